What follows belongs to an exercise in optimizing a design on an open flow for small area and a short achievable clock period; a production flow would make more cautious choices.
The RTL was checked by simulation tests, not by an equivalence proof against the original design.
Order is by start time. A run may have started before the one above it ended, and the first run may already hold edits.
The series may have gaps, and a smaller design here may also do less where the tests do not look.
Power figures rest on the tool's default switching activity, not on a simulated workload.

==> design.v <==
package spi_ram_pkg;
    localparam logic [1:0] CMD_WR_ADDR = 2'b00;
    localparam logic [1:0] CMD_WR_DATA = 2'b01;
    localparam logic [1:0] CMD_RD_ADDR = 2'b10;
    localparam logic [1:0] CMD_RD_DATA = 2'b11;
    localparam int TX_HOLD_DEFAULT = 8;
    typedef enum logic {
        ST_IDLE = 1'b0,
        ST_TX   = 1'b1
    } state_t;
endpackage
module spram_core #(
    parameter int ADDR_SIZE = 8,
    parameter int MEM_DEPTH = 256
) (
    input  logic                 clk,
    input  logic                 we,
    input  logic                 re,
    input  logic [ADDR_SIZE-1:0] addr,
    input  logic [7:0]           wdata,
    output logic [7:0]           rdata
);
    logic [7:0] mem [MEM_DEPTH];
    always_ff @(posedge clk) begin
        if (we) begin
            mem[addr] <= wdata;
        end else if (re) begin
            rdata <= mem[addr];
        end
    end
endmodule
module spi_ram_ctrl #(
    parameter int MEM_DEPTH = 256,
    parameter int ADDR_SIZE = 8,
    parameter int TX_HOLD   = spi_ram_pkg::TX_HOLD_DEFAULT
) (
    input  logic       clk,
    input  logic       rst_n,
    input  logic [9:0] din,
    input  logic       rx_valid,
    output logic [7:0] dout,
    output logic       tx_valid
);
    localparam int CNT_W = (TX_HOLD > 1) ? $clog2(TX_HOLD) : 1;
    logic                 rx_valid_q;
    logic                 cmd_accept;
    logic [1:0]           opcode;
    logic [7:0]           payload;
    logic [ADDR_SIZE-1:0] wr_addr;
    logic [ADDR_SIZE-1:0] rd_addr;
    logic [ADDR_SIZE-1:0] ram_addr;
    logic                 ram_we;
    logic                 ram_re;
    logic [7:0]           ram_rdata;
    logic                 dout_clr;
    spi_ram_pkg::state_t  state;
    spi_ram_pkg::state_t  state_nx;
    logic [CNT_W-1:0]     cnt;
    logic [CNT_W-1:0]     cnt_nx;
    assign opcode     = din[9:8];
    assign payload    = din[7:0];
    assign cmd_accept = rst_n && rx_valid && !rx_valid_q;
    assign ram_we     = cmd_accept && (opcode == spi_ram_pkg::CMD_WR_DATA);
    assign ram_re     = cmd_accept && (opcode == spi_ram_pkg::CMD_RD_DATA);
    assign ram_addr   = ram_re ? rd_addr : wr_addr;
    spram_core #(
        .ADDR_SIZE(ADDR_SIZE),
        .MEM_DEPTH(MEM_DEPTH)
    ) u_core (
        .clk  (clk),
        .we   (ram_we),
        .re   (ram_re),
        .addr (ram_addr),
        .wdata(payload),
        .rdata(ram_rdata)
    );
    always_ff @(posedge clk) begin
        if (!rst_n) begin
            rx_valid_q <= 1'b0;
            wr_addr    <= '0;
            rd_addr    <= '0;
        end else begin
            rx_valid_q <= rx_valid;
            if (cmd_accept) begin
                case (opcode)
                    spi_ram_pkg::CMD_WR_ADDR: wr_addr <= ADDR_SIZE'(payload);
                    spi_ram_pkg::CMD_WR_DATA: wr_addr <= wr_addr + 1'b1;
                    spi_ram_pkg::CMD_RD_ADDR: rd_addr <= ADDR_SIZE'(payload);
                    spi_ram_pkg::CMD_RD_DATA: rd_addr <= rd_addr + 1'b1;
                    default: ;
                endcase
            end
        end
    end
    always_ff @(posedge clk) begin
        if (!rst_n) begin
            state    <= spi_ram_pkg::ST_IDLE;
            cnt      <= '0;
            dout_clr <= 1'b1;
        end else begin
            state <= state_nx;
            cnt   <= cnt_nx;
            if (ram_re) begin
                dout_clr <= 1'b0;
            end
        end
    end
    always_comb begin
        state_nx = state;
        cnt_nx   = cnt;
        case (state)
            spi_ram_pkg::ST_IDLE: begin
                if (ram_re) begin
                    state_nx = spi_ram_pkg::ST_TX;
                    cnt_nx   = CNT_W'(TX_HOLD - 1);
                end
            end
            spi_ram_pkg::ST_TX: begin
                if (ram_re) begin
                    cnt_nx = CNT_W'(TX_HOLD - 1);
                end else if (cnt == '0) begin
                    state_nx = spi_ram_pkg::ST_IDLE;
                end else begin
                    cnt_nx = cnt - 1'b1;
                end
            end
            default: state_nx = spi_ram_pkg::ST_IDLE;
        endcase
    end
    assign tx_valid = (state == spi_ram_pkg::ST_TX);
    assign dout     = dout_clr ? 8'h00 : ram_rdata;
endmodule
==> run.sh <==
#!/bin/bash
# synth_recipe.tcl (not shown) runs the flow's synth.tcl, then flattens the netlist and writes it again
# the make line also repeats each setting of config.mk as NAME=value (left out here)
make -C /OpenROAD-flow-scripts/flow DESIGN_CONFIG=/design/flow/config.mk WORK_HOME=/design/flow/orfs CLKGATE_MAP_FILE= SYNTH_SCRIPT=/design/flow/synth_recipe.tcl finish
==> config.mk <==
export PLATFORM = sky130hd
export DESIGN_NAME = spi_ram_ctrl
export DESIGN_NICKNAME = spi_ram_ctrl
export VERILOG_FILES = /design/flow/design.v
export SDC_FILE = /design/flow/constraint.sdc
export NUM_CORES = 4
export LEC_CHECK = 0
export CAP_MARGIN = 20
export CORE_MARGIN = 2
export CORE_UTILIZATION = 40
export SLEW_MARGIN = 20
==> constraint.sdc <==
create_clock -name core_clock -period 4.5 [get_ports {clk}]
set_input_delay 0.9000 -clock core_clock [delete_from_list [all_inputs] [get_ports {clk}]]
set_output_delay 0.9000 -clock core_clock [all_outputs]
set_load 0.01 [all_outputs]
==> notes.md, run 1 <==
post-detail-place hpwl=142000 um; Die Area=about 200000 um2; CP max FO=77; synthesized netlist cell count=roughly 5.1k; vias per cell=roughly 6.0; CP Capture Type=flip-flop; Non-Filler Instances=8453; worst skew pair latency=0.84 ns; PwrDens=412 nW/um2; largest net degree at the start of global routing=around 130; Nets=approximately 5.7k; Worst Path Arrival=roughly 5 ns; CTS tree=built; headroom to the max-slew limit=29.7%; Ports=22; Sum Neg Setup Slack=0 ns; Finished Core Util=48.0%; synth warn=2; f_max=227 MHz; Syn Area/Cell=15.6 um2; share of layout cells above drive strength 1=between 10% and 20%; CTS Buf Count=200; share of flip-flops with an asynchronous set or reset=0%; clk_skew=0.0426 ns; Design Area, Final=94800 um2; unique cell type count in the Yosys netlist=53; worst slew pin tran=roughly 1.1 ns; number of clock sinks=roughly 2.1k; R2R setup slack=0.29 ns; Inst Count DP=8085; Min Clock Period, post-route=4.40 ns; final setup fails=0; worst vdd ir=~0.00038 V; Seq/Total Area, Yosys=78.0%; unrepaired setup endpoints after global routing=no; Max clock buf depth=3; placed cell areas=88600 um2; CP max stage delay=~0.8 ns; first-pass GRT wire length=between 300000 and 400000 um; max-cap check violation count=0; setup repair bufs after CTS=0; Leakage=29.4 nW; total grt overflow=0; RR Endpoint=u_core.rdata[5]$_DFFE_PP_; Row Count=163; PortBufs=21; fill cell count=16.6k; core area=198000 um2; Final ANT Viol Nets=0; clk root buf=clkbuf_16; Reg2Reg Depth=13; Reg-to-Reg Start=rx_valid_q$_SDFF_PN0_; Hold Crit Class=in2reg; wire per inst=27.4 um; antenna violations before repair=6; chip height=450 um; CP startpoint kind=input pin; CP most frequent cell=buf_4; crit-path cells=clkdlybuf4s50_1 > and3b_1 > buf_4 > a21boi_4 > or2_4 > buf_12 > buf_4 > a22oi_1 > a21oi_1 > o41ai_1 > buf_4 > nand4_1 > buf_4 > and4_1; critical path's slowest cell=o41ai_1; die width=450 um; gr usage total=22.3%; Final period util=97.7%; First-pass DRT Iterations=6; WL final=232000 um; status=no timing/DRC/antenna violations; Initial Util=40.3%; number of synthesized flops with an enable pin=2056; synthesized cell area=between 70000 and 80000 um2; CTS Hold Bufs=0; #FFs+latches synth=~2.1k; Reg clk slew, reported paths=0.06 ns; Worst Setup EP=u_core.rdata[5]$_DFFE_PP_; Vias=between 50k and 60k; global placer's final weighted congestion=0.896; Final Hold Fails=0; H-tree depth=4; Area Growth Syn to Fin=18.9%; Iter 0 DRT Violations=around 7.2k; Synth Flop Type=edfxtp_1; Pwr Total=~40 mW; Final Max Slew Viols=0; crit path from=rst_n; vias in the first global route=49.4k; Req. time, crit path=slightly above 5 ns; syn nets=approximately 5.1k; residual DRC count=0; CP Class=in2reg; post_cts resized=0
-- cells in the final DEF, fill, tap and decap left out, drive strengths merged, types with 80 or more instances in the layout --
| cell | synthesis | layout |
|---|---|---|
| edfxtp | 2056 | 2056 |
| o21ai | 789 | 789 |
| buf | 130 | 753 |
| a22oi | 641 | 641 |
| a21oi | 351 | 351 |
| nor2 | 277 | 277 |
| clkbuf | 297 | 258 |
| a41oi | 192 | 192 |
| clkinv | 1 | 89 |
| o41ai | 80 | 80 |
-- Yosys cell counts, drive strengths merged, types with 3 or more instances --
cell type	number	area (um2)
a211oi	3	27.5
a21boi	5	37.5
a21oi	351	1760
a22oi	641	4810
a31oi	10	62.6
a41oi	192	1680
and2	4	25.0
and3	3	18.8
and4	10	87.6
buf	130	790
clkbuf	297	1110
dfxtp	22	440
edfxtp	2056	61700
ha	4	50.1
inv	14	52.6
nand2	54	203
nand2b	7	43.8
nand3	12	60.1
nand4	35	219
nor2	277	1040
nor2b	8	50.1
nor3	4	20.0
nor4	36	231
o21a	5	37.5
o21ai	789	3950
o22a	17	149
o31ai	4	35.0
o41ai	80	701
or2	4	25.0
or4	16	120
-- worst max-delay path, delay by kind of cell --
| family | cells | cell delay, ns |
|---|---|---|
| buffers and inverters | 6 | 1.64 |
| and+or+nand+nor | 4 | 1.23 |
| AOI/OAI and AO/OA | 4 | 1.13 |
-- stage by stage --
step | hold slack, ns | setup WS [ns]
detailed placement | 0.545 | -0.596
global route | 0.537 | 0.149
CTS | 0.545 | 0.293
global placement | 0.527 | -0.551
floorplan | 0.509 | 0.930
finish | 0.534 | 0.104
-- how the worst min path moves through the flow --
stage | start | endpoint | slack [ns] | cells after the start
4_1_cts | din[7] | u_core.mem[9][7]$_DFFE_PP_ | 0.55 | 1
3_3_place_gp | cnt[1]$_SDFFE_PN0P_ | cnt[1]$_SDFFE_PN0P_ | 0.53 | 2
3_5_place_dp | cnt[1]$_SDFFE_PN0P_ | cnt[1]$_SDFFE_PN0P_ | 0.54 | 2
5_1_grt | din[0] | u_core.mem[59][0]$_DFFE_PP_ | 0.54 | 1
2_1_floorplan | rd_addr[7]$_SDFFE_PN0P_ | rd_addr[7]$_SDFFE_PN0P_ | 0.51 | 2
6_report | din[0] | u_core.mem[59][0]$_DFFE_PP_ | 0.53 | 1
-- metal layers --
metal	wire length (um)	global-route usage [%]
met4	7840	7.53
met2	109000	35.2
met3	19200	3.93
met1	95300	31.3
met5	13	0
-- report_power, final --
group / switching, mW / internal [mW] / total [mW]
registers: 0.0136 / 21.3 / 21.3
logic: 1.21 / 0.545 / 1.75
clock network: 7.19 / 8.82 / 16.0
total: 8.41 / 30.6 / 39.0
-- final cells by class --
cell class	count	area, um2	share of cell area (%)
clock buffers	258	5300	5.59
inverters	15	56.3	0.0594
repair buffers	766	7290	7.70
well taps	2640	3300	3.49
clock inverters	108	851	0.898
diodes	2	5.00	0.00528
multi-input cells	2586	15800	16.7
flip-flops and latches	2078	62200	65.6
-- registers in the layout, indices dropped and copies added, names as in the netlist --
register / flops
cnt: 3
dout_clr: 1
rd_addr: 8
rx_valid_q: 1
state: 1
u_core.mem: 2048
u_core.rdata: 8
wr_addr: 8
-- kinds of logic (layout without fill, tap and decap cells) --
kind of cell / Yosys count / after routing / synth area share, %
xor+xnor: 1 / 1 / 0.0110
flops: 2078 / 2078 / 78.0
fa+ha+maj: 4 / 4 / 0.0628
mux: 1 / 1 / 0.0126
simple gates: 474 / 474 / 2.73
other cells: 0 / 2 / 0
compound gates: 2106 / 2106 / 16.7
buf+inv: 442 / 1147 / 2.46
==> inputs of run 2 (changes only) <==
==> design.v (replaced) <==
package spi_ram_pkg;
    localparam logic [1:0] CMD_WR_ADDR = 2'b00;
    localparam logic [1:0] CMD_WR_DATA = 2'b01;
    localparam logic [1:0] CMD_RD_ADDR = 2'b10;
    localparam logic [1:0] CMD_RD_DATA = 2'b11;
    localparam int TX_HOLD_DEFAULT = 8;
endpackage
module spram_core #(
    parameter int ADDR_SIZE = 8,
    parameter int MEM_DEPTH = 256
) (
    input  logic                 clk,
    input  logic                 we,
    input  logic [ADDR_SIZE-1:0] waddr,
    input  logic [7:0]           wdata,
    input  logic [ADDR_SIZE-1:0] raddr,
    input  logic                 rst_q,
    output logic [7:0]           rdata
);
    logic [7:0]  mem [256];
    logic [7:0]  quarter [4];
    logic [7:0]  quarter_q [4];
    logic [63:0] rsel;
    always_ff @(posedge clk) begin
        for (int i = 0; i < 256; i++) begin
            if (we && waddr == 8'(i)) begin
                mem[i] <= wdata;
            end
        end
    end
    always_comb begin
        for (int j = 0; j < 64; j++) begin
            rsel[j] = (raddr[5:0] == 6'(j));
        end
        for (int k = 0; k < 4; k++) begin
            quarter[k] = '0;
            for (int j = 0; j < 64; j++) begin
                quarter[k] = quarter[k] | (mem[64*k+j] & {8{rsel[j]}});
            end
        end
    end
    always_ff @(posedge clk) begin
        for (int k = 0; k < 4; k++) begin
            quarter_q[k] <= quarter[k];
        end
    end
    assign rdata = rst_q ? mem[0] : quarter_q[raddr[7:6]];
endmodule
module spi_ram_ctrl #(
    parameter int MEM_DEPTH = 256,
    parameter int ADDR_SIZE = 8,
    parameter int TX_HOLD   = spi_ram_pkg::TX_HOLD_DEFAULT
) (
    input  logic       clk,
    input  logic       rst_n,
    input  logic [9:0] din,
    input  logic       rx_valid,
    output logic [7:0] dout,
    output logic       tx_valid
);
    localparam int CNT_W = (TX_HOLD > 1) ? $clog2(TX_HOLD) : 1;
    logic                 rx_valid_q;
    logic                 rst_q;
    logic                 cmd_accept;
    logic [1:0]           opcode;
    logic [7:0]           payload;
    logic [ADDR_SIZE-1:0] wr_addr;
    logic [ADDR_SIZE-1:0] rd_addr;
    logic                 ram_we;
    logic                 ram_re;
    logic [7:0]           ram_rdata;
    logic [7:0]           dout_q;
    logic                 tx_q;
    logic [CNT_W-1:0]     cnt;
    assign opcode     = din[9:8];
    assign payload    = din[7:0];
    assign cmd_accept = rst_n && rx_valid && !rx_valid_q;
    assign ram_we     = cmd_accept && (opcode == spi_ram_pkg::CMD_WR_DATA);
    assign ram_re     = cmd_accept && (opcode == spi_ram_pkg::CMD_RD_DATA);
    spram_core #(
        .ADDR_SIZE(ADDR_SIZE),
        .MEM_DEPTH(MEM_DEPTH)
    ) u_core (
        .clk  (clk),
        .we   (ram_we),
        .waddr(wr_addr),
        .wdata(payload),
        .raddr(rd_addr),
        .rst_q(rst_q),
        .rdata(ram_rdata)
    );
    always_ff @(posedge clk) begin
        rst_q <= !rst_n;
    end
    always_ff @(posedge clk) begin
        if (!rst_n) begin
            rx_valid_q <= 1'b0;
            wr_addr    <= '0;
            rd_addr    <= '0;
        end else begin
            rx_valid_q <= rx_valid;
            if (cmd_accept) begin
                case (opcode)
                    spi_ram_pkg::CMD_WR_ADDR: wr_addr <= ADDR_SIZE'(payload);
                    spi_ram_pkg::CMD_WR_DATA: wr_addr <= wr_addr + 1'b1;
                    spi_ram_pkg::CMD_RD_ADDR: rd_addr <= ADDR_SIZE'(payload);
                    spi_ram_pkg::CMD_RD_DATA: rd_addr <= rd_addr + 1'b1;
                    default: ;
                endcase
            end
        end
    end
    always_ff @(posedge clk) begin
        if (!rst_n) begin
            dout_q <= '0;
            tx_q   <= 1'b0;
            cnt    <= '0;
        end else if (ram_re) begin
            dout_q <= ram_rdata;
            tx_q   <= 1'b1;
            cnt    <= CNT_W'(TX_HOLD - 1);
        end else if (tx_q) begin
            if (cnt == '0) begin
                tx_q <= 1'b0;
            end else begin
                cnt <= cnt - 1'b1;
            end
        end
    end
    assign dout     = dout_q;
    assign tx_valid = tx_q;
endmodule
--- a/config.mk
+++ b/config.mk
@@ -8,4 +8,5 @@
 export CAP_MARGIN = 20
 export CORE_MARGIN = 2
-export CORE_UTILIZATION = 40
+export CORE_UTILIZATION = 60
+export SETUP_SLACK_MARGIN = 2.1
 export SLEW_MARGIN = 20
==> run 2 against run 1 <==
Still clean on timing, DRC and antenna. Sequential power is 2% higher. Power grew 2.5%. Via count up 11%. Non-clock buffer count grew 30. Utilization increased by 28 points. Critical path type is now reg2reg. Critical endpoint is now u_core.quarter_q[2][0]$_DFF_P_.
==> notes.md, run 2 <==
gr usage total=53.3% (was 22.3%); top cells by count, synth=2048 x edfxtp_1, 816 x a22oi_1, 361 x nor2_1, 192 x nand2_1, 165 x clkbuf_1 (was 2056 x edfxtp_1, 787 x o21ai_0, 641 x a22oi_1, 350 x a21oi_1, 297 x clkbuf_1); core area=128000 um2 (was 198000 um2); worst slew pin tran=1.34 ns (was 1.05 ns); f_max=327 MHz (was 227 MHz); PortBufs=21 (unchanged); share of flip-flops with an asynchronous set or reset=0% (unchanged); WL final=354000 um (was 232000 um); die width=364 um (was 450 um); Non-Filler Instances=7169 (was 8453); CTS Hold Bufs=0 (unchanged); global placer's final weighted congestion=1.05 (was 0.896); Max clock buf depth=3 (unchanged); top area cells in the synthesized netlist=edfxtp_1 79%, a22oi_1 7.9%, nor2_1 1.7% (was edfxtp_1 77%, a22oi_1 6.0%, o21ai_0 4.9%); Most flops, register=u_core.mem (unchanged); total grt overflow=0 (unchanged); R2R setup slack=1.44 ns (was 0.29 ns); commonest non-fill, non-tap cell in the layout=edfxtp_1 (unchanged); count leader, synth=edfxtp_1 (unchanged); Sw Pwr=8.72 mW (was 8.41 mW); Initial Util=60.7% (was 40.3%); Hold Crit Class=in2reg (unchanged); power share of the clock group=42.2% (was 41.0%); residual DRC count=0 (unchanged); Iter 0 DRT Violations=13.7k (was 7211); Syn Area/Cell=17.2 um2 (was 15.6 um2); Inst Count DP=6401 (was 8085); Sw Ratio=21.8% (was 21.5%); status=no timing/DRC/antenna violations (unchanged); Synth area leader=edfxtp_1 (unchanged); largest net degree at the start of global routing=126 (was 131); CTS tree=built (unchanged); Synth Flop Type=edfxtp_1 (unchanged); unrepaired setup endpoints after global routing=yes (was no); Final Hold Fails=0 (unchanged); worst vdd ir=0.000432 V (was 0.000381 V); synthesized netlist cell count=4510 (was 5106); post-synth top area share=79.2% (was 77.4%); First-pass DRT Iterations=13 (was 6); Nets=5277 (was 5664); crit path from=rd_addr[1]$_SDFFE_PN0P_ (was rst_n); Ports=22 (unchanged); max-cap check violation count=0 (unchanged); synth warn=5 (was 2); CP max FO=8 (was 77); Sum Neg Setup Slack=0 ns (unchanged); post-detail-place hpwl=220000 um (was 142000 um); wire per inst=49.4 um (was 27.4 um); Final ANT Viol Nets=0 (unchanged); Pint=31.3 mW (was 30.6 mW); Worst Path Arrival=3.78 ns (was 4.99 ns); share of layout cells above drive strength 1=29.5% (was 18.2%); first-pass GRT wire length=458000 um (was 339000 um); Reg power frac=54.3% (was 54.5%); number of synthesized flops with an enable pin=2048 (was 2056); vias per cell=7.83 (was 6.00); #FFs+latches synth=2110 (was 2078); unique cell type count in the Yosys netlist=70 (was 53); syn nets=4533 (was 5123); hold_sp=rst_n (was din[0]); vias in the first global route=51.1k (was 49.4k); CP startpoint kind=flip-flop (was input pin); Vias=56.1k (was 50.8k); CP Capture Type=flip-flop (unchanged); clk_skew=0.0454 ns (was 0.0426 ns); PwrDens=414 nW/um2 (was 412 nW/um2); worst skew pair latency=0.88 ns (was 0.84 ns); Req. time, crit path=5.22 ns (was 5.09 ns); Die Area=132000 um2 (was 203000 um2); most frequent cells in the layout=2048 x edfxtp_1, 676 x a22oi_1, 525 x buf_4 (was 2056 x edfxtp_1, 785 x o21ai_0, 641 x a22oi_1); Final period util=68.1% (was 97.7%); combinational share of power=3.6% (was 4.5%); Row Count=131 (was 163); clk root buf=clkbuf_16 (unchanged); Final Max Slew Viols=0 (unchanged); Area Growth Syn to Fin=24.7% (was 18.9%); Reg clk slew, reported paths=0.07 ns (was 0.06 ns); chip height=364 um (was 450 um); headroom to the max-slew limit=9.80% (was 29.7%); Seq/Total Area, Yosys=80.8% (was 78.0%); max reg flops=2048 (unchanged); H-tree depth=4 (unchanged); Min Clock Period, post-route=3.06 ns (was 4.40 ns); CTS Buf Count=202 (was 200); final setup fails=0 (unchanged); Reg-to-Reg Start=rd_addr[1]$_SDFFE_PN0P_ (was rx_valid_q$_SDFF_PN0_); CP Class=reg2reg (was in2reg); number of clock sinks=2110 (was 2078); Regs by FF count=u_core.mem (2048), u_core.quarter_q (32); Leakage=31.2 nW (was 29.4 nW); antenna violations before repair=27 (was 6); synthesized cell area=77600 um2 (was 79700 um2)
-- run 2: changes by cell type after synthesis, sizes merged, moves of 80 or more --
cell and change:
o21ai -771, a21oi -305, a41oi -191, a22oi +175
nand2 +139, clkbuf -132, nand4 +108, nor2 +87
o41ai -80
-- run 2: through the flow --
step / area (um2) / worst slack (ns) / power, mW / utilization, % / hold slack [ns]
floorplan: 78700 / 1.75 / 22.4 / - / 0.452
global placement: 83600 / 0.346 / 23.2 / 65.3 / 0.490
detailed placement: 83700 / 0.338 / 23.2 / 65.4 / 0.494
CTS: 95500 / 1.59 / 39.7 / 74.6 / 0.501
global route: 96800 / 1.51 / 40.5 / 75.6 / 0.455
finish: 96800 / 1.44 / 40.0 / 75.6 / 0.462
-- run 2: area by class of cell --
class	instances	area (um2)
flip-flops and latches	2110	62800
fillers	7519	31200
multi-input cells	2128	16900
repair buffers	796	8450
clock buffers	265	5460
well taps	1729	2160
clock inverters	110	998
inverters	16	65.1
diodes	15	37.5
-- run 2: critical path, stage by stage (launching register included) --
cell and delay [ns]:
dfxtp_4 0.41, inv_4 0.07, ha_4 0.23, buf_6 0.15
nand3_4 0.10, buf_12 0.16, nor2_4 0.13, buf_4 0.22
a2bb2oi_1 0.21, nand4_1 0.17, or4_4 0.56, or4_4 0.49
-- run 2: what timing repair did --
action	in CTS	in global routing
setup endpoints to repair	2103	295
endpoints found under the hold margin	0	0
cloned	15	1
setup buffers	308	54
pin swaps	192	120
resized for setup	433	132
-- run 2: power by group through the flow --
stage          Combinational [mW]  Sequential [mW]  Clock, mW
6_report                     1.42             21.7       16.9
4_1_cts                      1.29             21.7       16.7
5_1_grt                      1.38             21.7       17.4
3_3_place_gp                 1.08             22.1          0
3_5_place_dp                 1.09             22.1          0
2_1_floorplan               0.361             22.0          0
-- run 2: worst paths after layout --
path | end | cells past startpoint
worst max-delay path | u_core.quarter_q[2][0]$_DFF_P_ | 11
worst min-delay path | wr_addr[6]$_SDFFE_PN0P_ | 3
worst max register to register | u_core.quarter_q[2][0]$_DFF_P_ | 11
worst min register to register | dout_q[3]$_SDFFE_PN0P_ | 2
-- run 2: logic make-up after synthesis --
logic type	synth area share (%)
flip-flops	80.8
AO/OA/AOI/OAI	10.5
AND/OR/NAND/NOR	5.80
buffers and inverters	1.50
multiplexers	1.17
adder cells (fa/ha/maj)	0.161
XOR/XNOR	0.0338
-- run 2: metal layers --
layer  track usage, %  vias to the layer above  wire, um
li1                 -                    20100         -
met1             67.4                    27500    109000
met2             71.5                     6899    141000
met3             26.6                     1675     70000
met4             37.4                       24     33100
met5            0.109                        -       376
==> inputs of run 3 (changes only) <==
--- a/design.v
+++ b/design.v
@@ -14,12 +14,16 @@
     input  logic [ADDR_SIZE-1:0] waddr,
     input  logic [7:0]           wdata,
-    input  logic [ADDR_SIZE-1:0] raddr,
+    input  logic [15:0]          rsel_lo,
+    input  logic [3:0]           rsel_mid,
+    input  logic [1:0]           rsel_hi,
     input  logic                 rst_q,
     output logic [7:0]           rdata
 );
-    logic [7:0]  mem [256];
-    logic [7:0]  quarter [4];
-    logic [7:0]  quarter_q [4];
-    logic [63:0] rsel;
+    logic [7:0] mem [256];
+    logic [7:0] grp [4][4];
+    logic [7:0] quarter [4];
+    logic [7:0] quarter_q [4];
+    logic       hit;
+    logic       hit_q;
     always_ff @(posedge clk) begin
         for (int i = 0; i < 256; i++) begin
@@ -30,20 +34,31 @@
     end
     always_comb begin
-        for (int j = 0; j < 64; j++) begin
-            rsel[j] = (raddr[5:0] == 6'(j));
-        end
         for (int k = 0; k < 4; k++) begin
             quarter[k] = '0;
-            for (int j = 0; j < 64; j++) begin
-                quarter[k] = quarter[k] | (mem[64*k+j] & {8{rsel[j]}});
+            for (int m = 0; m < 4; m++) begin
+                grp[k][m] = '0;
+                for (int j = 0; j < 16; j++) begin
+                    grp[k][m] = grp[k][m] | (mem[64*k+16*m+j] & {8{rsel_lo[j]}});
+                end
+                quarter[k] = quarter[k] | (grp[k][m] & {8{rsel_mid[m]}});
             end
         end
     end
+    assign hit = we && rsel_lo[waddr[3:0]] && rsel_mid[waddr[5:4]] && (rsel_hi == waddr[7:6]);
     always_ff @(posedge clk) begin
         for (int k = 0; k < 4; k++) begin
             quarter_q[k] <= quarter[k];
         end
+        hit_q <= hit;
     end
-    assign rdata = rst_q ? mem[0] : quarter_q[raddr[7:6]];
+    always_comb begin
+        if (rst_q) begin
+            rdata = mem[0];
+        end else if (hit_q) begin
+            rdata = wdata;
+        end else begin
+            rdata = quarter_q[rsel_hi];
+        end
+    end
 endmodule
 module spi_ram_ctrl #(
@@ -66,6 +81,9 @@
     logic [7:0]           payload;
     logic [ADDR_SIZE-1:0] wr_addr;
-    logic [ADDR_SIZE-1:0] rd_addr;
-    logic                 ram_we;
+    logic                 wr_pend;
+    logic [7:0]           wr_data;
+    logic [15:0]          rd_lo;
+    logic [3:0]           rd_mid;
+    logic [1:0]           rd_hi;
     logic                 ram_re;
     logic [7:0]           ram_rdata;
@@ -76,5 +94,4 @@
     assign payload    = din[7:0];
     assign cmd_accept = rst_n && rx_valid && !rx_valid_q;
-    assign ram_we     = cmd_accept && (opcode == spi_ram_pkg::CMD_WR_DATA);
     assign ram_re     = cmd_accept && (opcode == spi_ram_pkg::CMD_RD_DATA);
     spram_core #(
@@ -82,11 +99,13 @@
         .MEM_DEPTH(MEM_DEPTH)
     ) u_core (
-        .clk  (clk),
-        .we   (ram_we),
-        .waddr(wr_addr),
-        .wdata(payload),
-        .raddr(rd_addr),
-        .rst_q(rst_q),
-        .rdata(ram_rdata)
+        .clk     (clk),
+        .we      (wr_pend),
+        .waddr   (wr_addr),
+        .wdata   (wr_data),
+        .rsel_lo (rd_lo),
+        .rsel_mid(rd_mid),
+        .rsel_hi (rd_hi),
+        .rst_q   (rst_q),
+        .rdata   (ram_rdata)
     );
     always_ff @(posedge clk) begin
@@ -94,16 +113,40 @@
     end
     always_ff @(posedge clk) begin
+        if (cmd_accept && opcode == spi_ram_pkg::CMD_WR_DATA) begin
+            wr_data <= payload;
+        end
+    end
+    always_ff @(posedge clk) begin
+        wr_pend <= cmd_accept && (opcode == spi_ram_pkg::CMD_WR_DATA);
+    end
+    always_ff @(posedge clk) begin
         if (!rst_n) begin
             rx_valid_q <= 1'b0;
             wr_addr    <= '0;
-            rd_addr    <= '0;
+            rd_lo      <= 16'h0001;
+            rd_mid     <= 4'h1;
+            rd_hi      <= '0;
         end else begin
             rx_valid_q <= rx_valid;
+            if (wr_pend) begin
+                wr_addr <= wr_addr + 1'b1;
+            end
             if (cmd_accept) begin
                 case (opcode)
                     spi_ram_pkg::CMD_WR_ADDR: wr_addr <= ADDR_SIZE'(payload);
-                    spi_ram_pkg::CMD_WR_DATA: wr_addr <= wr_addr + 1'b1;
-                    spi_ram_pkg::CMD_RD_ADDR: rd_addr <= ADDR_SIZE'(payload);
-                    spi_ram_pkg::CMD_RD_DATA: rd_addr <= rd_addr + 1'b1;
+                    spi_ram_pkg::CMD_RD_ADDR: begin
+                        rd_lo  <= 16'h0001 << payload[3:0];
+                        rd_mid <= 4'h1 << payload[5:4];
+                        rd_hi  <= payload[7:6];
+                    end
+                    spi_ram_pkg::CMD_RD_DATA: begin
+                        rd_lo <= {rd_lo[14:0], rd_lo[15]};
+                        if (rd_lo[15]) begin
+                            rd_mid <= {rd_mid[2:0], rd_mid[3]};
+                            if (rd_mid[3]) begin
+                                rd_hi <= rd_hi + 1'b1;
+                            end
+                        end
+                    end
                     default: ;
                 endcase
--- a/config.mk
+++ b/config.mk
@@ -9,4 +9,6 @@
 export CORE_MARGIN = 2
 export CORE_UTILIZATION = 60
+export CTS_CLUSTER_DIAMETER = 80
+export CTS_CLUSTER_SIZE = 20
 export SETUP_SLACK_MARGIN = 2.1
 export SLEW_MARGIN = 20
==> run 3 against run 2 <==
Clock power down 34%. Flip-flop and latch count up 24. First-iteration DRC count down 46%. Non-clock buffer count down 497. Sequential share of layout area up 8.1 points. Largest cell class unchanged. Largest power group unchanged.
==> notes.md, run 3 <==
first-pass GRT wire length=336000 um (was 458000 um); ANT cells=0 (was 15); chip height=366 um (was 364 um); CP max FO=8 (unchanged); worst skew pair latency=0.77 ns (was 0.88 ns); Die Area=134000 um2 (was 132000 um2); most frequent cells in the layout=2056 x edfxtp_1, 352 x a22o_1, 346 x a22oi_1 (was 2048 x edfxtp_1, 676 x a22oi_1, 525 x buf_4); die width=366 um (was 364 um); vias per cell=7.26 (was 7.83); residual DRC count=0 (unchanged); H-tree depth=3 (was 4); Worst Path Arrival=2.94 ns (was 3.78 ns); Max clock buf depth=3 (unchanged); CP max stage delay=0.54 ns (was 0.56 ns); WL final=243000 um (was 354000 um); CTS Buf Count=117 (was 202); Sum Neg Setup Slack=0 ns (unchanged); vias in the first global route=42.9k (was 51.1k); Nets=4467 (was 5277); core area=130000 um2 (was 128000 um2); R2R setup slack=2.00 ns (was 1.44 ns); Area Growth Syn to Fin=10.6% (was 24.7%); status=no timing/DRC/antenna violations (unchanged); f_max=400 MHz (was 327 MHz); #FFs+latches synth=2134 (was 2110); final setup fails=0 (unchanged); combinational share of power=4.7% (was 3.6%); max-cap check violation count=0 (unchanged); main combinational cell family by area after synthesis=compound AO/OA/AOI/OAI gates (unchanged); Final period util=55.5% (was 68.1%); post-synthesis xor/xnor area fraction=0.111% (was 0.0338%); crit path from=wr_addr[1]$_SDFF_PN0_ (was rd_addr[1]$_SDFFE_PN0P_); Min Clock Period, post-route=2.50 ns (was 3.06 ns); Sw Pwr=7.42 mW (was 8.72 mW); post-detail-place hpwl=137000 um (was 220000 um); worst vdd ir=0.000392 V (was 0.000432 V); Req. time, crit path=4.94 ns (was 5.22 ns); Final Max Slew Viols=0 (unchanged); CP Capture Type=flip-flop (unchanged); crit-path cells=ha_2 > nand2_1 > nor2_1 > nand3_2 > nor3_1 > buf_4 (was inv_4 > ha_4 > buf_6 > nand3_4 > buf_12 > nor2_4 > buf_4 > a2bb2oi_1 > nand4_1 > or4_4 > or4_4); power share of the clock group=32.5% (was 42.2%); Synth area leader=edfxtp_1 (unchanged); wire per inst=38.8 um (was 49.4 um); Ports=22 (unchanged); antenna violations before repair=6 (was 27); hold_sp=dout_q[0]$_SDFFE_PN0P_ (was rst_n); complex-gate fraction of the synthesized area=13.2% (was 10.5%); Crit path buffers/inverters=1 (was 4); post-synth top area share=78.5% (was 79.2%); Hold Crit Class=reg2reg (was in2reg); Synth Flop Type=edfxtp_1 (unchanged); CTS tree=built (unchanged); Vias=45.5k (was 56.1k); CP Class=reg2reg (unchanged); largest net degree at the start of global routing=203 (was 126); Final ANT Viol Nets=0 (unchanged); synthesized netlist cell count=4343 (was 4510); Top delay family on crit path=simple AND/OR/NAND/NOR gates (unchanged); Place WS=1.23 ns (was 0.338 ns); top cells by count, synth=2056 x edfxtp_1, 362 x a22oi_1, 352 x a22o_1, 289 x a221oi_1, 284 x nor2_1 (was 2048 x edfxtp_1, 816 x a22oi_1, 361 x nor2_1, 192 x nand2_1, 165 x clkbuf_1); mux contribution to synthesized area=0.143% (was 1.17%); syn nets=4366 (was 4533); Reg clk slew, reported paths=0.09 ns (was 0.07 ns); Final Hold Fails=0 (unchanged); share of flip-flops with an asynchronous set or reset=0% (unchanged); worst slew pin tran=1.15 ns (was 1.34 ns); Worst Setup EP=u_core.mem[63][0]$_DFFE_PP_ (was u_core.quarter_q[2][0]$_DFF_P_); PortBufs=21 (unchanged); Row Count=132 (was 131); top area cells in the synthesized netlist=edfxtp_1 79%, a22o_1 3.9%, a22oi_1 3.5% (was edfxtp_1 79%, a22oi_1 7.9%, nor2_1 1.7%); hold path depth=2 (was 3); unrepaired setup endpoints after global routing=yes (unchanged); simple logic cell fraction of the synthesized area=3.70% (was 5.80%); synthesized cell area=78600 um2 (was 77600 um2); First-pass DRT Iterations=8 (was 13); PwrDens=398 nW/um2 (was 414 nW/um2); Regs by FF count=u_core.mem (2048), u_core.quarter_q (32), rd_lo (16) (was u_core.mem (2048), u_core.quarter_q (32)); Sw Ratio=21.5% (was 21.8%); Initial Util=60.6% (was 60.7%); Iter 0 DRT Violations=7436 (was 13.7k); Worst path depth=6 (was 11); number of synthesized flops with an enable pin=2056 (was 2048); Design Area, Final=86900 um2 (was 96800 um2); unique cell type count in the Yosys netlist=44 (was 70); WHS=0.495 ns (was 0.462 ns); Pint=27.1 mW (was 31.3 mW); total grt overflow=0 (unchanged); Reg power frac=62.8% (was 54.3%); commonest non-fill, non-tap cell in the layout=edfxtp_1 (unchanged); Seq/Total Area, Yosys=80.5% (was 80.8%); Reg-to-Reg Start=wr_addr[1]$_SDFF_PN0_ (was rd_addr[1]$_SDFFE_PN0P_); clk_skew=0.0254 ns (was 0.0454 ns); share of layout cells above drive strength 1=17.4% (was 29.5%); CP startpoint kind=flip-flop (unchanged); clk root buf=clkbuf_16 (unchanged); headroom to the max-slew limit=23.2% (was 9.80%); final setup margin=2.00 ns (was 1.44 ns); max reg flops=2048 (unchanged); Syn Area/Cell=18.1 um2 (was 17.2 um2); placed cell areas=81400 um2 (was 83700 um2); critical path's slowest cell=dfxtp_1 (was or4_4); post-synthesis adder-cell area fraction=0.159% (was 0.161%); synth warn=6 (was 5); global placer's final weighted congestion=0.913 (was 1.05); Most flops, register=u_core.mem (unchanged); RR Endpoint=u_core.mem[63][0]$_DFFE_PP_ (was u_core.quarter_q[2][0]$_DFF_P_); Leakage=26.2 nW (was 31.2 nW); number of clock sinks=2134 (was 2110); count leader, synth=edfxtp_1 (unchanged); gr usage total=35.5% (was 53.3%); Reg2Reg Depth=6 (was 11)
run 3: changes by cell type after synthesis, moves of 38 or more:
| cell | delta |
|---|---|
| buf_2 | +87 |
| o21ai_1 | +38 |
| nor2_1 | -77 |
| clkbuf_1 | -57 |
| mux2i_1 | -65 |
| a22oi_1 | -454 |
| nand2_1 | -138 |
| nor3_1 | -49 |
| a221oi_2 | +83 |
| nand3_1 | +102 |
| a22o_1 | +302 |
| nand4_1 | -44 |
| a221oi_1 | +251 |
run 3: final cells by class:
cell class / instances / area (um2)
Tap cell: 1742 / 2180
Clock buffer: 190 / 3290
Clock inverter: 9 / 96.3
Fill cell: 8746 / 42900
Timing Repair Buffer: 299 / 3120
Sequential cell: 2134 / 63400
Inverter: 20 / 75.1
Multi-Input combinational cell: 1872 / 14800
run 3: timing repair:
action,4_1_cts,5_1_grt
pin swaps,10,10
endpoints found under the setup margin,1946,750
gates resized for setup,262,83
setup buffers,46,18
hold buffers,0,0
run 3: cells by family after synthesis:
kind of cell / count (synthesis)
flip-flops: 2134
AO/OA/AOI/OAI: 1214
AND/OR/NAND/NOR: 633
buffers and inverters: 337
XOR/XNOR: 10
adder cells (fa/ha/maj): 10
multiplexers: 5
run 3: worst min path at each step:
stage,endpoint,slack [ns]
floorplan,dout_q[0]$_SDFFE_PN0P_,0.48
global placement,cnt[1]$_SDFFE_PN0P_,0.52
detailed placement,dout_q[0]$_SDFFE_PN0P_,0.51
CTS,dout_q[0]$_SDFFE_PN0P_,0.50
global route,dout_q[4]$_SDFFE_PN0P_,0.52
finish,dout_q[0]$_SDFFE_PN0P_,0.50
run 3: power by group through the flow:
stage | Sequential [mW] | Combinational [mW] | Clock [mW]
after CTS | 21.7 | 1.53 | 11.3
after floorplan | 22.1 | 0.869 | 0
after global routing | 21.7 | 1.69 | 12.0
final | 21.7 | 1.63 | 11.2
after global placement | 22.2 | 1.41 | 0
after detailed placement | 22.2 | 1.41 | 0
run 3: routing by layer:
layer | wire, um | up-vias | GRT usage [%] | part of all wire, %
met5 | 46 | - | 0 | 0.019
met1 | 95300 | 23600 | 54.1 | 39
li1 | - | 18300 | - | -
met3 | 30500 | 373 | 7.32 | 13
met2 | 110000 | 3198 | 52.5 | 45
met4 | 7660 | 6 | 10.1 | 3.1
run 3: tightest hold or removal path, stage by stage, from the launching register on:
cell     delay (ns)
dfxtp_2        0.35
nand2_1        0.06
a21oi_1        0.05
run 3: per-stage QoR:
step,power (mW),util (%),std cells
6_report,34.6,67.0,6266
5_1_grt,35.3,67.0,6266
4_1_cts,34.5,66.5,6248
3_5_place_dp,23.6,62.7,6003
3_3_place_gp,23.6,62.7,6003
2_1_floorplan,22.9,-,4343
==> inputs of run 4 (changes only) <==
--- a/design.v
+++ b/design.v
@@ -21,5 +21,4 @@
 );
     logic [7:0] mem [256];
-    logic [7:0] grp [4][4];
     logic [7:0] quarter [4];
     logic [7:0] quarter_q [4];
@@ -33,14 +32,23 @@
         end
     end
-    always_comb begin
-        for (int k = 0; k < 4; k++) begin
-            quarter[k] = '0;
-            for (int m = 0; m < 4; m++) begin
-                grp[k][m] = '0;
-                for (int j = 0; j < 16; j++) begin
-                    grp[k][m] = grp[k][m] | (mem[64*k+16*m+j] & {8{rsel_lo[j]}});
-                end
-                quarter[k] = quarter[k] | (grp[k][m] & {8{rsel_mid[m]}});
-            end
+    for (genvar k = 0; k < 4; k++) begin : g_q
+        for (genvar b = 0; b < 8; b++) begin : g_b
+            logic [31:0] pair_n;
+            logic [7:0]  half;
+            logic [3:0]  mid_n;
+            for (genvar p = 0; p < 32; p++) begin : g_p
+                rd_aoi22 u_aoi (
+                    .a(mem[64*k+2*p][b]),   .b(rsel_lo[(2*p)%16]),
+                    .c(mem[64*k+2*p+1][b]), .d(rsel_lo[(2*p+1)%16]),
+                    .y(pair_n[p])
+                );
+            end
+            for (genvar h = 0; h < 8; h++) begin : g_h
+                rd_nand4 u_nand (.a(pair_n[4*h]), .b(pair_n[4*h+1]), .c(pair_n[4*h+2]), .d(pair_n[4*h+3]), .y(half[h]));
+            end
+            for (genvar m = 0; m < 4; m++) begin : g_m
+                rd_oai21 u_oai (.a(half[2*m]), .b(half[2*m+1]), .c(rsel_mid[m]), .y(mid_n[m]));
+            end
+            rd_nand4 u_out (.a(mid_n[0]), .b(mid_n[1]), .c(mid_n[2]), .d(mid_n[3]), .y(quarter[k][b]));
         end
     end
@@ -61,4 +69,30 @@
         end
     end
+endmodule
+module rd_aoi22 (
+    input  logic a,
+    input  logic b,
+    input  logic c,
+    input  logic d,
+    output logic y
+);
+    assign y = !((a && b) || (c && d));
+endmodule
+module rd_nand4 (
+    input  logic a,
+    input  logic b,
+    input  logic c,
+    input  logic d,
+    output logic y
+);
+    assign y = !(a && b && c && d);
+endmodule
+module rd_oai21 (
+    input  logic a,
+    input  logic b,
+    input  logic c,
+    output logic y
+);
+    assign y = !((a || b) && c);
 endmodule
 module spi_ram_ctrl #(
==> flow/run.sh (new file) <==
#!/bin/bash
# Standard layout, with one change after synthesis: the read-mux AOI cells
# that ABC maps at drive strength 2 are put back to drive strength 1 (the
# resizer upsizes any that timing needs). Registers are left as synthesized.
set -euo pipefail
NET=$PWD/orfs/results/sky130hd/spi_ram_ctrl/base/1_2_yosys.v
bash standard.sh "$NET" > synth.log 2>&1
cp "$NET" 1_2_yosys.orig.v
sed -i 's/\bsky130_fd_sc_hd__a22oi_2\b/sky130_fd_sc_hd__a22oi_1/g' "$NET"
bash standard.sh > layout.log 2>&1
==> standard.sh (new file) <==
#!/bin/bash
# synth_recipe.tcl (not shown) runs the flow's synth.tcl, then flattens the netlist and writes it again
# the make line also repeats each setting of config.mk as NAME=value (left out here)
make -C /OpenROAD-flow-scripts/flow DESIGN_CONFIG=/design/flow/config.mk WORK_HOME=/design/flow/orfs CLKGATE_MAP_FILE= SYNTH_SCRIPT=/design/flow/synth_recipe.tcl "${@:-finish}"
--- a/config.mk
+++ b/config.mk
@@ -13,2 +13,3 @@
 export SETUP_SLACK_MARGIN = 2.1
 export SLEW_MARGIN = 20
+export SYNTH_HIERARCHICAL = 1
removed: run.sh
==> run 4 against run 3 <==
Still clean on timing, DRC and antenna. Cell count shrank 2.8%. Hold slack worse by 0.019 ns. First-iteration DRC count down 15%. Critical path depth decreased by 1. Utilization about the same. Clock-buffer cell count is 12 lower. Critical path type unchanged. Largest cell class unchanged. Largest power group unchanged.
==> notes.md, run 4 <==
Reg clk slew, reported paths=0.09 ns (about the same); fill cell count=8455 (was 8746); residual DRC count=0 (unchanged); Most flops, register=u_core.mem (unchanged); Row Count=131 (was 132); first-pass GRT wire length=295000 um (was 336000 um); Nets=4378 (was 4467); max-cap check violation count=0 (unchanged); Sum Neg Setup Slack=0 ns (unchanged); PortBufs=21 (unchanged); commonest non-fill, non-tap cell in the layout=edfxtp_1 (unchanged); Max clock buf depth=3 (unchanged); WHS=0.476 ns (was 0.495 ns); wire per inst=34.5 um (was 38.8 um); f_max=405 MHz (was 400 MHz); WL final=210000 um (was 243000 um); Final period util=54.8% (was 55.5%); Req. time, crit path=4.91 ns (was 4.94 ns); CP max FO=15 (was 8); Syn Area/Cell=18.4 um2 (was 18.1 um2); synthesized netlist cell count=4177 (was 4343); CTS Hold Bufs=0 (unchanged); CP Capture Type=flip-flop (unchanged); syn nets=4193 (was 4366); Final ANT Viol Nets=0 (unchanged); PwrDens=398 nW/um2 (about the same); largest net degree at the start of global routing=171 (was 203); gr usage total=31.7% (was 35.5%); CP Class=reg2reg (unchanged); Leakage=24.4 nW (was 26.2 nW); most frequent cells in the layout=2056 x edfxtp_1, 1024 x a22oi_1, 295 x nand4_1 (was 2056 x edfxtp_1, 352 x a22o_1, 346 x a22oi_1); Vias=43.2k (was 45.5k); synth warn=13 (was 6); Regs by FF count=u_core.mem (2048), u_core.quarter_q (32), rd_lo (16) (unchanged); CP startpoint kind=flip-flop (unchanged); unrepaired setup endpoints after global routing=yes (unchanged); Hold Crit Class=reg2reg (unchanged); worst skew pair latency=0.76 ns (was 0.77 ns); total grt overflow=0 (unchanged); Die Area=131000 um2 (was 134000 um2); number of clock sinks=2134 (unchanged); CTS Buf Count=117 (unchanged); synthesized cell area=76700 um2 (was 78600 um2); global placer's final weighted congestion=0.897 (was 0.913); final setup fails=0 (unchanged); die width=362 um (was 366 um); antenna violations before repair=5 (was 6); worst vdd ir=0.000418 V (was 0.000392 V); status=no timing/DRC/antenna violations (unchanged); CTS tree=built (unchanged); Min Clock Period, post-route=2.47 ns (was 2.50 ns); Iter 0 DRT Violations=6355 (was 7436); max reg flops=2048 (unchanged); headroom to the max-slew limit=20.3% (was 23.2%); Initial Util=60.3% (was 60.6%); vias in the first global route=40.1k (was 42.9k); Final Max Slew Viols=0 (unchanged); core area=127000 um2 (was 130000 um2); worst slew pin tran=1.20 ns (was 1.15 ns); Area Growth Syn to Fin=11.0% (was 10.6%); vias per cell=7.10 (was 7.26); clk root buf=clkbuf_16 (unchanged); Finished Core Util=66.9% (was 67.0%); Ports=22 (unchanged); share of layout cells above drive strength 1=13.2% (was 17.4%); H-tree depth=3 (unchanged); chip height=362 um (was 366 um); First-pass DRT Iterations=6 (was 8); Final Hold Fails=0 (unchanged); clk_skew=0.0215 ns (was 0.0254 ns); Worst Path Arrival=2.88 ns (was 2.94 ns); post-detail-place hpwl=122000 um (was 137000 um)
## run 4: area by class of cell
class	count	area (um2)	area share, %
flip-flops and latches	2134	63400	74.4
well taps	1662	2080	2.44
multi-input cells	1973	14800	17.4
repair buffers	129	1500	1.76
diodes	2	5.00	0.00588
inverters	7	26.3	0.0309
clock buffers	178	3260	3.83
clock inverters	6	68.8	0.0808
## run 4: per-layer routing
metal	up-vias	GRT usage [%]	wire, um
met5	-	0	11
met2	2369	48.0	97000
li1	18200	-	-
met3	262	5.00	19800
met4	2	7.48	4730
met1	22500	49.3	88500
## run 4: stage by stage
| stage | setup WS [ns] | std cells | area, um2 | power (mW) |
|---|---|---|---|---|
| final | 2.03 | 6091 | 85100 | 33.9 |
| after global routing | 1.99 | 6090 | 85100 | 34.7 |
| after CTS | 1.76 | 6070 | 84200 | 33.9 |
| after detailed placement | 1.04 | 5881 | 79800 | 23.2 |
| after global placement | 1.15 | 5879 | 79700 | 23.2 |
| after floorplan | 0.437 | 4177 | 76700 | 22.7 |
## run 4: timing repair
action                      CTS  global route
resized for setup           343           159
setup endpoints to repair  2029          1874
pin swaps                     3             7
setup buffers                 5            19
## run 4: power breakdown
part	switching, mW	internal (mW)	total [mW]	leakage, nW
logic	0.828	0.333	1.16	3.70
registers	0.169	21.5	21.7	19.1
clock network	6.01	4.99	11.0	1.60
## run 4: worst max-delay path: stages (launching register included)
cell	delay (ns)
dfxtp_2	0.48
inv_1	0.24
nor3_4	0.24
buf_4	0.17
nand2_4	0.41
nor2_2	0.54
## run 4: final timing paths
| check | start | to | slack (ns) | depth (start not counted) |
|---|---|---|---|---|
| max | wr_pend$_DFF_P_ | u_core.mem[225][2]$_DFFE_PP_ | 2.03 | 5 |
| max reg2reg | wr_pend$_DFF_P_ | u_core.mem[225][2]$_DFFE_PP_ | 2.03 | 5 |
| min | dout_q[2]$_SDFFE_PN0P_ | dout_q[2]$_SDFFE_PN0P_ | 0.48 | 2 |
| min reg2reg | dout_q[2]$_SDFFE_PN0P_ | dout_q[2]$_SDFFE_PN0P_ | 0.48 | 2 |
==> inputs of run 5 (changes only) <==
--- a/design.v
+++ b/design.v
@@ -12,5 +12,6 @@
     input  logic                 clk,
     input  logic                 we,
-    input  logic [ADDR_SIZE-1:0] waddr,
+    input  logic [15:0]          wsel_lo,
+    input  logic [15:0]          wsel_hi,
     input  logic [7:0]           wdata,
     input  logic [15:0]          rsel_lo,
@@ -25,7 +26,17 @@
     logic       hit;
     logic       hit_q;
+    logic [15:0]  wlo_n;
+    logic [15:0]  whi_n;
+    logic [255:0] wen;
+    for (genvar j = 0; j < 16; j++) begin : g_wdec
+        wr_inv   u_lo (.a(wsel_lo[j]), .y(wlo_n[j]));
+        wr_nand2 u_hi (.a(wsel_hi[j]), .b(we), .y(whi_n[j]));
+    end
+    for (genvar i = 0; i < 256; i++) begin : g_wen
+        wr_nor2 u_en (.a(whi_n[i/16]), .b(wlo_n[i%16]), .y(wen[i]));
+    end
     always_ff @(posedge clk) begin
         for (int i = 0; i < 256; i++) begin
-            if (we && waddr == 8'(i)) begin
+            if (wen[i]) begin
                 mem[i] <= wdata;
             end
@@ -53,5 +64,11 @@
         end
     end
-    assign hit = we && rsel_lo[waddr[3:0]] && rsel_mid[waddr[5:4]] && (rsel_hi == waddr[7:6]);
+    logic [15:0] rsel_row;
+    always_comb begin
+        for (int g = 0; g < 16; g++) begin
+            rsel_row[g] = rsel_mid[g%4] && (rsel_hi == 2'(g/4));
+        end
+    end
+    assign hit = we && |(wsel_lo & rsel_lo) && |(wsel_hi & rsel_row);
     always_ff @(posedge clk) begin
         for (int k = 0; k < 4; k++) begin
@@ -95,4 +112,24 @@
 );
     assign y = !((a || b) && c);
+endmodule
+module wr_inv (
+    input  logic a,
+    output logic y
+);
+    assign y = !a;
+endmodule
+module wr_nand2 (
+    input  logic a,
+    input  logic b,
+    output logic y
+);
+    assign y = !(a && b);
+endmodule
+module wr_nor2 (
+    input  logic a,
+    input  logic b,
+    output logic y
+);
+    assign y = !(a || b);
 endmodule
 module spi_ram_ctrl #(
@@ -114,5 +151,6 @@
     logic [1:0]           opcode;
     logic [7:0]           payload;
-    logic [ADDR_SIZE-1:0] wr_addr;
+    logic [15:0]          wr_lo;
+    logic [15:0]          wr_hi;
     logic                 wr_pend;
     logic [7:0]           wr_data;
@@ -135,5 +173,6 @@
         .clk     (clk),
         .we      (wr_pend),
-        .waddr   (wr_addr),
+        .wsel_lo (wr_lo),
+        .wsel_hi (wr_hi),
         .wdata   (wr_data),
         .rsel_lo (rd_lo),
@@ -157,5 +196,6 @@
         if (!rst_n) begin
             rx_valid_q <= 1'b0;
-            wr_addr    <= '0;
+            wr_lo      <= 16'h0001;
+            wr_hi      <= 16'h0001;
             rd_lo      <= 16'h0001;
             rd_mid     <= 4'h1;
@@ -164,9 +204,15 @@
             rx_valid_q <= rx_valid;
             if (wr_pend) begin
-                wr_addr <= wr_addr + 1'b1;
+                wr_lo <= {wr_lo[14:0], wr_lo[15]};
+                if (wr_lo[15]) begin
+                    wr_hi <= {wr_hi[14:0], wr_hi[15]};
+                end
             end
             if (cmd_accept) begin
                 case (opcode)
-                    spi_ram_pkg::CMD_WR_ADDR: wr_addr <= ADDR_SIZE'(payload);
+                    spi_ram_pkg::CMD_WR_ADDR: begin
+                        wr_lo <= 16'h0001 << payload[3:0];
+                        wr_hi <= 16'h0001 << payload[7:4];
+                    end
                     spi_ram_pkg::CMD_RD_ADDR: begin
                         rd_lo  <= 16'h0001 << payload[3:0];
==> flow/run.sh (replaced) <==
#!/bin/bash
# Standard layout with two changes:
#  - after synthesis, the read-mux AOI cells that ABC maps at drive
#    strength 2 are put back to drive strength 1 (the resizer upsizes any
#    that timing needs); registers are left exactly as synthesized;
#  - the port buffers are plain buf_4 cells instead of the delay buffers
#    buffer_ports picks on its own.
set -euo pipefail
NET=$PWD/orfs/results/sky130hd/spi_ram_ctrl/base/1_2_yosys.v
bash standard.sh "$NET" > synth.log 2>&1
cp "$NET" 1_2_yosys.orig.v
sed -i 's/\bsky130_fd_sc_hd__a22oi_2\b/sky130_fd_sc_hd__a22oi_1/g' "$NET"
bash standard.sh "BUFFER_PORTS_ARGS=-buffer_cell sky130_fd_sc_hd__buf_4" finish > layout.log 2>&1
--- a/config.mk
+++ b/config.mk
@@ -11,5 +11,5 @@
 export CTS_CLUSTER_DIAMETER = 80
 export CTS_CLUSTER_SIZE = 20
-export SETUP_SLACK_MARGIN = 2.1
+export SETUP_SLACK_MARGIN = 2.2
 export SLEW_MARGIN = 20
 export SYNTH_HIERARCHICAL = 1
==> run 5 against run 4 <==
Synthesized cell count rose by 1.9%. Hold slack got worse by 0.075 ns. Non-clock buffer count down 17. Clock power is 4% higher. Power rose by 0.55%. Maximum frequency is 3.9% higher. Combinational power is 33% lower. Routed wire length rose by 2.9%. Via count increased by 2.4%. Global-route usage increased by 0.69 points. Largest cell class unchanged. Largest power group unchanged.
==> notes.md, run 5 <==
total grt overflow=0 (unchanged); Hold Crit Class=in2reg (was reg2reg); Reg clk slew, reported paths=0.10 ns (was 0.09 ns); PortBufs=21 (unchanged); Sum Neg Setup Slack=0 ns (unchanged); placed cell areas=80800 um2 (was 79800 um2); synthesized netlist cell count=4257 (was 4177); Final Hold Fails=0 (unchanged); Max clock buf depth=3 (unchanged); WL met2=98900 um (was 97000 um); Area Growth Syn to Fin=8.83% (was 11.0%); Inst Count DP=6056 (was 5881); final setup fails=0 (unchanged); Initial Util=60.2% (was 60.3%); Row Count=132 (was 131); Ports=22 (unchanged); Non-Filler Instances=6257 (was 6091); f_max=421 MHz (was 405 MHz); CP Class=reg2reg (unchanged); post-detail-place hpwl=123000 um (was 122000 um); max reg flops=2048 (unchanged); CTS Buf Count=119 (was 117); unrepaired setup endpoints after global routing=yes (unchanged); Final Max Slew Viols=0 (unchanged); worst slew pin tran=1.18 ns (was 1.20 ns); clk root buf=clkbuf_16 (unchanged); status=no timing/DRC/antenna violations (unchanged); Req. time, crit path=4.91 ns (about the same); fill cell count=8910 (was 8455); gr usage total=32.4% (was 31.7%); chip height=364 um (was 362 um); Leakage=24.6 nW (was 24.4 nW); Met3 Routed Length=19500 um (was 19800 um); antenna violations before repair=9 (was 5); PwrDens=403 nW/um2 (was 398 nW/um2); syn nets=4272 (was 4193); Vias=44.3k (was 43.2k); WHS=0.401 ns (was 0.476 ns); die width=364 um (was 362 um); residual DRC count=0 (unchanged); Design Area, Final=84600 um2 (was 85100 um2); headroom to the max-slew limit=21.2% (was 20.3%); CTS tree=built (unchanged); highest routed metal layer=met5 (unchanged); wire per inst=34.5 um (about the same); commonest non-fill, non-tap cell in the layout=edfxtp_1 (unchanged); Min Clock Period, post-route=2.37 ns (was 2.47 ns); first-pass GRT wire length=305000 um (was 295000 um); Final ANT Viol Nets=0 (unchanged); Worst Path Arrival=2.78 ns (was 2.88 ns); Final period util=52.8% (was 54.8%); worst skew pair latency=0.77 ns (was 0.76 ns); worst vdd ir=0.000370 V (was 0.000418 V); Multi-input gate area=13600 um2 (was 14800 um2); number of clock sinks=2158 (was 2134); M1 WL=90800 um (was 88500 um); CP startpoint kind=flip-flop (unchanged); H-tree depth=3 (unchanged); CP max FO=16 (was 15); Syn Area/Cell=18.3 um2 (was 18.4 um2); synthesized cell area=77700 um2 (was 76700 um2); Reg2Reg Depth=4 (was 5); max-cap check violation count=0 (unchanged); vias in the first global route=41.1k (was 40.1k); Most flops, register=u_core.mem (unchanged); WL final=216000 um (was 210000 um); Storage cell area=63900 um2 (was 63400 um2); Regs by FF count=u_core.mem (2048), u_core.quarter_q (32) (was u_core.mem (2048), u_core.quarter_q (32), rd_lo (16)); Die Area=132000 um2 (was 131000 um2); hold path depth=2 (unchanged); Iter 0 DRT Violations=6602 (was 6355); vias per cell=7.07 (was 7.10); core area=129000 um2 (was 127000 um2); First-pass DRT Iterations=5 (was 6); most frequent cells in the layout=2056 x edfxtp_1, 1023 x a22oi_1, 290 x nand4_1 (was 2056 x edfxtp_1, 1024 x a22oi_1, 295 x nand4_1); CTS Hold Bufs=0 (unchanged); share of layout cells above drive strength 1=7.89% (was 13.2%); global placer's final weighted congestion=0.863 (was 0.897); clk_skew=0.0273 ns (was 0.0215 ns); Pwr Total=34.0 mW (was 33.9 mW); largest net degree at the start of global routing=142 (was 171); synth warn=13 (unchanged); Nets=4457 (was 4378); CP Capture Type=flip-flop (unchanged)
==> run 5: report_power, final <==
| part | total, mW | leakage [nW] | switching [mW] | internal (mW) |
|---|---|---|---|---|
| clock network | 11.4 | 1.68 | 6.12 | 5.27 |
| registers | 21.9 | 19.3 | 0.128 | 21.7 |
| logic | 0.781 | 3.56 | 0.572 | 0.210 |
==> run 5: area by class of cell <==
type / count / share of cell area [%]
sequential: 2158 / 75.5
antenna: 4 / 0.0118
multi-input combinational: 2024 / 16.1
inverter: 27 / 0.124
clock buffer: 181 / 3.95
timing repair buffer: 112 / 1.51
tap: 1742 / 2.58
clock inverter: 9 / 0.179
==> run 5: per-layer routing <==
| metal | GRT usage (%) | up-vias |
|---|---|---|
| li1 | - | 18500 |
| met1 | 49.5 | 23000 |
| met2 | 48.3 | 2381 |
| met3 | 5.14 | 325 |
| met4 | 10.8 | 6 |
| met5 | 0 | - |
==> run 5: critical path, stage by stage, from the launching register on <==
cell and delay [ns]:
dfxtp_2 0.51, buf_4 0.27, nand2_1 0.32, buf_4 0.35, nor2_1 0.57
==> run 5: what timing repair did <==
item                                   CTS  global route
endpoints found under the hold margin    0             0
pin swaps                                0             3
setup endpoints to repair              347           305
setup buffers                            5             2
gates resized for setup                 14            32
==> run 5: final timing paths <==
check	start	end	slack, ns
max	wr_pend$_DFF_P_	u_core.mem[163][5]$_DFFE_PP_	2.13
min	rst_n	rd_lo[0]$_SDFFE_PN1P_	0.40
max reg2reg	wr_pend$_DFF_P_	u_core.mem[163][5]$_DFFE_PP_	2.13
min reg2reg	dout_q[4]$_SDFFE_PN0P_	dout_q[4]$_SDFFE_PN0P_	0.49
==> run 5: through the flow <==
step | utilization [%] | setup slack [ns]
after floorplan | - | 0.356
after global placement | 62.6 | 1.83
after detailed placement | 62.6 | 1.83
after CTS | 65.4 | 2.16
after global routing | 65.6 | 2.00
final | 65.6 | 2.13
==> inputs of run 6 (changes only) <==
--- a/config.mk
+++ b/config.mk
@@ -11,5 +11,5 @@
 export CTS_CLUSTER_DIAMETER = 80
 export CTS_CLUSTER_SIZE = 20
-export SETUP_SLACK_MARGIN = 2.2
+export SETUP_SLACK_MARGIN = 2.35
 export SLEW_MARGIN = 20
 export SYNTH_HIERARCHICAL = 1
==> run 6 against run 5 <==
Non-clock buffer count up 28. Utilization up 0.85 points. First-iteration DRC count up 0.79%. Via count up 0.24%. Critical path type unchanged. Critical path depth down 1. Worst setup slack better by 0.16 ns.
==> notes.md, run 6 <==
First-pass DRT Iterations=8 (was 5); Sw Ratio=20.1% (was 20.0%); headroom to the max-slew limit=25.6% (was 21.2%); final setup fails=0 (unchanged); Reg clk slew, reported paths=0.09 ns (was 0.10 ns); CP max stage delay=0.60 ns (was 0.57 ns); Regs by FF count=u_core.mem (2048), u_core.quarter_q (32) (unchanged); max-cap check violation count=0 (unchanged); post-detail-place hpwl=124000 um (was 123000 um); Most flops, register=u_core.mem (unchanged); residual DRC count=0 (unchanged); antenna violations before repair=5 (was 9); Leakage=24.8 nW (was 24.6 nW); H-tree depth=3 (unchanged); R2R setup slack=2.28 ns (was 2.13 ns); CP max FO=16 (unchanged); Die Area=132000 um2 (unchanged); Syn Area/Cell=18.3 um2 (unchanged); Final period util=49.2% (was 52.8%); Crit path buffers/inverters=1 (was 2); Worst Path Arrival=2.60 ns (was 2.78 ns); clk_skew=0.0344 ns (was 0.0273 ns); first-pass GRT wire length=303000 um (was 305000 um); critical path's slowest cell=dfxtp_4 (was nor2_1); Max clock buf depth=3 (unchanged); largest net degree at the start of global routing=177 (was 142); Reg power frac=64.4% (was 64.2%); Final Hold Fails=0 (unchanged); CTS Buf Count=118 (was 119); wire per inst=34.5 um (about the same); fill cell count=8790 (was 8910); PwrDens=396 nW/um2 (was 403 nW/um2); CTS Hold Bufs=0 (unchanged); CP Class=reg2reg (unchanged); Final Max Slew Viols=0 (unchanged); vias in the first global route=41.6k (was 41.1k); Reg-to-Reg Start=wr_pend$_DFF_P_ (unchanged); core area=129000 um2 (unchanged); crit-path cells=buf_6 > nand2_2 > nor2_2 (was buf_4 > nand2_1 > buf_4 > nor2_1); CP Capture Type=flip-flop (unchanged); syn nets=4272 (unchanged); total grt overflow=0 (unchanged); combinational share of power=2.5% (was 2.3%); Iter 0 DRT Violations=6654 (was 6602); Hold Crit Class=in2reg (unchanged); PortBufs=21 (unchanged); die width=364 um (unchanged); Ports=22 (unchanged); commonest non-fill, non-tap cell in the layout=edfxtp_1 (unchanged); vias per cell=7.05 (was 7.07); Initial Util=60.2% (unchanged); f_max=451 MHz (was 421 MHz); Vias=44.4k (was 44.3k); Area Growth Syn to Fin=10.2% (was 8.83%); placed cell areas=80800 um2 (about the same); synthesized cell area=77700 um2 (unchanged); share of layout cells above drive strength 1=13.1% (was 7.89%); CTS tree=built (unchanged); Reg2Reg Depth=3 (was 4); synth warn=13 (unchanged); synthesized netlist cell count=4257 (unchanged); Req. time, crit path=4.88 ns (was 4.91 ns); Nets=4484 (was 4457); Top delay family on crit path=simple AND/OR/NAND/NOR gates (unchanged); Pint=27.1 mW (was 27.2 mW); gr usage total=32.3% (was 32.4%); Non-Filler Instances=6296 (was 6257); Worst Setup EP=u_core.mem[45][4]$_DFFE_PP_ (was u_core.mem[163][5]$_DFFE_PP_); most frequent cells in the layout=2056 x edfxtp_1, 1021 x a22oi_1, 290 x nand4_1 (was 2056 x edfxtp_1, 1023 x a22oi_1, 290 x nand4_1); Finished Core Util=66.4% (was 65.6%); global placer's final weighted congestion=0.896 (was 0.863); Worst path depth=3 (was 4); worst slew pin tran=1.12 ns (was 1.18 ns); hold path depth=2 (unchanged); Final ANT Viol Nets=0 (unchanged); Sum Neg Setup Slack=0 ns (unchanged); Design Area, Final=85700 um2 (was 84600 um2); chip height=364 um (unchanged); unrepaired setup endpoints after global routing=yes (unchanged); RR Endpoint=u_core.mem[45][4]$_DFFE_PP_ (was u_core.mem[163][5]$_DFFE_PP_); number of clock sinks=2158 (unchanged); Row Count=132 (unchanged); worst vdd ir=0.000353 V (was 0.000370 V); power share of the clock group=33.1% (was 33.5%); worst skew pair latency=0.77 ns (about the same); Min Clock Period, post-route=2.22 ns (was 2.37 ns); Sw Pwr=6.81 mW (was 6.82 mW); hold_sp=rst_n (unchanged); CP startpoint kind=flip-flop (unchanged); Inst Count DP=6062 (was 6056); clk root buf=clkbuf_16 (unchanged); WL final=217000 um (was 216000 um); crit path from=wr_pend$_DFF_P_ (unchanged); max reg flops=2048 (unchanged); status=no timing/DRC/antenna violations (unchanged)
[run 6: changes by cell type in the layout (fill, tap and decap cells not counted), sizes merged]
cell      before  now
clkbuf       181  195
clkinv         8   15
buf          112  139
clkinvlp       0    1
inv           25   17
bufinv         3    1
[run 6: worst register-to-register path, stage by stage, from the launching register on]
cell	delay [ns]
dfxtp_4	0.60
buf_6	0.24
nand2_2	0.37
nor2_2	0.62
[run 6: worst min-delay path by stage]
stage | to | slack, ns
final | rd_lo[0]$_SDFFE_PN1P_ | 0.41
after global routing | rd_lo[0]$_SDFFE_PN1P_ | 0.40
after CTS | rd_lo[0]$_SDFFE_PN1P_ | 0.37
after detailed placement | dout_q[2]$_SDFFE_PN0P_ | 0.49
after global placement | dout_q[6]$_SDFFE_PN0P_ | 0.48
after floorplan | cnt[1]$_SDFFE_PN0P_ | 0.47
[run 6: per-stage QoR]
stage	power, mW	hold slack, ns	worst slack, ns
after floorplan	22.7	0.473	0.356
after global placement	23.1	0.482	1.55
after detailed placement	23.1	0.486	1.47
after CTS	34.0	0.369	2.24
after global routing	34.8	0.402	2.30
final	33.9	0.414	2.28
[run 6: repair_timing]
item	CTS	global route
setup buffers	17	11
setup endpoints to repair	2170	1225
cloned	0	1
resized for setup	275	55
pin swaps	2	2
[run 6: metal layers]
metal	routed length, um	GRT usage (%)
met5	13	0
met4	7530	10.4
met3	18300	4.73
met2	102000	50.3
met1	89000	47.6
[run 6: final cells by class]
class | instances | area (um2) | share of cell area, %
tap | 1742 | 2180 | 2.54
multi-input combinational | 2024 | 14400 | 16.8
antenna | 4 | 10.0 | 0.0117
clock buffer | 194 | 3360 | 3.93
clock inverter | 7 | 77.6 | 0.0906
inverter | 27 | 119 | 0.139
sequential | 2158 | 63900 | 74.6
timing repair buffer | 140 | 1630 | 1.91
[run 6: power by group through the flow]
stage / registers (mW) / logic (mW) / clock network (mW)
after floorplan: 22.3 / 0.323 / 0
after global placement: 22.3 / 0.762 / 0
after detailed placement: 22.3 / 0.768 / 0
after CTS: 21.9 / 0.814 / 11.4
after global routing: 21.9 / 0.878 / 12.1
final: 21.9 / 0.847 / 11.2
==> inputs of run 7 (changes only) <==
--- a/config.mk
+++ b/config.mk
@@ -11,5 +11,5 @@
 export CTS_CLUSTER_DIAMETER = 80
 export CTS_CLUSTER_SIZE = 20
-export SETUP_SLACK_MARGIN = 2.35
+export SETUP_SLACK_MARGIN = 2.45
 export SLEW_MARGIN = 20
 export SYNTH_HIERARCHICAL = 1
==> run 7 against run 6 <==
Still clean. Non-clock buffer count is 34 higher. Clock power about the same. Flip-flop and latch count stayed put. Maximum frequency fell by 1.0%. Clock skew decreased by 0.0069 ns. Design area grew 0.71%. Utilization rose by 0.47 points. Critical path depth down 1. Sequential share of layout area decreased by 0.52 points. Critical path type unchanged. Largest cell class unchanged. Highest routed layer is now met4.
==> notes.md, run 7 <==
Syn Area/Cell=18.3 um2 (unchanged); CP startpoint kind=flip-flop (unchanged); Worst Path Arrival=2.63 ns (was 2.60 ns); CP Capture Type=flip-flop (unchanged); final setup fails=0 (unchanged); Non-Filler Instances=6337 (was 6296); die width=364 um (unchanged); CTS tree=built (unchanged); first-pass GRT wire length=322000 um (was 303000 um); Most flops, register=u_core.mem (unchanged); Final Max Slew Viols=0 (unchanged); worst skew pair latency=0.77 ns (about the same); largest net degree at the start of global routing=153 (was 177); worst slew pin tran=1.19 ns (was 1.12 ns); most frequent cells in the layout=2056 x edfxtp_1, 1010 x a22oi_1, 290 x nand4_1 (was 2056 x edfxtp_1, 1021 x a22oi_1, 290 x nand4_1); First-pass DRT Iterations=8 (unchanged); gr usage total=34.8% (was 32.3%); Leakage=25.0 nW (was 24.8 nW); combinational share of power=2.6% (was 2.5%); clk root buf=clkbuf_16 (unchanged); post-detail-place hpwl=128000 um (was 124000 um); PwrDens=396 nW/um2 (about the same); Nets=4520 (was 4484); CP Class=reg2reg (unchanged); vias in the first global route=42.2k (was 41.6k); CTS Hold Bufs=0 (unchanged); headroom to the max-slew limit=20.9% (was 25.6%); R2R setup slack=2.26 ns (was 2.28 ns); CP max stage delay=0.76 ns (was 0.60 ns); CTS Buf Count=120 (was 118); global placer's final weighted congestion=0.894 (was 0.896); Min Clock Period, post-route=2.24 ns (was 2.22 ns); synthesized cell area=77700 um2 (unchanged); commonest non-fill, non-tap cell in the layout=edfxtp_1 (unchanged); clk_skew=0.0275 ns (was 0.0344 ns); residual DRC count=0 (unchanged); Regs by FF count=u_core.mem (2048), u_core.quarter_q (32) (unchanged); CP max FO=16 (unchanged); Finished Core Util=66.9% (was 66.4%); status=no timing/DRC/antenna violations (unchanged); wire per inst=36.8 um (was 34.5 um); Max clock buf depth=3 (unchanged); Die Area=132000 um2 (unchanged); crit-path cells=nand2_1 > nor2_2 (was buf_6 > nand2_2 > nor2_2); Hold Crit Class=in2reg (unchanged); vias per cell=7.19 (was 7.05); power share of the clock group=33.4% (was 33.1%); Row Count=132 (unchanged); Vias=45.6k (was 44.4k); core area=129000 um2 (unchanged); critical path's slowest cell=nor2_2 (was dfxtp_4); worst vdd ir=0.000393 V (was 0.000353 V); total grt overflow=0 (unchanged); Pint=27.2 mW (was 27.1 mW); synthesized netlist cell count=4257 (unchanged); PortBufs=21 (unchanged); share of layout cells above drive strength 1=14.2% (was 13.1%); Sw Ratio=20.4% (was 20.1%); Reg clk slew, reported paths=0.09 ns (about the same); max-cap check violation count=0 (unchanged); synth warn=13 (unchanged); Req. time, crit path=4.90 ns (was 4.88 ns); f_max=447 MHz (was 451 MHz); Initial Util=60.2% (unchanged); Area Growth Syn to Fin=11.0% (was 10.2%); Iter 0 DRT Violations=7573 (was 6654); syn nets=4272 (unchanged); Inst Count DP=6073 (was 6062); number of clock sinks=2158 (unchanged); Final Hold Fails=0 (unchanged); H-tree depth=3 (unchanged); Final period util=49.7% (was 49.2%); unrepaired setup endpoints after global routing=yes (unchanged); antenna violations before repair=7 (was 5); Ports=22 (unchanged); chip height=364 um (unchanged); max reg flops=2048 (unchanged); Sw Pwr=6.96 mW (was 6.81 mW); Final ANT Viol Nets=0 (unchanged); Sum Neg Setup Slack=0 ns (unchanged); WL final=233000 um (was 217000 um); Reg power frac=64.0% (was 64.4%)
==> run 7: cell count changes in the layout (fill, tap and decap cells not counted), moves of 11 or more <==
cell / delta
a22oi_1: -11
a22oi_2: +11
buf_12: +18
buf_4: +15
nand2_1: +14
nand2_2: -11
o21ai_1: -24
o21ai_2: +24
==> run 7: metrics by stage <==
step                      total power, mW  setup slack, ns  hold slack [ns]  instance area, um2
final                                34.1             2.26            0.430               86300
after global routing                 35.0             2.25            0.415               86300
after CTS                            34.2             2.23            0.386               85600
after detailed placement             23.1             1.78            0.505               80900
after global placement               23.1             1.85            0.489               80900
after floorplan                      22.7            0.356            0.473               77700
==> run 7: worst paths after layout <==
kind | startpoint | endpoint | cells after the start
min reg2reg | dout_q[5]$_SDFFE_PN0P_ | dout_q[5]$_SDFFE_PN0P_ | 2
min | rst_n | rd_lo[0]$_SDFFE_PN1P_ | 2
max | wr_hi[5]$_SDFF_PN0_ | u_core.mem[80][2]$_DFFE_PP_ | 2
max reg2reg | wr_hi[5]$_SDFF_PN0_ | u_core.mem[80][2]$_DFFE_PP_ | 2
==> run 7: power by group through the flow <==
stage / combinational, mW / clock [mW] / sequential [mW]
after global placement: 0.749 / 0 / 22.3
after floorplan: 0.321 / 0 / 22.3
final: 0.883 / 11.4 / 21.8
after detailed placement: 0.755 / 0 / 22.3
after global routing: 0.905 / 12.2 / 21.8
after CTS: 0.837 / 11.5 / 21.8
==> run 7: critical path: cells and delay by family (launching register included) <==
| kind | cells | cell delay [ns] |
|---|---|---|
| and+or+nand+nor | 2 | 1.39 |
| DFF | 1 | 0.47 |
==> run 7: layout make-up <==
cell class	count	area, um2
clock inverter	15	204
timing repair buffer	174	2080
antenna	5	12.5
clock buffer	192	3310
inverter	27	124
tap	1742	2180
sequential	2158	63900
fill	8710	42700
multi-input combinational	2024	14500
==> run 7: timing repair <==
| item | in CTS | in global routing |
|---|---|---|
| pin swaps | 2 | 4 |
| endpoints found under the setup margin | 1360 | 1267 |
| setup buffers | 38 | 14 |
| resized for setup | 194 | 147 |
==> run 7: routing by layer <==
| layer | wire [um] | GRT usage (%) |
|---|---|---|
| met5 | 0 | 0 |
| met1 | 92200 | 51.1 |
| met3 | 24500 | 6.65 |
| met2 | 109000 | 52.9 |
| met4 | 7850 | 12.4 |
==> inputs of run 8 (changes only) <==
==> flow/run.sh (replaced) <==
#!/bin/bash
# Standard layout with two changes:
#  - after synthesis, size_cells.py resizes some combinational cells by the
#    net they drive (read-mux AOIs to strength 1, write-enable NOR2s to 2,
#    write row/column drivers to 4); registers are left exactly as
#    synthesized;
#  - the port buffers are plain buf_4 cells instead of the delay buffers
#    buffer_ports picks on its own.
set -euo pipefail
NET=$PWD/orfs/results/sky130hd/spi_ram_ctrl/base/1_2_yosys.v
bash standard.sh "$NET" > synth.log 2>&1
cp "$NET" 1_2_yosys.orig.v
python3 flow/size_cells.py "$NET" > size_cells.log 2>&1
bash standard.sh "BUFFER_PORTS_ARGS=-buffer_cell sky130_fd_sc_hd__buf_4" finish > layout.log 2>&1
==> flow/size_cells.py (new file) <==
#!/usr/bin/env python3
"""Resize combinational cells in the synthesized netlist by the net they drive.

usage: size_cells.py NETLIST

- read-mux AOI cells mapped at drive strength 2 go back to strength 1;
- the byte write-enable NOR2s (each drives 8 flip-flop enables) go to
  strength 2, and the write row/column lines that drive 16 of them go to
  strength 4.
Registers are not touched.
"""
import re
import sys

path = sys.argv[1]
text = open(path).read()

rules = [
    (r'u_core\.g_wen\[\d+\]\.u_en\.y', 'nor2', '2'),
    (r'u_core\.g_wdec\[\d+\]\.u_hi\.y', 'nand2', '4'),
    (r'u_core\.g_wdec\[\d+\]\.u_lo\.y', 'inv', '4'),
]

cell_re = re.compile(r'(  sky130_fd_sc_hd__)(\w+?)_(\d+)( \S+ \((?:[^;])*?\);)', re.S)
count = {}


def fix(m):
    base, strength, body = m.group(2), m.group(3), m.group(4)
    if base == 'a22oi' and strength == '2':
        count['a22oi'] = count.get('a22oi', 0) + 1
        return m.group(1) + 'a22oi_1' + body
    out = re.search(r'\.Y\(\\?(\S+) \)', body)
    if out:
        for pat, want_base, want in rules:
            if base == want_base and re.fullmatch(pat, out.group(1)):
                count[pat] = count.get(pat, 0) + 1
                return m.group(1) + base + '_' + want + body
    return m.group(0)


text = cell_re.sub(fix, text)
open(path, 'w').write(text)
for k, v in count.items():
    print(f'{v:5d} {k}')
--- a/config.mk
+++ b/config.mk
@@ -11,5 +11,5 @@
 export CTS_CLUSTER_DIAMETER = 80
 export CTS_CLUSTER_SIZE = 20
-export SETUP_SLACK_MARGIN = 2.45
+export SETUP_SLACK_MARGIN = 2.35
 export SLEW_MARGIN = 20
 export SYNTH_HIERARCHICAL = 1
==> run 8 against run 7 <==
Largest cell class unchanged. Utilization down 1.1 points. Register-to-register slack worse by 0.03 ns. Clock skew down 0.0033 ns. Maximum frequency down 1.2%. Die area up 1.0%.
==> notes.md, run 8 <==
vias per cell=7.03 (was 7.19); commonest non-fill, non-tap cell in the layout=edfxtp_1 (unchanged); syn nets=4272 (unchanged); Ports=22 (unchanged); Min Clock Period, post-route=2.26 ns (was 2.24 ns); die width=366 um (was 364 um); First-pass DRT Iterations=8 (unchanged); crit path from=rd_lo[9]$_SDFFE_PN0P_ (was wr_hi[5]$_SDFF_PN0_); Reg2Reg Depth=5 (was 2); Pwr Total=33.7 mW (was 34.1 mW); Area Growth Syn to Fin=8.56% (was 11.0%); fill cell count=8944 (was 8710); worst vdd ir=0.000464 V (was 0.000393 V); Final period util=50.3% (was 49.7%); RR Endpoint=u_core.quarter_q[1][4]$_DFF_P_ (was u_core.mem[80][2]$_DFFE_PP_); Req. time, crit path=5.07 ns (was 4.90 ns); core area=130000 um2 (was 129000 um2); antenna violations before repair=13 (was 7); residual DRC count=0 (unchanged); hold_sp=rst_n (unchanged); chip height=366 um (was 364 um); final setup margin=2.24 ns (was 2.26 ns); CP max FO=57 (was 16); clk root buf=clkbuf_16 (unchanged); Reg clk slew, reported paths=0.09 ns (about the same); status=no timing/DRC/antenna violations (unchanged); most frequent cells in the layout=2056 x edfxtp_1, 1022 x a22oi_1, 290 x nand4_1 (was 2056 x edfxtp_1, 1010 x a22oi_1, 290 x nand4_1); CTS Buf Count=118 (was 120); R2R setup slack=2.24 ns (was 2.26 ns); H-tree depth=3 (unchanged); clk_skew=0.0242 ns (was 0.0275 ns); hold path depth=2 (unchanged); Final Max Slew Viols=0 (unchanged); CP Capture Type=flip-flop (unchanged); final setup fails=0 (unchanged); wire per inst=34.3 um (was 36.8 um); Top delay family on crit path=compound AO/OA/AOI/OAI gates (was simple AND/OR/NAND/NOR gates); headroom to the max-slew limit=19.5% (was 20.9%); gr usage total=31.3% (was 34.8%); PortBufs=21 (unchanged); CTS tree=built (unchanged); CP most frequent cell=nand4_1; Initial Util=60.5% (was 60.2%); unrepaired setup endpoints after global routing=yes (unchanged); Final Hold Fails=0 (unchanged); WL final=214000 um (was 233000 um); synth warn=13 (unchanged); Final ANT Viol Nets=0 (unchanged); Die Area=134000 um2 (was 132000 um2); crit-path cells=buf_12 > a22oi_1 > nand4_1 > o21ai_2 > nand4_1 (was nand2_1 > nor2_2); Max clock buf depth=3 (unchanged); CTS Hold Bufs=0 (unchanged); worst slew pin tran=1.21 ns (was 1.19 ns); max reg flops=2048 (unchanged); Vias=44.0k (was 45.6k); critical path's slowest cell=dfxtp_4 (was nor2_2); Iter 0 DRT Violations=5996 (was 7573); first-pass GRT wire length=302000 um (was 322000 um); Worst Path Arrival=2.83 ns (was 2.63 ns); PwrDens=396 nW/um2 (about the same); Crit path buffers/inverters=1 (was 0); Non-Filler Instances=6258 (was 6337); global placer's final weighted congestion=0.838 (was 0.894); Syn Area/Cell=18.4 um2 (was 18.3 um2); Worst Hold Endpoint=rd_lo[0]$_SDFFE_PN1P_ (unchanged); Place WS=1.85 ns (was 1.78 ns); worst skew pair latency=0.76 ns (was 0.77 ns); total grt overflow=0 (unchanged); max-cap check violation count=0 (unchanged); CP Class=reg2reg (unchanged); Sum Neg Setup Slack=0 ns (unchanged); Inst Count DP=6035 (was 6073); Row Count=132 (unchanged); post-detail-place hpwl=117000 um (was 128000 um); synthesized netlist cell count=4257 (unchanged); number of clock sinks=2158 (unchanged); Hold Crit Class=in2reg (unchanged); vias in the first global route=41.4k (was 42.2k); Regs by FF count=u_core.mem (2048), u_core.quarter_q (32) (unchanged); f_max=442 MHz (was 447 MHz); CP startpoint kind=flip-flop (unchanged); Reg-to-Reg Start=rd_lo[9]$_SDFFE_PN0P_ (was wr_hi[5]$_SDFF_PN0_); Nets=4447 (was 4520); Leakage=24.7 nW (was 25.0 nW); largest net degree at the start of global routing=203 (was 153); share of layout cells above drive strength 1=13.3% (was 14.2%); CP max stage delay=0.51 ns (was 0.76 ns); Most flops, register=u_core.mem (unchanged); synthesized cell area=78500 um2 (was 77700 um2)
==> run 8: area by class of cell <==
cell class | count | area, um2 | share of cell area [%]
Sequential cell | 2158 | 63900 | 75.0
Multi-Input combinational cell | 2024 | 14400 | 16.8
Clock buffer | 196 | 3310 | 3.88
Tap cell | 1742 | 2180 | 2.56
Timing Repair Buffer | 103 | 1320 | 1.55
Inverter | 27 | 141 | 0.166
Clock inverter | 2 | 21.3 | 0.0250
Antenna cell | 6 | 15.0 | 0.0176
==> run 8: per-layer routing <==
layer	share of wire [%]	vias up	global-route usage (%)
li1	-	18500	-
met1	41	23000	47.1
met2	46	2135	47.3
met3	9.3	353	5.11
met4	3.6	12	10.8
met5	0.038	-	0
==> run 8: worst max-delay path by stage <==
stage,endpoint,slack (ns),depth (start not counted)
3_5_place_dp,wr_hi[2]$_SDFF_PN0_,1.85,4
4_1_cts,u_core.quarter_q[1][4]$_DFF_P_,2.23,5
5_1_grt,u_core.quarter_q[1][4]$_DFF_P_,2.25,5
2_1_floorplan,dout_q[7]$_SDFFE_PN0P_,0.36,4
3_3_place_gp,wr_hi[3]$_SDFF_PN0_,1.87,4
6_report,u_core.quarter_q[1][4]$_DFF_P_,2.24,5
==> run 8: power by group <==
group	switching, mW	leakage (nW)	internal (mW)
combinational	0.579	3.78	0.212
clock	6.07	1.59	5.01
sequential	0.127	19.3	21.7
total	6.78	24.7	27.0
==> run 8: stage by stage <==
step	utilization [%]	area [um2]	hold slack, ns
4_1_cts	65.6	85000	0.353
6_report	65.7	85200	0.402
5_1_grt	65.7	85200	0.388
2_1_floorplan	-	78500	0.473
3_3_place_gp	62.8	81400	0.479
3_5_place_dp	62.8	81400	0.490
==> run 8: repair_timing <==
action | in CTS | in global routing
setup buffers | 12 | 7
resized for setup | 33 | 9
setup endpoints to repair | 2204 | 175
==> inputs of run 9 (changes only) <==
--- a/config.mk
+++ b/config.mk
@@ -8,5 +8,5 @@
 export CAP_MARGIN = 20
 export CORE_MARGIN = 2
-export CORE_UTILIZATION = 60
+export CORE_UTILIZATION = 70
 export CTS_CLUSTER_DIAMETER = 80
 export CTS_CLUSTER_SIZE = 20
==> run 9 against run 8 <==
Still clean. Worst setup slack improved by 0.075 ns. Power fell by 0.35%. Clock skew rose by 0.0074 ns. Clock power barely moved. Sequential power barely moved. Cell count fell by 4.2%. Combinational power fell by 2%. Critical path type unchanged. Largest cell class unchanged. Largest power group unchanged. Highest routed layer unchanged.
==> notes.md, run 9 <==
Die Area=115000 um2 (was 134000 um2); Final ANT Viol Nets=0 (unchanged); syn nets=4272 (unchanged); share of layout cells above drive strength 1=13.3% (about the same); First-pass DRT Iterations=6 (was 8); critical path's slowest cell=dfxtp_4 (unchanged); synthesized netlist cell count=4257 (unchanged); die width=339 um (was 366 um); Row Count=122 (was 132); chip height=339 um (was 366 um); Initial Util=70.7% (was 60.5%); met1 Use GR=50.9% (was 47.1%); Non-Filler Instances=5994 (was 6258); synth warn=13 (unchanged); Final Max Slew Viols=0 (unchanged); core area=111000 um2 (was 130000 um2); Finished Core Util=76.6% (was 65.7%); worst slew pin tran=1.19 ns (was 1.21 ns); PwrDens=396 nW/um2 (about the same); max-cap check violation count=0 (unchanged); Req. time, crit path=5.11 ns (was 5.07 ns); CP max stage delay=0.55 ns (was 0.51 ns); Final period util=48.7% (was 50.3%); total grt overflow=0 (unchanged); CP most frequent cell=nand4_1 (unchanged); worst vdd ir=0.000401 V (was 0.000464 V); first-pass GRT wire length=288000 um (was 302000 um); CTS Buf Count=117 (was 118); unrepaired setup endpoints after global routing=yes (unchanged); residual DRC count=0 (unchanged); Leakage=24.7 nW (about the same); PortBufs=21 (unchanged); Min Clock Period, post-route=2.19 ns (was 2.26 ns); headroom to the max-slew limit=21.0% (was 19.5%); final setup fails=0 (unchanged); vias per cell=7.41 (was 7.03); gr usage total=35.1% (was 31.3%); antenna violations before repair=4 (was 13); CP Class=reg2reg (unchanged); Iter 0 DRT Violations=7189 (was 5996); largest net degree at the start of global routing=257 (was 203); Max clock buf depth=3 (unchanged); f_max=457 MHz (was 442 MHz); Design Area, Final=85000 um2 (was 85200 um2); worst skew pair latency=0.75 ns (was 0.76 ns); met2 usage=53.5% (was 47.3%); Syn Area/Cell=18.4 um2 (unchanged); post-detail-place hpwl=110000 um (was 117000 um); global routing usage on met3=7.30% (was 5.11%); CP max FO=74 (was 57); gr busiest metal=met2 (unchanged); status=no timing/DRC/antenna violations (unchanged); Vias=44.4k (was 44.0k); CP Capture Type=flip-flop (unchanged); Ports=22 (unchanged); Inst Count DP=5773 (was 6035); vias in the first global route=41.3k (was 41.4k); Hold Crit Class=in2reg (unchanged); Area Growth Syn to Fin=8.27% (was 8.56%); synthesized cell area=78500 um2 (unchanged); Most flops, register=u_core.mem (unchanged); WL final=205000 um (was 214000 um); placed cell areas=81000 um2 (was 81400 um2); clk root buf=clkbuf_16 (unchanged); Final Hold Fails=0 (unchanged); Reg clk slew, reported paths=0.09 ns (about the same); commonest non-fill, non-tap cell in the layout=edfxtp_1 (unchanged); global placer's final weighted congestion=0.866 (was 0.838); CP startpoint kind=flip-flop (unchanged); wire per inst=34.2 um (was 34.3 um); number of clock sinks=2158 (unchanged); Nets=4442 (was 4447); most frequent cells in the layout=2056 x edfxtp_1, 1021 x a22oi_1, 290 x nand4_1 (was 2056 x edfxtp_1, 1022 x a22oi_1, 290 x nand4_1); crit-path cells=buf_12 > a22oi_1 > nand4_1 > o21ai_1 > nand4_1 (was buf_12 > a22oi_1 > nand4_1 > o21ai_2 > nand4_1); Pwr Total=33.6 mW (was 33.7 mW); max reg flops=2048 (unchanged); clk_skew=0.0316 ns (was 0.0242 ns); CTS tree=built (unchanged); H-tree depth=3 (unchanged); Regs by FF count=u_core.mem (2048), u_core.quarter_q (32) (unchanged); Sum Neg Setup Slack=0 ns (unchanged); Worst Path Arrival=2.80 ns (was 2.83 ns)
[run 9: final timing paths]
kind	startpoint	endpoint	slack (ns)	cells past startpoint
setup / recovery	rd_lo[0]$_SDFFE_PN1P_	u_core.quarter_q[1][6]$_DFF_P_	2.31	5
setup reg to reg	rd_lo[0]$_SDFFE_PN1P_	u_core.quarter_q[1][6]$_DFF_P_	2.31	5
hold reg to reg	cnt[1]$_SDFFE_PN0P_	cnt[1]$_SDFFE_PN0P_	0.54	2
hold / removal	rst_n	rd_lo[0]$_SDFFE_PN1P_	0.40	2
[run 9: what timing repair did]
action                     4_1_cts  5_1_grt
cloned                           0        0
hold buffers                     0        0
resized for setup               32       21
setup buffers                   14        8
hold endpoints to repair         0        0
setup endpoints to repair     2178      454
[run 9: stage by stage]
stage / setup WS (ns) / hold WS, ns
after floorplan: 0.356 / 0.473
after global placement: 1.73 / 0.489
after detailed placement: 1.70 / 0.517
after CTS: 2.31 / 0.365
after global routing: 2.28 / 0.401
final: 2.31 / 0.399
[run 9: area by class of cell]
cell class	instances	area, um2
tap	1488	1860
clock buffer	194	3320
inverter	27	141
timing repair buffer	99	1340
fill	6192	26000
multi-input combinational	2024	14400
clock inverter	3	42.5
antenna	1	2.50
sequential	2158	63900
[run 9: where the power goes]
group / switching [mW] / internal (mW)
Sequential: 0.145 / 21.7
Combinational: 0.561 / 0.213
Clock: 5.93 / 5.03
Total: 6.63 / 27.0
[run 9: routing by layer]
| metal | routed length (um) | vias to the layer above |
|---|---|---|
| met5 | 13 | - |
| met4 | 9740 | 2 |
| met3 | 24800 | 459 |
| met2 | 95000 | 2879 |
| met1 | 75600 | 22600 |
| li1 | - | 18500 |
[run 9: critical path, delay by kind of cell (launching register included)]
family | cells | cell delay, ns
compound gates | 2 | 0.86
flops | 1 | 0.55
buf+inv | 1 | 0.33
simple gates | 2 | 0.29
==> inputs of run 10 (changes only) <==
--- a/config.mk
+++ b/config.mk
@@ -8,7 +8,7 @@
 export CAP_MARGIN = 20
 export CORE_MARGIN = 2
-export CORE_UTILIZATION = 70
+export CORE_UTILIZATION = 65
 export CTS_CLUSTER_DIAMETER = 80
-export CTS_CLUSTER_SIZE = 20
+export CTS_CLUSTER_SIZE = 24
 export SETUP_SLACK_MARGIN = 2.35
 export SLEW_MARGIN = 20
==> run 10 against run 9 <==
First-iteration DRC count down 9.0%. Via count barely moved. Die area up 7.6%. Critical path depth shrank 4. Flip-flop and latch count unchanged. Cell count up 1.9%. Design area shrank 0.37%. Critical endpoint is now tx_valid. Hold slack improved by 0.033 ns. Sequential power about the same. Largest power group unchanged. Maximum frequency increased by 0.30%.
==> notes.md, run 10 <==
final setup fails=0 (unchanged); f_max=458 MHz (was 457 MHz); Final period util=48.5% (was 48.7%); combinational share of power=2.4% (was 2.3%); Worst Path Arrival=1.28 ns (was 2.80 ns); Inst Count DP=5897 (was 5773); max-cap check violation count=0 (unchanged); total grt overflow=0 (unchanged); CP startpoint kind=flip-flop (unchanged); gr usage total=34.0% (was 35.1%); Worst path depth=1 (was 5); H-tree depth=3 (unchanged); critical path's slowest cell=dfxtp_4 (unchanged); Iter 0 DRT Violations=6542 (was 7189); syn nets=4272 (unchanged); Non-Filler Instances=6109 (was 5994); Vias=44.5k (was 44.4k); first-pass GRT wire length=298000 um (was 288000 um); Max clock buf depth=3 (unchanged); hold_sp=rx_valid (was rst_n); Syn Area/Cell=18.4 um2 (unchanged); Leakage=24.5 nW (was 24.7 nW); Req. time, crit path=3.60 ns (was 5.11 ns); crit path from=tx_q$_SDFF_PN0_ (was rd_lo[0]$_SDFFE_PN1P_); antenna violations before repair=10 (was 4); Final Max Slew Viols=0 (unchanged); WL final=213000 um (was 205000 um); clk_skew=0.0210 ns (was 0.0316 ns); share of layout cells above drive strength 1=12.9% (was 13.3%); number of clock sinks=2158 (unchanged); R2R setup slack=2.32 ns (was 2.31 ns); die width=352 um (was 339 um); worst vdd ir=0.000352 V (was 0.000401 V); Regs by FF count=u_core.mem (2048), u_core.quarter_q (32) (unchanged); unrepaired setup endpoints after global routing=yes (unchanged); Hold Crit Class=in2reg (unchanged); Crit path buffers/inverters=1 (unchanged); First-pass DRT Iterations=6 (unchanged); core area=120000 um2 (was 111000 um2); vias per cell=7.28 (was 7.41); crit-path cells=buf_4 (was buf_12 > a22oi_1 > nand4_1 > o21ai_1 > nand4_1); most frequent cells in the layout=2056 x edfxtp_1, 1024 x a22oi_1, 290 x nand4_1 (was 2056 x edfxtp_1, 1021 x a22oi_1, 290 x nand4_1); Sw Pwr=6.68 mW (was 6.63 mW); Pint=26.3 mW (was 27.0 mW); Most flops, register=u_core.mem (unchanged); Top delay family on crit path=flip-flops (was compound AO/OA/AOI/OAI gates); max reg flops=2048 (unchanged); CP max FO=4 (was 74); CP max stage delay=0.42 ns (was 0.55 ns); Final ANT Viol Nets=0 (unchanged); Initial Util=65.5% (was 70.7%); post-detail-place hpwl=115000 um (was 110000 um); Die Area=124000 um2 (was 115000 um2); fill cell count=7719 (was 6192); worst skew pair latency=0.73 ns (was 0.75 ns); hold path depth=2 (unchanged); CTS tree=built (unchanged); global placer's final weighted congestion=0.847 (was 0.866); synthesized netlist cell count=4257 (unchanged); Reg-to-Reg Start=rd_lo[14]$_SDFFE_PN0P_ (was rd_lo[0]$_SDFFE_PN1P_); residual DRC count=0 (unchanged); synthesized cell area=78500 um2 (unchanged); Row Count=127 (was 122); wire per inst=34.8 um (was 34.2 um); largest net degree at the start of global routing=200 (was 257); vias in the first global route=41.2k (was 41.3k); Ports=22 (unchanged); PortBufs=21 (unchanged); power share of the clock group=31.3% (was 32.6%); CP Class=reg2out (was reg2reg); commonest non-fill, non-tap cell in the layout=edfxtp_1 (unchanged); Min Clock Period, post-route=2.18 ns (was 2.19 ns); worst slew pin tran=1.23 ns (was 1.19 ns); clk root buf=clkbuf_16 (unchanged); chip height=352 um (was 339 um); Reg power frac=66.3% (was 65.1%); synth warn=13 (unchanged); headroom to the max-slew limit=18.2% (was 21.0%); status=no timing/DRC/antenna violations (unchanged); Sum Neg Setup Slack=0 ns (unchanged); PwrDens=390 nW/um2 (was 396 nW/um2); Area Growth Syn to Fin=7.87% (was 8.27%); CP Capture Type=output port (was flip-flop); Sw Ratio=20.2% (was 19.7%); Reg clk slew, reported paths=0.10 ns (was 0.09 ns); Final Hold Fails=0 (unchanged); Reg2Reg Depth=5 (unchanged); Nets=4423 (was 4442); CTS Buf Count=101 (was 117)
[run 10: through the flow]
stage	hold WS (ns)	total power [mW]	setup slack (ns)	instance area [um2]	utilization [%]
floorplan	0.473	22.7	0.356	78500	-
global placement	0.492	23.1	1.70	81100	67.7
detailed placement	0.519	23.1	1.69	81100	67.7
CTS	0.394	33.1	2.21	84500	70.5
global route	0.410	33.8	2.27	84700	70.7
finish	0.433	33.0	2.32	84700	70.7
[run 10: final timing paths]
| path | end |
|---|---|
| worst max-delay path | tx_valid |
| worst max register to register | u_core.quarter_q[3][4]$_DFF_P_ |
| worst min-delay path | rx_valid_q$_SDFF_PN0_ |
| worst min register to register | dout_q[1]$_SDFFE_PN0P_ |
[run 10: worst register-to-register path, cell delays in order (launching register included)]
cell and delay [ns]:
dfxtp_4 0.52, buf_12 0.26, a22oi_1 0.49, nand4_1 0.28, o21ai_1 0.38, nand4_1 0.12
[run 10: layout make-up]
class / instances / area [um2] / area share (%)
Multi-Input combinational cell: 2024 / 14400 / 17.0
Clock buffer: 176 / 2840 / 3.35
Clock inverter: 13 / 116 / 0.137
Antenna cell: 3 / 7.51 / 0.00887
Timing Repair Buffer: 96 / 1300 / 1.53
Tap cell: 1612 / 2020 / 2.38
Sequential cell: 2158 / 63900 / 75.4
Inverter: 27 / 145 / 0.171
[run 10: metal layers]
metal	wire length, um	up-vias	share of wire, %	track usage (%)
li1	-	18500	-	-
met2	98800	2483	46	52.0
met5	76	-	0.036	0
met3	21100	348	9.9	6.17
met1	84900	23100	40	50.7
met4	7810	12	3.7	11.1
[run 10: power by group through the flow]
stage / logic, mW / clock network, mW / registers [mW]
4_1_cts: 0.756 / 10.4 / 21.9
3_5_place_dp: 0.719 / 0 / 22.4
5_1_grt: 0.817 / 11.1 / 21.9
2_1_floorplan: 0.340 / 0 / 22.3
6_report: 0.787 / 10.3 / 21.9
3_3_place_gp: 0.709 / 0 / 22.4
[run 10: repair_timing]
item / in CTS / in global routing
hold buffers: 0 / 0
resized for setup: 33 / 19
setup endpoints to repair: 2115 / 260
setup buffers: 14 / 6
==> inputs of run 11 (changes only) <==
--- a/config.mk
+++ b/config.mk
@@ -8,5 +8,5 @@
 export CAP_MARGIN = 20
 export CORE_MARGIN = 2
-export CORE_UTILIZATION = 65
+export CORE_UTILIZATION = 70
 export CTS_CLUSTER_DIAMETER = 80
 export CTS_CLUSTER_SIZE = 24
==> run 11 against run 10 <==
Die area is 7.1% lower. Design area is 0.20% lower. Sequential power hardly changed. Still clean. Clock skew is 0.0056 ns higher. Global-route usage is 0.82 points higher. Highest routed layer is now met4. Maximum frequency is 1.0% higher. Hold slack worse by 0.0095 ns. Combinational power is 2.7% lower.
==> notes.md, run 11 <==
status=no timing/DRC/antenna violations (unchanged); crit-path cells=buf_12 > a22oi_1 > nand4_1 > o21ai_1 > nand4_1 (was buf_4); CP startpoint kind=flip-flop (unchanged); total grt overflow=0 (unchanged); H-tree depth=3 (unchanged); worst vdd ir=0.000427 V (was 0.000352 V); die width=339 um (was 352 um); Final Max Slew Viols=0 (unchanged); Hold Crit Class=in2reg (unchanged); CP Class=reg2reg (was reg2out); Iter 0 DRT Violations=6697 (was 6542); Pint=26.3 mW (about the same); critical path's slowest cell=dfxtp_4 (unchanged); clk root buf=clkbuf_16 (unchanged); Max clock buf depth=3 (unchanged); clk_skew=0.0266 ns (was 0.0210 ns); vias in the first global route=41.1k (was 41.2k); Sw Ratio=19.9% (was 20.2%); Final ANT Viol Nets=0 (unchanged); Most flops, register=u_core.mem (unchanged); R2R setup slack=2.34 ns (was 2.32 ns); PortBufs=21 (unchanged); post-detail-place hpwl=110000 um (was 115000 um); max-cap check violation count=0 (unchanged); WL final=204000 um (was 213000 um); Ports=22 (unchanged); Sum Neg Setup Slack=0 ns (unchanged); Leakage=24.5 nW (about the same); met2 usage=53.6% (was 52.0%); Regs by FF count=u_core.mem (2048), u_core.quarter_q (32) (unchanged); Reg-to-Reg Start=rd_lo[0]$_SDFFE_PN1P_ (was rd_lo[14]$_SDFFE_PN0P_); combinational share of power=2.3% (was 2.4%); gr busiest metal=met2 (unchanged); commonest non-fill, non-tap cell in the layout=edfxtp_1 (unchanged); headroom to the max-slew limit=25.1% (was 18.2%); Syn Area/Cell=18.4 um2 (unchanged); First-pass DRT Iterations=6 (unchanged); Area Growth Syn to Fin=7.66% (was 7.87%); Nets=4423 (unchanged); global placer's final weighted congestion=0.866 (was 0.847); CP most frequent cell=nand4_1; CTS tree=built (unchanged); vias per cell=7.38 (was 7.28); Req. time, crit path=5.16 ns (was 3.60 ns); Initial Util=70.7% (was 65.5%); Reg2Reg Depth=5 (unchanged); CP Capture Type=flip-flop (was output port); global routing usage on met3=6.15% (was 6.17%); Sw Pwr=6.55 mW (was 6.68 mW); CP max FO=74 (was 4); largest net degree at the start of global routing=257 (was 200); synth warn=13 (unchanged); CTS Hold Bufs=0 (unchanged); hold path depth=2 (unchanged); RR Endpoint=u_core.quarter_q[2][5]$_DFF_P_ (was u_core.quarter_q[3][4]$_DFF_P_); met1 Use GR=51.1% (was 50.7%); final setup fails=0 (unchanged); Min Clock Period, post-route=2.16 ns (was 2.18 ns); fill cell count=6276 (was 7719); Worst Hold Endpoint=rd_lo[0]$_SDFFE_PN1P_ (was rx_valid_q$_SDFF_PN0_); Design Area, Final=84500 um2 (was 84700 um2); syn nets=4272 (unchanged); Final Hold Fails=0 (unchanged); Die Area=115000 um2 (was 124000 um2); Worst Path Arrival=2.82 ns (was 1.28 ns); hold_sp=rst_n (was rx_valid); worst skew pair latency=0.73 ns (about the same); max reg flops=2048 (unchanged); unrepaired setup endpoints after global routing=yes (unchanged); share of layout cells above drive strength 1=12.9% (about the same); first-pass GRT wire length=287000 um (was 298000 um); Reg power frac=66.6% (was 66.3%); Row Count=122 (was 127); Final period util=48.0% (was 48.5%); most frequent cells in the layout=2056 x edfxtp_1, 1021 x a22oi_1, 290 x nand4_1 (was 2056 x edfxtp_1, 1024 x a22oi_1, 290 x nand4_1); synthesized netlist cell count=4257 (unchanged); antenna violations before repair=5 (was 10); wire per inst=34.1 um (was 34.8 um); Vias=44.1k (was 44.5k); number of clock sinks=2158 (unchanged); gr usage total=34.9% (was 34.0%); Place WS=1.70 ns (was 1.69 ns); synthesized cell area=78500 um2 (unchanged); residual DRC count=0 (unchanged); CP max stage delay=0.78 ns (was 0.42 ns); Reg clk slew, reported paths=0.10 ns (about the same); chip height=339 um (was 352 um); placed cell areas=81000 um2 (was 81100 um2); worst slew pin tran=1.12 ns (was 1.23 ns); f_max=463 MHz (was 458 MHz); core area=111000 um2 (was 120000 um2); PwrDens=389 nW/um2 (was 390 nW/um2); CTS Buf Count=100 (was 101); power share of the clock group=31.1% (was 31.3%); final setup margin=2.34 ns (was 2.32 ns)
==> run 11: final cells by class <==
cell class	count	area (um2)	area share [%]
Clock inverter	5	80.1	0.0948
Multi-Input combinational cell	2024	14400	17.0
Tap cell	1488	1860	2.20
Clock buffer	172	2860	3.38
Sequential cell	2158	63900	75.6
Inverter	27	141	0.167
Antenna cell	4	10.0	0.0118
Timing Repair Buffer	97	1290	1.53
==> run 11: routing by layer <==
metal / vias up / part of all wire, %
li1: 18500 / -
met1: 22500 / 37
met2: 2750 / 47
met3: 388 / 12
met4: 0 / 4.2
met5: - / 0
==> run 11: power groups by stage <==
stage | combinational [mW] | sequential [mW] | clock [mW]
after CTS | 0.734 | 21.9 | 10.3
final | 0.766 | 21.9 | 10.2
after global placement | 0.691 | 22.4 | 0
after floorplan | 0.340 | 22.3 | 0
after global routing | 0.797 | 21.9 | 10.9
after detailed placement | 0.702 | 22.4 | 0
==> run 11: through the flow <==
| step | utilization (%) | hold WS, ns | std cells | total power, mW |
|---|---|---|---|---|
| after global placement | 73.0 | 0.489 | 5773 | 23.0 |
| after detailed placement | 73.0 | 0.517 | 5773 | 23.1 |
| after floorplan | - | 0.473 | 4257 | 22.7 |
| final | 76.2 | 0.423 | 5975 | 32.9 |
| after global routing | 76.1 | 0.434 | 5973 | 33.6 |
| after CTS | 75.9 | 0.392 | 5963 | 32.9 |
==> run 11: how the worst max path moves through the flow <==
stage | startpoint | to | slack, ns | cells past startpoint
3_5_place_dp | din[8] | rd_hi[1]$_SDFFE_PN0P_ | 1.70 | 4
6_report | rd_lo[0]$_SDFFE_PN1P_ | u_core.quarter_q[2][5]$_DFF_P_ | 2.34 | 5
2_1_floorplan | wr_data[7]$_DFFE_PP_ | dout_q[7]$_SDFFE_PN0P_ | 0.36 | 4
5_1_grt | wr_pend$_DFF_P_ | u_core.mem[164][1]$_DFFE_PP_ | 2.30 | 2
3_3_place_gp | din[8] | rd_hi[1]$_SDFFE_PN0P_ | 1.73 | 4
4_1_cts | dout_q[6]$_SDFFE_PN0P_ | dout[6] | 2.35 | 1
==> run 11: repair_timing <==
| action | CTS | global route |
|---|---|---|
| resized for setup | 32 | 17 |
| setup endpoints to repair | 2138 | 381 |
| cloned | 0 | 1 |
| setup buffers | 13 | 5 |
==> run 11: worst max-delay path: cells and delay by family (launching register included) <==
kind	cells	cell delay, ns
AOI/OAI and AO/OA	2	0.36
buffers and inverters	1	0.39
DFF	1	0.78
and+or+nand+nor	2	0.37
==> inputs of run 12 (changes only) <==
--- a/config.mk
+++ b/config.mk
@@ -8,5 +8,5 @@
 export CAP_MARGIN = 20
 export CORE_MARGIN = 2
-export CORE_UTILIZATION = 70
+export CORE_UTILIZATION = 75
 export CTS_CLUSTER_DIAMETER = 80
 export CTS_CLUSTER_SIZE = 24
==> run 12 against run 11 <==
Clock-buffer cell count is 1 lower. Routed wire length is 3.0% higher. Clock skew is 0.0019 ns lower. Register-to-register slack worse by 0.05 ns. Global-route usage is 3.9 points higher. Design area is 0.46% lower. Worst setup slack worse by 0.045 ns. Power is 0.66% lower. Critical endpoint is now u_core.quarter_q[2][4]$_DFF_P_. Sequential power hardly changed. Flip-flop and latch count stayed put. Area after synthesis stayed put. Still clean.
==> notes.md, run 12 <==
CP startpoint kind=flip-flop (unchanged); Initial Util=75.7% (was 70.7%); Final Max Slew Viols=0 (unchanged); fill cell count=5109 (was 6276); Min Clock Period, post-route=2.21 ns (was 2.16 ns); CP max stage delay=0.52 ns (was 0.78 ns); PwrDens=388 nW/um2 (was 389 nW/um2); CTS Hold Bufs=0 (unchanged); Reg clk slew, reported paths=0.10 ns (about the same); total grt overflow=0 (unchanged); clk_skew=0.0247 ns (was 0.0266 ns); Die Area=107000 um2 (was 115000 um2); share of layout cells above drive strength 1=12.5% (was 12.9%); CTS tree=built (unchanged); Max clock buf depth=3 (unchanged); vias in the first global route=42.9k (was 41.1k); CP max FO=79 (was 74); CP most frequent cell=nand4_1 (unchanged); residual DRC count=0 (unchanged); synthesized cell area=78500 um2 (unchanged); placed cell areas=80800 um2 (was 81000 um2); max-cap check violation count=0 (unchanged); chip height=328 um (was 339 um); first-pass GRT wire length=295000 um (was 287000 um); synthesized netlist cell count=4257 (unchanged); clk root buf=clkbuf_16 (unchanged); most frequent cells in the layout=2056 x edfxtp_1, 1024 x a22oi_1, 290 x nand4_1 (was 2056 x edfxtp_1, 1021 x a22oi_1, 290 x nand4_1); unrepaired setup endpoints after global routing=yes (unchanged); max reg flops=2048 (unchanged); H-tree depth=3 (unchanged); gr usage total=38.7% (was 34.9%); f_max=453 MHz (was 463 MHz); core area=104000 um2 (was 111000 um2); headroom to the max-slew limit=20.8% (was 25.1%); Vias=45.5k (was 44.1k); WHS=0.438 ns (was 0.423 ns); Final period util=49.0% (was 48.0%); Design Area, Final=84100 um2 (was 84500 um2); commonest non-fill, non-tap cell in the layout=edfxtp_1 (unchanged); CTS Buf Count=99 (was 100); CP Class=reg2reg (unchanged); worst vdd ir=0.000435 V (was 0.000427 V); status=no timing/DRC/antenna violations (unchanged); WL final=210000 um (was 204000 um); Worst Path Arrival=2.78 ns (was 2.82 ns); Multi-input gate area=14300 um2 (was 14400 um2); Storage cell area=63900 um2 (about the same); Area Growth Syn to Fin=7.16% (was 7.66%); critical path's slowest cell=dfxtp_4 (unchanged); syn nets=4272 (unchanged); Row Count=118 (was 122); Req. time, crit path=5.08 ns (was 5.16 ns); Top delay family on crit path=compound AO/OA/AOI/OAI gates (was flip-flops); Regs by FF count=u_core.mem (2048), u_core.quarter_q (32) (unchanged); die width=328 um (was 339 um); vias per cell=7.77 (was 7.38); synth warn=13 (unchanged); wire per inst=35.8 um (was 34.1 um); crit-path cells=buf_12 > a22oi_1 > nand4_1 > o21ai_1 > nand4_1 (unchanged); Ports=22 (unchanged); number of clock sinks=2158 (unchanged); Nets=4417 (was 4423); Leakage=24.4 nW (was 24.5 nW); Syn Area/Cell=18.4 um2 (unchanged); Hold Crit Class=in2reg (unchanged); antenna violations before repair=6 (was 5); post-detail-place hpwl=113000 um (was 110000 um); Final ANT Viol Nets=0 (unchanged); worst skew pair latency=0.73 ns (about the same); Crit path buffers/inverters=1 (unchanged); Sum Neg Setup Slack=0 ns (unchanged); Iter 0 DRT Violations=8048 (was 6697); PortBufs=21 (unchanged); global placer's final weighted congestion=0.872 (was 0.866); largest net degree at the start of global routing=215 (was 257); worst slew pin tran=1.19 ns (was 1.12 ns); Most flops, register=u_core.mem (unchanged); CP Capture Type=flip-flop (unchanged); final setup fails=0 (unchanged); Final Hold Fails=0 (unchanged); First-pass DRT Iterations=14 (was 6)
==> run 12: per-layer routing <==
| layer | track usage (%) | up-vias | wire [um] |
|---|---|---|---|
| met2 | 59.8 | 3561 | 98400 |
| met3 | 8.80 | 520 | 27700 |
| li1 | - | 18400 | - |
| met1 | 54.1 | 23000 | 72800 |
| met4 | 17.3 | 6 | 10600 |
| met5 | 0 | - | 39 |
==> run 12: power by group <==
| part | leakage (nW) | internal [mW] | total (mW) | switching [mW] |
|---|---|---|---|---|
| clock | 1.35 | 4.28 | 9.99 | 5.71 |
| combinational | 3.71 | 0.210 | 0.784 | 0.574 |
| sequential | 19.3 | 21.7 | 21.9 | 0.143 |
| total | 24.4 | 26.2 | 32.7 | 6.43 |
==> run 12: path summary, 6_finish.rpt <==
kind                          from                        endpoint  slack [ns]  cells after the start
min reg2reg    cnt[0]$_SDFFE_PN0P_             cnt[0]$_SDFFE_PN0P_        0.52                      2
max          rd_lo[6]$_SDFFE_PN0P_  u_core.quarter_q[2][4]$_DFF_P_        2.29                      5
min                          rst_n             wr_lo[0]$_SDFF_PN1_        0.44                      2
max reg2reg  rd_lo[6]$_SDFFE_PN0P_  u_core.quarter_q[2][4]$_DFF_P_        2.29                      5
==> run 12: layout make-up <==
| cell class | count | share of cell area [%] |
|---|---|---|
| well taps | 1380 | 2.05 |
| repair buffers | 92 | 1.42 |
| clock buffers | 171 | 3.34 |
| multi-input cells | 2024 | 17.0 |
| flip-flops and latches | 2158 | 75.9 |
| diodes | 4 | 0.0119 |
| clock inverters | 2 | 0.0238 |
| inverters | 27 | 0.168 |
==> run 12: timing repair <==
action / 4_1_cts / 5_1_grt
setup buffers: 13 / 5
endpoints found under the setup margin: 2083 / 236
gates resized for setup: 30 / 6
pin swaps: 0 / 0
==> run 12: metrics by stage <==
stage	instances	worst slack (ns)	power, mW	util [%]
2_1_floorplan	4257	0.356	22.7	-
6_report	5858	2.29	32.7	81.2
3_5_place_dp	5663	1.83	23.1	78.0
3_3_place_gp	5663	1.85	23.0	78.0
5_1_grt	5854	2.33	33.3	81.2
4_1_cts	5849	2.34	32.6	81.0
==> run 12: worst register-to-register path: cells and delay by family, from the launching register on <==
| family | cells | cell delay, ns |
|---|---|---|
| flops | 1 | 0.52 |
| simple gates | 2 | 0.42 |
| buf+inv | 1 | 0.29 |
| compound gates | 2 | 0.82 |
==> inputs of run 13 (changes only) <==
--- a/config.mk
+++ b/config.mk
@@ -8,7 +8,7 @@
 export CAP_MARGIN = 20
 export CORE_MARGIN = 2
-export CORE_UTILIZATION = 75
+export CORE_UTILIZATION = 70
 export CTS_CLUSTER_DIAMETER = 80
-export CTS_CLUSTER_SIZE = 24
+export CTS_CLUSTER_SIZE = 28
 export SETUP_SLACK_MARGIN = 2.35
 export SLEW_MARGIN = 20
==> run 13 against run 12 <==
Still clean. Clock skew up 0.0056 ns. Sequential power about the same. Combinational power decreased by 2%. Maximum frequency grew 2.6%. Power is 1.2% lower. Register-to-register slack better by 0.06 ns. Global-route usage down 3.9 points. Flip-flop and latch count is the same. Worst setup slack better by 0.056 ns. Non-clock buffer count grew 6. Utilization down 5.3 points. Critical endpoint is now u_core.quarter_q[0][3]$_DFF_P_. Largest power group unchanged. Highest routed layer is now met4.
==> notes.md, run 13 <==
antenna violations before repair=5 (was 6); Final ANT Viol Nets=0 (unchanged); share of layout cells above drive strength 1=12.8% (was 12.5%); total grt overflow=0 (unchanged); Nets=4411 (was 4417); Final Max Slew Viols=0 (unchanged); clk root buf=clkbuf_16 (unchanged); vias in the first global route=41.0k (was 42.9k); worst vdd ir=0.000456 V (was 0.000435 V); Met3 Routed Length=23800 um (was 27700 um); Hold Crit Class=in2reg (unchanged); synthesized cell area=78500 um2 (unchanged); status=no timing/DRC/antenna violations (unchanged); power share of the clock group=29.8% (was 30.6%); die width=339 um (was 328 um); Worst Path Arrival=2.72 ns (was 2.78 ns); First-pass DRT Iterations=8 (was 14); Syn Area/Cell=18.4 um2 (unchanged); core area=111000 um2 (was 104000 um2); Sw Ratio=19.8% (was 19.7%); number of clock sinks=2158 (unchanged); Inst Count DP=5773 (was 5663); unrepaired setup endpoints after global routing=no (was yes); CP Class=reg2reg (unchanged); Reg clk slew, reported paths=0.11 ns (was 0.10 ns); syn nets=4272 (unchanged); max-cap check violation count=0 (unchanged); Ports=22 (unchanged); Non-Filler Instances=5952 (was 5858); combinational share of power=2.4% (about the same); Iter 0 DRT Violations=7190 (was 8048); gr usage total=34.8% (was 38.7%); Pint=25.9 mW (was 26.2 mW); Initial Util=70.7% (was 75.7%); post-detail-place hpwl=110000 um (was 113000 um); chip height=339 um (was 328 um); Min Clock Period, post-route=2.15 ns (was 2.21 ns); Req. time, crit path=5.07 ns (was 5.08 ns); headroom to the max-slew limit=27.3% (was 20.8%); WL final=203000 um (was 210000 um); Final Hold Fails=0 (unchanged); commonest non-fill, non-tap cell in the layout=edfxtp_1 (unchanged); synth warn=13 (unchanged); H-tree depth=3 (unchanged); Regs by FF count=u_core.mem (2048), u_core.quarter_q (32) (unchanged); worst slew pin tran=1.09 ns (was 1.19 ns); CTS tree=built (unchanged); Most flops, register=u_core.mem (unchanged); residual DRC count=0 (unchanged); PortBufs=21 (unchanged); Final period util=47.8% (was 49.0%); Vias=44.1k (was 45.5k); Pwr Total=32.3 mW (was 32.7 mW); final setup margin=2.35 ns (was 2.29 ns); worst skew pair latency=0.72 ns (was 0.73 ns); CTS Buf Count=87 (was 99); Die Area=115000 um2 (was 107000 um2); most frequent cells in the layout=2056 x edfxtp_1, 1021 x a22oi_1, 290 x nand4_1 (was 2056 x edfxtp_1, 1024 x a22oi_1, 290 x nand4_1); Max clock buf depth=3 (unchanged); Leakage=24.3 nW (was 24.4 nW); Reg power frac=67.8% (was 67.0%); f_max=465 MHz (was 453 MHz); global placer's final weighted congestion=0.866 (was 0.872); Sum Neg Setup Slack=0 ns (unchanged); CP startpoint kind=flip-flop (unchanged); Area Growth Syn to Fin=7.22% (was 7.16%); largest net degree at the start of global routing=257 (was 215); M1 WL=75900 um (was 72800 um); Finished Core Util=75.8% (was 81.2%); WL met2=95500 um (was 98400 um); Sw Pwr=6.39 mW (was 6.43 mW); wire per inst=34.2 um (was 35.8 um); Place WS=1.70 ns (was 1.83 ns); first-pass GRT wire length=286000 um (was 295000 um); PwrDens=383 nW/um2 (was 388 nW/um2); Row Count=122 (was 118); synthesized netlist cell count=4257 (unchanged); vias per cell=7.42 (was 7.77); CP max FO=105 (was 79); CP Capture Type=flip-flop (unchanged); max reg flops=2048 (unchanged); clk_skew=0.0303 ns (was 0.0247 ns); highest routed metal layer=met4 (was met5); final setup fails=0 (unchanged)
[run 13: worst paths after layout]
path                          start                        endpoint  slack (ns)  cells past startpoint
max          rd_lo[12]$_SDFFE_PN0P_  u_core.quarter_q[0][3]$_DFF_P_        2.35                      5
min                           rst_n             wr_hi[0]$_SDFF_PN1_        0.44                      2
max reg2reg  rd_lo[12]$_SDFFE_PN0P_  u_core.quarter_q[0][3]$_DFF_P_        2.35                      5
min reg2reg     cnt[1]$_SDFFE_PN0P_             cnt[1]$_SDFFE_PN0P_        0.53                      2
[run 13: power by group through the flow]
stage          logic, mW  registers [mW]  clock network (mW)
5_1_grt            0.800            21.9                10.3
4_1_cts            0.736            21.9                9.65
3_5_place_dp       0.702            22.4                   0
2_1_floorplan      0.340            22.3                   0
6_report           0.771            21.9                9.62
3_3_place_gp       0.691            22.4                   0
[run 13: layout make-up]
type,count,area (um2)
fillers,6301,26800
clock buffers,147,2470
repair buffers,98,1310
multi-input cells,2024,14400
diodes,4,10.0
flip-flops and latches,2158,63900
well taps,1488,1860
inverters,27,141
clock inverters,6,114
[run 13: routing by layer]
layer  up-vias  GRT usage, %
li1      18400             -
met1     22500          50.9
met2      2843          53.5
met3       374          6.26
met4         0          13.3
met5         -             0
[run 13: through the flow]
step / area (um2) / hold WS (ns)
floorplan: 78500 / 0.473
global placement: 81000 / 0.489
detailed placement: 81000 / 0.517
CTS: 83900 / 0.408
global route: 84200 / 0.445
finish: 84200 / 0.438
[run 13: repair_timing]
action	in CTS	in global routing
hold buffers	0	0
gates resized for setup	31	19
setup endpoints to repair	2147	427
pin swaps	0	0
gates cloned	0	0
setup buffers	14	7
hold endpoints to repair	0	0
[run 13: worst max-delay path: stages, from the launching register on]
cell and delay, ns:
dfxtp_4 0.46, buf_16 0.25, a22oi_1 0.39, nand4_1 0.23, o21ai_1 0.29, nand4_1 0.16

## re-timing with driven ports
The flow's constraints put no driver on any port. The routed layouts listed below were extracted and timed again, unchanged, in two steps.
Step 1: set_driving_cell puts a clkbuf_16 on clk and a buf_2 on each other input, an assumption about the parent block.
Step 2 moves the port delays by t, midway between the first and last clock arrival at a register: inputs arrive t later, outputs are due t later. That takes back most of the time a late clock gives input paths.
Slacks: no drivers / after step 1 / after step 2; pairs: no drivers / after step 1.
| run | t, ns | setup slack, ns | hold WS [ns] | latest minus earliest clock arrival (ns) | cell pins on the clock port's net |
|---|---|---|---|---|---|
| run 1 | 0.907 | 0.104 / 0.069 / -0.838 | 0.534 / 0.486 / 0.550 | 0.047 / 0.046 | 1 |
| run 2 | 0.944 | 1.438 / 1.438 / 1.162 | 0.462 / 0.393 / 0.499 | 0.046 / 0.046 | 1 |
| run 3 | 0.832 | 2.003 / 2.003 / 1.474 | 0.495 / 0.495 / 0.495 | 0.034 / 0.034 | 1 |
| run 4 | 0.823 | 2.034 / 2.034 / 1.446 | 0.476 / 0.476 / 0.476 | 0.023 / 0.023 | 1 |
| run 5 | 0.832 | 2.126 / 2.126 / 1.685 | 0.401 / 0.348 / 0.491 | 0.035 / 0.034 | 1 |
| run 6 | 0.827 | 2.285 / 2.240 / 1.750 | 0.414 / 0.359 / 0.498 | 0.035 / 0.035 | 1 |
| run 7 | 0.826 | 2.262 / 2.262 / 1.677 | 0.430 / 0.380 / 0.510 | 0.034 / 0.034 | 1 |
| run 8 | 0.833 | 2.235 / 2.225 / 1.696 | 0.402 / 0.415 / 0.500 | 0.029 / 0.030 | 1 |
| run 9 | 0.815 | 2.310 / 2.255 / 1.583 | 0.399 / 0.392 / 0.538 | 0.036 / 0.036 | 1 |
| run 10 | 0.800 | 2.317 / 2.238 / 1.622 | 0.433 / 0.442 / 0.541 | 0.025 / 0.026 | 1 |
| run 11 | 0.795 | 2.339 / 2.285 / 1.734 | 0.423 / 0.403 / 0.535 | 0.030 / 0.030 | 1 |
| run 12 | 0.794 | 2.294 / 2.284 / 1.735 | 0.438 / 0.393 / 0.525 | 0.025 / 0.025 | 1 |
| run 13 | 0.786 | 2.350 / 2.286 / 1.734 | 0.438 / 0.424 / 0.530 | 0.038 / 0.038 | 1 |
With both steps, setup timing fails in run 1, where it was met with ideal ports. For run 1, which loses most, drivers alone change the setup slack by -0.035 ns; drivers and shift together by -0.942 ns.
